Context: an optimization exercise on an open-source flow, tuned for small area. The choices shown serve that exercise and are no tape-out recipe. Only simulation tests tie the RTL to the original design; equivalence was not proved. Order is by start time. A run may have started before the one above it ended, and the first run may already hold edits. The series may have gaps, and a smaller design here may also do less where the tests do not look. No activity file was given, so power comes from the tool's default toggle rates.

## flow/config.mk

```make
export PLATFORM = sky130hd
export DESIGN_NAME = cpuTop
export DESIGN_NICKNAME = cpuTop
export VERILOG_FILES = /design/flow/design.v
export SDC_FILE = /design/flow/constraint.sdc
export NUM_CORES = 4
export LEC_CHECK = 0
export CAP_MARGIN = 20
export CORE_MARGIN = 2
export CORE_UTILIZATION = 40
export SLEW_MARGIN = 20
```

## flow/constraint.sdc

```tcl
create_clock -name core_clock -period 10.0 [get_ports {Clk}]
set_input_delay 2.0000 -clock core_clock [delete_from_list [all_inputs] [get_ports {Clk}]]
set_output_delay 2.0000 -clock core_clock [all_outputs]
set_load 0.01 [all_outputs]
```

## flow/design.v

```verilog
package cpuPkg;
    typedef logic [32-1:0] word_t;
    typedef logic [$clog2(16)-1:0] regIdx_t;
    typedef enum logic [3:0] {
        OP_AND   = 4'd0,
        OP_EOR   = 4'd1,
        OP_SUB   = 4'd2,
        OP_RSB   = 4'd3,
        OP_ADD   = 4'd4,
        OP_ORR   = 4'd12,
        OP_MOV   = 4'd13,
        OP_PASSA = 4'd14,
        OP_INC4  = 4'd15
    } aluOp_t;
    typedef enum logic [3:0] {
        FETCH0, FETCH1, DECODE, DPREG, DPIMM, MEMADDR,
        LOADWAIT, LOADWB, STOREDATA, STOREWAIT, HALT
    } microState_t;
    typedef enum logic [1:0] {SEQ, DISPATCH, WAITACK, STOP} nextSel_t;
    typedef enum logic [1:0] {A_RN, A_RD, A_PC} aSel_t;
    typedef enum logic [1:0] {B_REG, B_IMM8, B_OFF12, B_MDR} bSel_t;
    typedef struct packed {
        logic        regWrite;
        logic        irLoad;
        logic        marLoad;
        logic        mdrLoad;
        logic        mdrFromBus;
        logic        busReq;
        logic        busWrite;
        aSel_t       aSel;
        bSel_t       bSel;
        aluOp_t      aluOpSel;
        logic        useInstrOp;
        logic        cSelPc;
        nextSel_t    nextSel;
        microState_t target;
    } microWord_t;
endpackage
`timescale 1ns/100ps
module cpuTop (
    input  logic          Clk,
    input  logic          reset,
    output logic          Cyc,
    output logic          Stb,
    output logic          We,
    output cpuPkg::word_t Adr,
    output cpuPkg::word_t DatO,
    input  cpuPkg::word_t DatI,
    input  logic          Ack,
    output logic          Halted
);
    localparam logic [1:0] P_WAIT = 2'd0, P_RUN = 2'd1, P_REQ = 2'd2, P_HALT = 2'd3;
    localparam logic [2:0] K_CLR = 3'd0, K_DP = 3'd1, K_LDWB = 3'd2, K_PLAIN = 3'd3,
                           K_LDA = 3'd4, K_STA = 3'd5;
    logic [31:0] rf [0:15];
    logic [4:0]  cnt;
    logic [1:0]  phase;
    logic [2:0]  kind;
    logic [31:0] mar, dr;
    logic [3:0]  rnIdx, rdIdx;
    logic        carry, carry4;
    logic       dpOk, decDp, decMem, decHalt;
    always_comb begin
        case (DatI[24:21])
            4'd0, 4'd1, 4'd2, 4'd3, 4'd4, 4'd12, 4'd13: dpOk = 1'b1;
            default: dpOk = 1'b0;
        endcase
        decDp  = 1'b0;
        decMem = 1'b0;
        case (DatI[27:25])
            3'b000: decDp  = dpOk && !DatI[20] && DatI[11:4] == 8'h00;
            3'b001: decDp  = dpOk && !DatI[20] && DatI[11:8] == 4'h0;
            3'b010: decMem = DatI[24:21] == 4'b1100;
            default: ;
        endcase
        decHalt = !decDp && !decMem;
    end
    logic run, nextPass, addrPass, first;
    assign run      = (phase == P_RUN);
    assign addrPass = kind[2];
    assign nextPass = !kind[2];
    assign first    = (cnt == 5'd0);
    logic [3:0] bIdx;
    logic       tapA, tapB, tap15, bOp, immBit;
    assign bIdx  = addrPass ? rdIdx : dr[3:0];
    assign tapA  = rf[rnIdx][0];
    assign tapB  = rf[bIdx][0];
    assign tap15 = rf[15][0];
    assign immBit = (cnt[4:3] == 2'b00) ? dr[cnt[2:0]] : 1'b0;
    always_comb begin
        case (kind)
            K_DP:    bOp = dr[25] ? immBit : tapB;
            K_LDWB:  bOp = dr[0];
            default: bOp = (cnt < 5'd12) ? dr[0] : 1'b0;    
        endcase
    end
    logic [3:0] op;
    logic       invA, invB, cin, sum, res;
    assign op   = (kind == K_DP) ? dr[24:21] : 4'd4;
    assign invA = (op == 4'd3);
    assign invB = (op == 4'd2);
    assign cin  = first ? (invA | invB) : carry;
    logic x, y;
    assign x   = tapA ^ invA;
    assign y   = bOp ^ invB;
    assign sum = x ^ y ^ cin;
    always_comb begin
        case (kind)
            K_DP: begin
                case (op)
                    4'd0:    res = tapA & bOp;
                    4'd1:    res = tapA ^ bOp;
                    4'd12:   res = tapA | bOp;
                    4'd13:   res = bOp;
                    default: res = sum;
                endcase
            end
            K_LDWB:  res = bOp;
            K_CLR:   res = 1'b0;
            default: res = sum;
        endcase
    end
    logic wrRd, wrAll, pcIn, t4, pcNext;
    assign wrRd  = run && (kind == K_DP || kind == K_LDWB);
    assign wrAll = run && (kind == K_CLR);
    assign pcIn  = (wrAll || (wrRd && rdIdx == 4'd15)) ? res : tap15;
    assign t4     = (cnt == 5'd2) | (carry4 & !first);
    assign pcNext = pcIn ^ t4;
    always_ff @(posedge Clk) begin
        carry  <= (x & y) | (cin & (x ^ y));
        carry4 <= pcIn & t4;
    end
    always_ff @(posedge Clk) begin
        for (int r = 0; r < 15; r++) begin
            rf[r] <= {(wrAll || (wrRd && rdIdx == 4'(r))) ? res : rf[r][0], rf[r][31:1]};
        end
        rf[15] <= {(run && nextPass) ? pcNext : rf[15][0], rf[15][31:1]};
    end
    logic fetchAck, loadAck, storeAck, req;
    assign req      = (phase == P_REQ);
    assign fetchAck = req && Ack && !kind[2];
    assign loadAck  = req && Ack && kind == K_LDA;
    assign storeAck = req && Ack && kind == K_STA;
    always_ff @(posedge Clk) begin
        if (run) begin
            mar <= {nextPass ? pcIn : res, mar[31:1]};
        end
        if (fetchAck || loadAck) begin
            dr <= DatI;
        end else if (run && kind != K_DP) begin
            dr <= {tapB, dr[31:1]};
        end
        if (fetchAck) begin
            rnIdx <= DatI[19:16];
            rdIdx <= DatI[15:12];
        end
    end
    logic last;
    assign last = (cnt == 5'd31);
    always_ff @(posedge Clk) begin
        if (reset) begin
            cnt   <= 5'd0;
            phase <= P_RUN;
            kind  <= K_CLR;
        end else begin
            cnt <= cnt + 5'd1;
            case (phase)
                P_WAIT: if (last) phase <= P_RUN;
                P_RUN:  if (last) phase <= P_REQ;
                P_REQ: begin
                    if (Ack) begin
                        phase <= last ? P_RUN : P_WAIT;
                        if (fetchAck) begin
                            if (decHalt) phase <= P_HALT;
                            kind <= decDp ? K_DP : (DatI[20] ? K_LDA : K_STA);
                        end else begin
                            kind <= kind[0] ? K_PLAIN : K_LDWB;
                        end
                    end
                end
                default: ;
            endcase
        end
    end
    assign Stb    = req;
    assign Cyc    = req;
    assign We     = (kind == K_STA);
    assign Adr    = mar;
    assign DatO   = dr;
    assign Halted = (phase == P_HALT);
endmodule
```

## flow/run.sh

```bash
#!/bin/bash
# synth_recipe.tcl (not shown) runs the flow's synth.tcl, then flattens the netlist and writes it again
# the make line also repeats each setting of config.mk as NAME=value (left out here)
make -C /OpenROAD-flow-scripts/flow DESIGN_CONFIG=/design/flow/config.mk WORK_HOME=/design/flow/orfs CLKGATE_MAP_FILE= SYNTH_SCRIPT=/design/flow/synth_recipe.tcl finish
```

==> summary.txt, run 1 <==
- Status: no timing/DRC/antenna violations
- Crit path max fanout: 31
- Maximum vdd drop: 0.1731 mV
- RSZ-0062 raised after global routing: false
- Slowest stage cell, crit path: dfxtp_1
- Critical setup path kind: flop to flop
- Final WS setup: 4.911 ns
- Ys flop type: dfxtp_1
- Final slew viol count: 0
- Final Net Count: 1,054
- Initial core utilization: 0.4050
- Compound-cell area share of the yosys netlist: 0.03162
- Crit-path cells: inv_1 > a41oi_1 > a41oi_1 > nor4_1 > nor3_1 > a211o_1 > fa_1 > nor2_1 > o21a_1 > nor2_1 > o32ai_1 > o41ai_2 > buf_4 > o21ba_2 > ha_1 > nand2_1 > nand2_1
- Row count: 70
- # port buffers: 102
- Area growth syn-to-layout: 21.59%
- Synth Instances: 869
- Largest net degree at the start of global routing: 39
- Post CTS Setup Buffer Count: 0
- Xor and xnor area share after synthesis: 0.002967
- # resized after CTS: 0
- Initial DRC Count: 501
- Die X: 196.1 µm
- Routed WL per cell: 14.11 µm
- Multiplexer share of the synthesized area: 0.05104
- Layout cell share with drive strength beyond 1: 0.1474
- RD Place Congestion: 0.8087
- Reg2reg path depth: 17
- Power density cells: 309.2 nW/µm²
- DR vias: 6,515
- FFs w/ async S/R, synth: 0
- Hold depth: 0
- Synth unique cells: 57
- Seq/Total Area, Yosys: 0.8573
- CTS clk-pin slew, worst paths: 0.07 ns
- Reg2Reg Setup Slack: 4.91 ns
- Worst rel slew slack: 0.2904
- CTS tree: done
- Setup crit end kind: flop
- Util after Layout: 0.4925
- Synth Area per Inst: 16.98 µm²
- GRT overflow: 0
- DRC violations left: 0
- Clk buf depth: 3
- Clock Sinks: 596
- Non-filler cells, final: 1,513
- Synthesized flop and latch total: 596
- CTS Root Cell: clkbuf_16
- DRT antenna net count: 0
- Hold Path End: rf[11][8]
- DRT Pass-1 Iters: 4
- Vias/cell: 4.306
- Die footprint: 38,450 µm²
- Skew-Pair Late Insertion Delay: 0.57 ns
- CTS H-tree lvls: 2
- Final setup viols: 0
- WP data arrival: 5.54 ns
- Final worst path period need: 5.089 ns
- Min-delay worst type: flop to flop
- Die height: 196.1 µm
- Synth Cell Area: 14,760 µm²
- R2r endpoint: rf[15][31]
- Critical path required time: 10.45 ns
- First-pass GRT wire length: 34.54 mm
- R2r startpoint: kind[2]
- CP Launch Type: flop
- Maxcap violations: 0
- Placed cells: 1,423
- Antenna violations before repair: 0
- Antenna Cells: 0
- Final hold vios: 0
- Adder-Cell Fraction of Synth Area: 0.01068
- Setup TNS: 0 ns
- Synth Net Count: 916
- Clock skew: 0.02410 ns
- Worst Max-Slew Pin Slew: 1.063 ns
- Simple-Gate Fraction of Synth Area: 0.03552
- P_leak: 6.963 nW
- Final period utilization: 0.5089
- Total routed wirelength: 21.34 mm
- IO Count: 103
- Achievable clock frequency: 196.5 MHz
- Hold-fix buffers, CTS: 0
- Largest family of logic cells by synthesized area: multiplexers
- Tot GR Track Use: 0.1131
- Core Box Area: 36,430 µm²
- Vias in the first global route: 6,481
- Number of synthesized flops with an enable pin: 72
- Biggest cell delay along the critical path: 1.02 ns
- HP Start: rf[11][9]
- HPWL after DPL: 12.85 mm
- Ys Warns: 2
- Worst slack, placed: 5.061 ns
- CTS Buf Count: 50
## worst max-delay path, delay by kind of cell, from the launching register on
kind,cells,cell delay (ns)
compound gates,7,1.34
fa+ha+maj,2,0.78
buf+inv,2,0.58
flops,1,1.02
simple gates,6,1.24
## sequential cells by signal (all words and copies together) (netlist names)
| register | flops |
|---|---|
| phase | 2 |
| carry4 | 1 |
| rnIdx | 4 |
| rf | 512 |
| kind | 3 |
| mar | 32 |
| dr | 32 |
| cnt | 5 |
| carry | 1 |
| rdIdx | 4 |
## cell usage after synthesis (4+ instances only)
cell / instances / share of area
ha_1: 11 / 0.0093
clkbuf_1: 12 / 0.0031
a31oi_1: 8 / 0.0034
nand3_1: 8 / 0.0027
nor2_1: 25 / 0.0064
dfxtp_1: 524 / 0.71
nand2b_1: 5 / 0.0021
nand2_1: 20 / 0.0051
a21oi_1: 15 / 0.0051
o21ai_0: 11 / 0.0037
a211oi_1: 4 / 0.0020
nor3_1: 10 / 0.0034
edfxtp_1: 72 / 0.15
inv_1: 11 / 0.0028
nor2b_1: 8 / 0.0034
mux2_2: 52 / 0.040
a41oi_1: 6 / 0.0036
mux4_2: 6 / 0.0092
## metrics by stage
step                      hold slack [ns]  total power [mW]  instance area (µm²)
after floorplan                    0.3096             3.277                14760
after global placement             0.3103             3.679                16280
after detailed placement           0.3121             3.681                16280
after CTS                          0.3200             5.612                17940
after global routing               0.3245             5.785                17940
final                              0.3187             5.548                17940
## kinds of logic after synthesis
family	after synthesis
compound gates	67
xor+xnor	5
fa+ha+maj	12
buf+inv	31
flops	596
mux	60
simple gates	98
## metal layers
metal,wire length (µm),vias to the layer above,track usage
li1,-,3241,-
met1,11030,3089,0.1637
met2,8894,141,0.1630
met3,1000,44,0.03129
met4,421,0,0.03844
met5,0,-,0
## report_power, final
part / switching [mW] / total [mW] / internal (mW) / leakage [nW]
clock network: 0.820 / 1.92 / 1.10 / 0.814
registers: 0.172 / 2.97 / 2.80 / 4.97
logic: 0.282 / 0.654 / 0.372 / 1.18
total: 1.27 / 5.55 / 4.27 / 6.96
## how the worst max path moves through the flow
stage                        from    endpoint  slack, ns  cells after the start
final                     kind[2]  rf[15][31]       4.91                     17
after global routing      kind[2]  rf[15][31]       4.54                     17
after CTS                 kind[2]  rf[15][31]       5.04                     17
after detailed placement  kind[2]  rf[15][31]       5.06                     17
after global placement    kind[2]  rf[15][31]       5.19                     17
after floorplan             dr[1]  rf[15][31]       6.08                     18
## cells in the final DEF, fill, tap and decap left out, drive strengths merged, types with 4 or more instances in the layout
master | synthesis | routed
dfxtp | 524 | 524
clkdlybuf4s50 | 0 | 102
edfxtp | 72 | 72
clkbuf | 12 | 62
mux2 | 52 | 52
nor2 | 25 | 25
nand2 | 20 | 20
inv | 11 | 18
a21oi | 15 | 15
o21ai | 12 | 12
clkinv | 0 | 12
ha | 11 | 11
nor3 | 10 | 10
nand3 | 8 | 8
nor2b | 8 | 8
a31oi | 8 | 8
mux4 | 6 | 6
a41oi | 6 | 6
nand2b | 5 | 5
bufinv | 0 | 5
a211oi | 4 | 4
clkinvlp | 0 | 4
buf | 8 | 4
## final cells by class
type,count,area (µm²)
Clock buffer,62,1348
Clock inverter,28,317.8
Fill cell,3046,18490
Inverter,11,41.29
Multi-Input combinational cell,242,1948
Sequential cell,596,12650
Tap cell,468,585.6
Timing Repair Buffer,106,1051
==> inputs of run 2 (changes only) <==
--- a/flow/config.mk
+++ b/flow/config.mk
@@ -8,4 +8,6 @@
 export CAP_MARGIN = 20
 export CORE_MARGIN = 2
 export CORE_UTILIZATION = 40
+export CTS_BUF_LIST = sky130_fd_sc_hd__clkbuf_4
+export CTS_CLUSTER_SIZE = 30
 export SLEW_MARGIN = 20
==> run 2 against run 1 <==
Non-clock buffer count did not move. Sequential share of layout area fell by 0.13 points. Combinational power about the same. Flip-flop and latch count is the same. Still clean. Design area rose by 0.18%. Wire length up 4.1%. Largest power group unchanged. First-iteration DRC count is 7.6% lower. Global-route usage up 0.69 points. Critical path depth unchanged.
==> summary.txt, run 2 <==
- Status: no timing/DRC/antenna violations (unchanged)
- Biggest cell delay along the critical path: 1.01 ns (was 1.02 ns)
- Crit-path cells: inv_1 > a41oi_1 > a41oi_1 > nor4_1 > nor3_1 > a211o_1 > fa_1 > nor2_1 > o21a_1 > nor2_1 > o32ai_1 > o41ai_2 > buf_4 > o21ba_2 > ha_1 > nand2_1 > nand2_1 (unchanged)
- Hold depth: 0 (unchanged)
- R2r startpoint: kind[2] (unchanged)
- Synth Net Count: 916 (unchanged)
- Top reg by flops: rf (unchanged)
- Clock Sinks: 596 (unchanged)
- Final period utilization: 0.5023 (was 0.5089)
- Main area contributors after synthesis: dfxtp_1 71%, edfxtp_1 15%, mux2_2 4.0% (unchanged)
- Layout cell share with drive strength beyond 1: 0.2445 (was 0.1474)
- Power, Total: 5.410 mW (was 5.548 mW)
- CTS tree: done (unchanged)
- Slowest stage cell, crit path: dfxtp_1 (unchanged)
- HPWL after DPL: 12.85 mm (unchanged)
- Area leader, netlist: dfxtp_1 (unchanged)
- Clock skew: 0.05217 ns (was 0.02410 ns)
- Achievable clock frequency: 199.1 MHz (was 196.5 MHz)
- Final slew viol count: 0 (unchanged)
- Tot GR Track Use: 0.1199 (was 0.1131)
- Initial DRC Count: 463 (was 501)
- First-pass GRT wire length: 36.41 mm (was 34.54 mm)
- Initial core utilization: 0.4050 (unchanged)
- Final setup viols: 0 (unchanged)
- HP Start: rf[3][2] (was rf[11][9])
- Synth Cell Area: 14,760 µm² (unchanged)
- CTS clk-pin slew, worst paths: 0.06 ns (was 0.07 ns)
- WP data arrival: 5.65 ns (was 5.54 ns)
- Die X: 196.1 µm (unchanged)
- Worst rel slew slack: 0.2993 (was 0.2904)
- IO Count: 103 (unchanged)
- CTS Buf Count: 133 (was 50)
- Final Net Count: 1,137 (was 1,054)
- Reg2reg path depth: 17 (unchanged)
- Synth Instances: 869 (unchanged)
- Maxcap violations: 0 (unchanged)
- Seq/Total Area, Yosys: 0.8573 (unchanged)
- Util after Layout: 0.4934 (was 0.4925)
- GRT overflow: 0 (unchanged)
- Biggest registers after layout: rf x512, dr x32, mar x32 (unchanged)
- CP Launch Type: flop (unchanged)
- Vias/cell: 4.223 (was 4.306)
- Core Box Area: 36,430 µm² (unchanged)
- # port buffers: 102 (unchanged)
- Worst slack, placed: 5.061 ns (unchanged)
- Critical path required time: 10.63 ns (was 10.45 ns)
- Skew-Pair Late Insertion Delay: 0.77 ns (was 0.57 ns)
- RD Place Congestion: 0.8087 (unchanged)
- Ys flop type: dfxtp_1 (unchanged)
- P_leak: 7.154 nW (was 6.963 nW)
- Clk buf depth: 3 (unchanged)
- Die height: 196.1 µm (unchanged)
- Commonest non-fill, non-tap cells in the layout: 524 x dfxtp_1, 201 x clkbuf_4, 102 x clkdlybuf4s50_1, 72 x edfxtp_1, 52 x mux2_2 (was 524 x dfxtp_1, 102 x clkdlybuf4s50_1, 72 x edfxtp_1, 52 x mux2_2, 51 x clkbuf_16)
- CTS Root Cell: clkbuf_4 (was clkbuf_16)
- DRT Pass-1 Iters: 4 (unchanged)
- Hold-fix buffers, CTS: 0 (unchanged)
- Vias in the first global route: 7,265 (was 6,481)
- Post CTS Setup Buffer Count: 0 (unchanged)
- Synthesized flop and latch total: 596 (unchanged)
- Final hold vios: 0 (unchanged)
- Power density cells: 301.0 nW/µm² (was 309.2 nW/µm²)
- Critical setup path kind: flop to flop (unchanged)
- Antenna violations before repair: 2 (was 0)
- Ys Warns: 2 (unchanged)
- # fillers: 3,129 (was 3,046)
- Crit path max fanout: 31 (unchanged)
- Total routed wirelength: 22.22 mm (was 21.34 mm)
- RSZ-0062 raised after global routing: false (unchanged)
- Post-synth top cells: 524 x dfxtp_1, 72 x edfxtp_1, 52 x mux2_2 (unchanged)
- # resized after CTS: 0 (unchanged)
- Commonest non-fill, non-tap cell in the layout: dfxtp_1 (unchanged)
- Die footprint: 38,450 µm² (unchanged)
- Worst Max-Slew Pin Slew: 1.050 ns (was 1.063 ns)
- Setup TNS: 0 ns (unchanged)
- Final WS setup: 4.977 ns (was 4.911 ns)
- DRC violations left: 0 (unchanged)
- Row count: 70 (unchanged)
- DR vias: 6,993 (was 6,515)
- CP Launch Point: kind[2] (unchanged)
- Synth unique cells: 57 (unchanged)
- Setup crit end kind: flop (unchanged)
- R2r endpoint: rf[15][31] (unchanged)
- Largest net degree at the start of global routing: 39 (unchanged)
- Placed cells: 1,423 (unchanged)
- Min-delay worst type: flop to flop (unchanged)
- Routed WL per cell: 13.42 µm (was 14.11 µm)
- Number of synthesized flops with an enable pin: 72 (unchanged)
- FFs w/ async S/R, synth: 0 (unchanged)
- DRT antenna net count: 0 (unchanged)
- Non-filler cells, final: 1,656 (was 1,513)
- Max FFs per register: 512 (unchanged)
- Final worst path period need: 5.023 ns (was 5.089 ns)
- Synth Area per Inst: 16.98 µm² (unchanged)
- Area growth syn-to-layout: 21.81% (was 21.59%)
- Hold Path End: rf[3][1] (was rf[11][8])
- CTS H-tree lvls: 4 (was 2)
- Yosys top cell area share: 0.7108 (unchanged)
- Reg2Reg Setup Slack: 4.98 ns (was 4.91 ns)
- Cell with the most instances after synthesis: dfxtp_1 (unchanged)
- Maximum vdd drop: 0.1367 mV (was 0.1731 mV)
## run 2: cell counts after synthesis
No cell type changed its count.
## run 2: cell families (layout without fill, tap and decap cells)
| family | Yosys count | after routing | synth area share |
|---|---|---|---|
| AO/OA/AOI/OAI | 67 | 67 | 0.03163 |
| other | 0 | 2 | 0 |
| flip-flops | 596 | 596 | 0.8573 |
| adder cells (fa/ha/maj) | 12 | 12 | 0.01068 |
| AND/OR/NAND/NOR | 98 | 98 | 0.03553 |
| buffers and inverters | 31 | 348 | 0.01085 |
| XOR/XNOR | 5 | 5 | 0.002968 |
| multiplexers | 60 | 60 | 0.05104 |
## run 2: worst max path at each step
| stage | end | cells past startpoint |
|---|---|---|
| floorplan | rf[15][31] | 18 |
| global placement | rf[15][31] | 17 |
| detailed placement | rf[15][31] | 17 |
| CTS | rf[15][31] | 17 |
| global route | rf[15][31] | 17 |
| finish | rf[15][31] | 17 |
## run 2: power by group
| group | total [mW] | switching [mW] | internal (mW) | leakage, nW |
|---|---|---|---|---|
| Sequential | 2.97 | 0.169 | 2.80 | 4.97 |
| Combinational | 0.653 | 0.281 | 0.372 | 1.18 |
| Clock | 1.79 | 0.855 | 0.931 | 1.00 |
| Total | 5.41 | 1.31 | 4.10 | 7.15 |
## run 2: routing by layer
| layer | GRT usage | routed length (µm) |
|---|---|---|
| met5 | 0 | 0 |
| met4 | 0.06313 | 395 |
| met3 | 0.04401 | 1276 |
| met2 | 0.1691 | 9629 |
| met1 | 0.1609 | 10920 |
## run 2: critical path, delay by kind of cell, from the launching register on
| family | cells | cell delay (ns) |
|---|---|---|
| AO/OA/AOI/OAI | 7 | 1.32 |
| AND/OR/NAND/NOR | 6 | 1.19 |
| flip-flops | 1 | 1.01 |
| adder cells (fa/ha/maj) | 2 | 0.78 |
| buffers and inverters | 2 | 0.57 |
## run 2: layout make-up
type | count | area [µm²] | area share
flip-flops and latches | 596 | 12650 | 0.7038
well taps | 468 | 585.6 | 0.03257
clock buffers | 201 | 1509 | 0.08394
multi-input cells | 242 | 1948 | 0.1084
clock inverters | 30 | 183.9 | 0.01023
inverters | 11 | 41.29 | 0.002297
diodes | 2 | 5.005 | 0.0002784
repair buffers | 106 | 1051 | 0.05847
## run 2: per-stage QoR
stage	instance area [µm²]	hold slack (ns)
after floorplan	14760	0.3096
after global placement	16280	0.3103
after detailed placement	16280	0.3121
after CTS	17970	0.2870
after global routing	17980	0.2867
final	17980	0.2911
==> inputs of run 3 (changes only) <==
--- a/flow/config.mk
+++ b/flow/config.mk
@@ -8,6 +8,6 @@
 export CAP_MARGIN = 20
 export CORE_MARGIN = 2
 export CORE_UTILIZATION = 40
-export CTS_BUF_LIST = sky130_fd_sc_hd__clkbuf_4
-export CTS_CLUSTER_SIZE = 30
+export CTS_BUF_LIST = sky130_fd_sc_hd__clkbuf_2
+export CTS_CLUSTER_SIZE = 20
 export SLEW_MARGIN = 20
==> run 3 against run 2 <==
Register-to-register slack is essentially flat. Clock skew increased by 0.024 ns. Wire length fell by 0.89%. Cell count is 0.66% lower. Maximum frequency shrank 1.3%. Non-clock buffer count is the same. Global-route usage about the same. Sequential power about the same. Die area unchanged. Sequential share of layout area is 1.8 points higher. Combinational power about the same. Largest power group unchanged.
==> summary.txt, run 3 <==
- Top reg by flops: rf (unchanged)
- Final hold vios: 0 (unchanged)
- Synth Net Count: 916 (unchanged)
- Initial core utilization: 0.4050 (unchanged)
- Number of synthesized flops with an enable pin: 72 (unchanged)
- Final slew viol count: 0 (unchanged)
- Vias/cell: 4.226 (was 4.223)
- Critical setup path kind: flop to primary output (was flop to flop)
- R2r startpoint: kind[2] (unchanged)
- Post-route met1 wirelength: 11.12 mm (was 10.92 mm)
- DRT antenna net count: 0 (unchanged)
- Antenna violations before repair: 1 (was 2)
- Die footprint: 38,450 µm² (unchanged)
- Clk buf depth: 3 (unchanged)
- RSZ-0062 raised after global routing: false (unchanged)
- Achievable clock frequency: 196.5 MHz (was 199.1 MHz)
- Reg2Reg Setup Slack: 4.97 ns (was 4.98 ns)
- Die height: 196.1 µm (unchanged)
- Final worst path period need: 5.088 ns (was 5.023 ns)
- Maximum vdd drop: 0.1215 mV (was 0.1367 mV)
- Met2 wire len: 9.549 mm (was 9.629 mm)
- Highest Signal Layer: met4 (unchanged)
- Final Net Count: 1,136 (was 1,137)
- Synthesized flop and latch total: 596 (unchanged)
- Layout cell share with drive strength beyond 1: 0.2364 (was 0.2445)
- Synth Area per Inst: 16.98 µm² (unchanged)
- Synth Instances: 869 (unchanged)
- Post-synth top cells: 524 x dfxtp_1, 72 x edfxtp_1, 52 x mux2_2 (unchanged)
- Ys flop type: dfxtp_1 (unchanged)
- Worst rel slew slack: 0.3066 (was 0.2993)
- Met3 WL: 921 µm (was 1.276 mm)
- Setup crit end kind: primary output (was flop)
- Largest net degree at the start of global routing: 39 (unchanged)
- Hold-fix buffers, CTS: 0 (unchanged)
- FFs w/ async S/R, synth: 0 (unchanged)
- DR vias: 6,951 (was 6,993)
- Area growth syn-to-layout: 18.72% (was 21.81%)
- Critical path required time: 8.00 ns (was 10.63 ns)
- Seq/Total Area, Yosys: 0.8573 (unchanged)
- RD Place Congestion: 0.8087 (unchanged)
- Crit-path cells: inv_1 > nor2_1 > clkdlybuf4s50_1 (was inv_1 > a41oi_1 > a41oi_1 > nor4_1 > nor3_1 > a211o_1 > fa_1 > nor2_1 > o21a_1 > nor2_1 > o32ai_1 > o41ai_2 > buf_4 > o21ba_2 > ha_1 > nand2_1 > nand2_1)
- DRT Pass-1 Iters: 6 (was 4)
- Skew-Pair Late Insertion Delay: 0.95 ns (was 0.77 ns)
- Yosys top cell area share: 0.7108 (unchanged)
- Die X: 196.1 µm (unchanged)
- Tot GR Track Use: 0.1200 (was 0.1199)
- IO Count: 103 (unchanged)
- Initial DRC Count: 463 (unchanged)
- Max FFs per register: 512 (unchanged)
- CTS Buf Count: 132 (was 133)
- Core Box Area: 36,430 µm² (unchanged)
- Worst Max-Slew Pin Slew: 1.039 ns (was 1.050 ns)
- Total routed wirelength: 22.02 mm (was 22.22 mm)
- Final setup viols: 0 (unchanged)
- Row count: 70 (unchanged)
- Crit path max fanout: 31 (unchanged)
- Reg2reg path depth: 17 (unchanged)
- Ys Warns: 2 (unchanged)
- # resized after CTS: 0 (unchanged)
- Commonest non-fill, non-tap cells in the layout: 524 x dfxtp_1, 188 x clkbuf_2, 102 x clkdlybuf4s50_1, 72 x edfxtp_1, 52 x mux2_2 (was 524 x dfxtp_1, 201 x clkbuf_4, 102 x clkdlybuf4s50_1, 72 x edfxtp_1, 52 x mux2_2)
- GRT overflow: 0 (unchanged)
- R2r endpoint: rf[15][31] (unchanged)
- Fin Hold WS: 0.2772 ns (was 0.2911 ns)
- Min-delay worst type: flop to flop (unchanged)
- HPWL after DPL: 12.85 mm (unchanged)
- WP data arrival: 3.09 ns (was 5.65 ns)
- Biggest cell delay along the critical path: 1.01 ns (about the same)
- Commonest non-fill, non-tap cell in the layout: dfxtp_1 (unchanged)
- Maxcap violations: 0 (unchanged)
- CTS H-tree lvls: 4 (unchanged)
- CP Launch Type: flop (unchanged)
- Area leader, netlist: dfxtp_1 (unchanged)
- Vias in the first global route: 7,322 (was 7,265)
- CTS tree: done (unchanged)
- Power density cells: 291.0 nW/µm² (was 301.0 nW/µm²)
- Clock skew: 0.07571 ns (was 0.05217 ns)
- P_leak: 7.064 nW (was 7.154 nW)
- Synth Cell Area: 14,760 µm² (unchanged)
- First-pass GRT wire length: 36.38 mm (was 36.41 mm)
- CTS Root Cell: clkbuf_2 (was clkbuf_4)
- CP Launch Point: kind[2] (unchanged)
- Critical Path Sink: We (was rf[15][31])
- DRC violations left: 0 (unchanged)
- Clock Sinks: 596 (unchanged)
- Post CTS Setup Buffer Count: 0 (unchanged)
- Final period utilization: 0.5088 (was 0.5023)
- Biggest registers after layout: rf x512, dr x32, mar x32 (unchanged)
- Setup TNS: 0 ns (unchanged)
- Status: no timing/DRC/antenna violations (unchanged)
- Routed WL per cell: 13.39 µm (was 13.42 µm)
- # port buffers: 102 (unchanged)
- Synth unique cells: 57 (unchanged)
- Main area contributors after synthesis: dfxtp_1 71%, edfxtp_1 15%, mux2_2 4.0% (unchanged)
- Cell with the most instances after synthesis: dfxtp_1 (unchanged)
- Slowest stage cell, crit path: dfxtp_1 (unchanged)
- CTS clk-pin slew, worst paths: 0.11 ns (was 0.06 ns)
## run 3: how the worst min path moves through the flow
stage,startpoint,end,depth (start not counted),slack (ns)
after global placement,rf[11][1],rf[11][0],0,0.31
after global routing,rf[15][24],rf[15][23],0,0.27
after detailed placement,rf[0][5],rf[0][4],0,0.31
final,rf[15][24],rf[15][23],0,0.28
after floorplan,rf[0][1],rf[0][0],0,0.31
after CTS,rf[15][24],rf[15][23],0,0.26
## run 3: kinds of logic (layout without fill, tap and decap cells)
group	Yosys count	in the layout	synth area share
multiplexers	60	60	0.05104
buffers and inverters	31	338	0.01085
flip-flops	596	596	0.8573
adder cells (fa/ha/maj)	12	12	0.01068
other	0	1	0
XOR/XNOR	5	5	0.002968
AND/OR/NAND/NOR	98	98	0.03553
AO/OA/AOI/OAI	67	67	0.03163
## run 3: final cells by class
class,instances,area [µm²]
fill,3175,18910
clock inverter,33,299.0
timing repair buffer,106,1051
inverter,11,41.29
tap,468,585.6
sequential,596,12650
clock buffer,188,940.9
multi-input combinational,242,1948
antenna,1,2.502
## run 3: layer usage
metal  track usage  vias up
li1              -     3474
met1        0.1597     3286
met2        0.1716      152
met3       0.04349       39
met4       0.06229        0
met5             0        -
## run 3: through the flow
step                      cells  setup WS, ns  power, mW  utilization  cell area, µm²
final                      1645         4.912      5.099       0.4809           17520
after global routing       1645         4.557      5.395       0.4809           17520
after CTS                  1644         4.825      5.194       0.4808           17520
after detailed placement   1423         5.061      3.681       0.4468           16280
after global placement     1423         5.192      3.679       0.4468           16280
after floorplan             869         6.075      3.277            -           14760
## run 3: report_power, final
part           switching [mW]  total (mW)  internal (mW)
Combinational           0.280       0.652          0.371
Clock                   0.840        1.48          0.638
Sequential              0.170        2.97           2.80
Total                    1.29        5.10           3.81
## run 3: critical path: cells and delay by family, from the launching register on
kind / cells / cell delay, ns
buffers and inverters: 2 / 0.94
and+or+nand+nor: 1 / 0.19
DFF: 1 / 1.01
==> inputs of run 4 (changes only) <==
==> flow/flow/run.sh (new file) <==
#!/bin/bash
# Standard ORFS layout (standard.sh) with two changes:
#  - the port buffers that global placement inserts use the smallest buffer cell
#  - clock tree synthesis without dummy loads, with the buffer list below
set -euo pipefail
here=$(pwd)
export BUFFER_PORTS_ARGS="-buffer_cell sky130_fd_sc_hd__buf_1"
export CTS_ARGS="-sink_clustering_enable -repair_clock_nets -dont_use_dummy_load "
bash standard.sh > "$here/standard_flow.log" 2>&1
==> flow/standard.sh (new file) <==
#!/bin/bash
# synth_recipe.tcl (not shown) runs the flow's synth.tcl, then flattens the netlist and writes it again
# the make line also repeats each setting of config.mk as NAME=value (left out here)
make -C /OpenROAD-flow-scripts/flow DESIGN_CONFIG=/design/flow/config.mk WORK_HOME=/design/flow/orfs CLKGATE_MAP_FILE= SYNTH_SCRIPT=/design/flow/synth_recipe.tcl "${@:-finish}"
--- a/flow/config.mk
+++ b/flow/config.mk
@@ -8,6 +8,4 @@
 export CAP_MARGIN = 20
 export CORE_MARGIN = 2
 export CORE_UTILIZATION = 40
-export CTS_BUF_LIST = sky130_fd_sc_hd__clkbuf_2
-export CTS_CLUSTER_SIZE = 20
 export SLEW_MARGIN = 20
removed: flow/run.sh
==> run 4 against run 3 <==
Global-route usage decreased by 1.2 points. Highest routed layer unchanged. Critical endpoint is now rf[15][31]. Sequential share of layout area increased by 2.7 points. Still clean on timing, DRC and antenna. Critical path depth increased by 14. Design area decreased by 3.6%. Non-clock buffer count unchanged. Sequential power about the same.
==> summary.txt, run 4 <==
- CTS H-tree lvls: 2 (was 4)
- Core Box Area: 36,430 µm² (unchanged)
- Min-delay worst type: flop to flop (unchanged)
- Setup TNS: 0 ns (unchanged)
- R2r startpoint: kind[2] (unchanged)
- Worst path bufs/invs: 2 (unchanged)
- Maximum vdd drop: 0.1752 mV (was 0.1215 mV)
- Hold depth: 0 (unchanged)
- FFs w/ async S/R, synth: 0 (unchanged)
- Die height: 196.1 µm (unchanged)
- Biggest cell delay along the critical path: 1.00 ns (was 1.01 ns)
- Final worst path period need: 4.913 ns (was 5.088 ns)
- Hold Path End: rf[12][24] (was rf[15][23])
- RD Place Congestion: 0.8059 (was 0.8087)
- Max FFs per register: 512 (unchanged)
- Commonest non-fill, non-tap cell in the layout: dfxtp_1 (unchanged)
- Initial DRC Count: 346 (was 463)
- P_leak: 6.490 nW (was 7.064 nW)
- Vias in the first global route: 6,259 (was 7,322)
- DRT antenna net count: 0 (unchanged)
- DRC violations left: 0 (unchanged)
- Antenna violations before repair: 0 (was 1)
- Hold-fix buffers, CTS: 0 (unchanged)
- GRT overflow: 0 (unchanged)
- Post-synth top cells: 524 x dfxtp_1, 72 x edfxtp_1, 52 x mux2_2 (unchanged)
- Final WS setup: 5.087 ns (was 4.912 ns)
- Cell with the most instances after synthesis: dfxtp_1 (unchanged)
- Final Net Count: 1,054 (was 1,136)
- Area growth syn-to-layout: 14.46% (was 18.72%)
- Slowest stage cell, crit path: dfxtp_1 (unchanged)
- HP Start: rf[12][25] (was rf[15][24])
- Commonest non-fill, non-tap cells in the layout: 524 x dfxtp_1, 102 x buf_1, 72 x edfxtp_1, 52 x mux2_2, 50 x clkbuf_16 (was 524 x dfxtp_1, 188 x clkbuf_2, 102 x clkdlybuf4s50_1, 72 x edfxtp_1, 52 x mux2_2)
- WP data arrival: 5.33 ns (was 3.09 ns)
- Clk buf depth: 3 (unchanged)
- Critical setup path kind: flop to flop (was flop to primary output)
- Maxcap violations: 0 (unchanged)
- Worst rel slew slack: 0.3061 (was 0.3066)
- Worst slack, placed: 5.128 ns (was 5.061 ns)
- Achievable clock frequency: 203.5 MHz (was 196.5 MHz)
- Synth Net Count: 916 (unchanged)
- DRT Pass-1 Iters: 5 (was 6)
- Clock Sinks: 596 (unchanged)
- Ys Warns: 2 (unchanged)
- Placed cells: 1,423 (unchanged)
- IO Count: 103 (unchanged)
- Setup crit end kind: flop (was primary output)
- # port buffers: 102 (unchanged)
- Clock skew: 0.06835 ns (was 0.07571 ns)
- Crit-path cells: inv_1 > a41oi_1 > a41oi_1 > nor4_1 > nor3_1 > a211o_1 > fa_1 > nor2_1 > o21a_1 > nor2_1 > o32ai_1 > o41ai_2 > buf_4 > o21ba_2 > ha_1 > nand2_1 > nand2_1 (was inv_1 > nor2_1 > clkdlybuf4s50_1)
- CTS tree: done (unchanged)
- Reg2reg path depth: 17 (unchanged)
- Total routed wirelength: 20.67 mm (was 22.02 mm)
- Final setup viols: 0 (unchanged)
- Synth Instances: 869 (unchanged)
- # resized after CTS: 0 (unchanged)
- Layout cell share with drive strength beyond 1: 0.1224 (was 0.2364)
- Number of synthesized flops with an enable pin: 72 (unchanged)
- Row count: 70 (unchanged)
- Post CTS Setup Buffer Count: 0 (unchanged)
- Status: no timing/DRC/antenna violations (unchanged)
- Antenna Cells: 0 (was 1)
- CP Launch Type: flop (unchanged)
- Yosys top cell area share: 0.7108 (unchanged)
- Final period utilization: 0.4913 (was 0.5088)
- Initial core utilization: 0.4050 (unchanged)
- CTS clk-pin slew, worst paths: 0.06 ns (was 0.11 ns)
- Final hold vios: 0 (unchanged)
- Main area contributors after synthesis: dfxtp_1 71%, edfxtp_1 15%, mux2_2 4.0% (unchanged)
- Worst Max-Slew Pin Slew: 1.039 ns (about the same)
- Synth Cell Area: 14,760 µm² (unchanged)
- Tot GR Track Use: 0.1076 (was 0.1200)
- Largest net degree at the start of global routing: 39 (unchanged)
- HPWL after DPL: 12.56 mm (was 12.85 mm)
- Power density cells: 298.1 nW/µm² (was 291.0 nW/µm²)
- CTS Buf Count: 50 (was 132)
- Seq/Total Area, Yosys: 0.8573 (unchanged)
- Area leader, netlist: dfxtp_1 (unchanged)
- Final slew viol count: 0 (unchanged)
- Die footprint: 38,450 µm² (unchanged)
- First-pass GRT wire length: 33.00 mm (was 36.38 mm)
- Synth unique cells: 57 (unchanged)
- Routed WL per cell: 14.04 µm (was 13.39 µm)
- CTS Root Cell: clkbuf_16 (was clkbuf_2)
- Critical path required time: 10.41 ns (was 8.00 ns)
- R2r endpoint: rf[15][31] (unchanged)
- Synth Area per Inst: 16.98 µm² (unchanged)
- Skew-Pair Late Insertion Delay: 0.56 ns (was 0.95 ns)
- Reg2Reg Setup Slack: 5.09 ns (was 4.97 ns)
- Top Family by Delay on Critical Path: compound AO/OA/AOI/OAI gates (was flip-flops)
- Top reg by flops: rf (unchanged)
- Ys flop type: dfxtp_1 (unchanged)
- Biggest registers after layout: rf x512, dr x32, mar x32 (unchanged)
- DR vias: 6,435 (was 6,951)
- Vias/cell: 4.369 (was 4.226)
- RSZ-0062 raised after global routing: false (unchanged)
- Die X: 196.1 µm (unchanged)
- Non-filler cells, final: 1,473 (was 1,645)
- Crit path max fanout: 31 (unchanged)
- Synthesized flop and latch total: 596 (unchanged)
==> run 4: cell counts after synthesis <==
No cell type changed its count.
==> run 4: final cells by class <==
type / count / area, µm²
Multi-Input combinational cell: 242 / 1948
Inverter: 11 / 41.29
Tap cell: 468 / 585.6
Timing Repair Buffer: 106 / 412.9
Fill cell: 3170 / 19540
Clock buffer: 50 / 1251
Sequential cell: 596 / 12650
==> run 4: how the worst max path moves through the flow <==
| stage | to | cells after the start | slack [ns] | start |
|---|---|---|---|---|
| after global placement | rf[15][31] | 17 | 5.14 | kind[2] |
| final | rf[15][31] | 17 | 5.09 | kind[2] |
| after CTS | rf[15][31] | 17 | 5.13 | kind[2] |
| after global routing | rf[15][31] | 17 | 4.70 | kind[2] |
| after floorplan | rf[15][31] | 18 | 6.08 | dr[1] |
| after detailed placement | rf[15][31] | 17 | 5.13 | kind[2] |
==> run 4: kinds of logic after synthesis <==
family,count (synthesis),share of synthesized area
buf+inv,31,0.01085
flops,596,0.8573
xor+xnor,5,0.002968
compound gates,67,0.03163
simple gates,98,0.03553
fa+ha+maj,12,0.01068
mux,60,0.05104
==> run 4: routing by layer <==
metal  up-vias  part of all wire  GRT usage
met3        50             0.041    0.02751
met1      3071              0.51     0.1542
met4         0             0.025    0.04321
li1       3196                 -          -
met2       118              0.42     0.1558
met5         -                 0          0
==> run 4: report_power, final <==
part,switching (mW),total (mW),internal [mW]
sequential,0.162,2.97,2.80
combinational,0.279,0.477,0.198
clock,0.717,1.59,0.875
total,1.16,5.04,3.88
==> run 4: per-stage QoR <==
stage                 util  hold WS (ns)  power (mW)  cell area, µm²
CTS                 0.4636        0.2862       5.104           16890
detailed placement  0.4293        0.3121       3.500           15640
global route        0.4636        0.3060       5.272           16890
finish              0.4636        0.2955       5.035           16890
global placement    0.4293        0.3098       3.498           15640
floorplan                -        0.3096       3.277           14760
==> run 4: worst register-to-register path, stage by stage, from the launching register on <==
cell and delay (ns):
dfxtp_1 1.00, inv_1 0.36, a41oi_1 0.26, a41oi_1 0.14, nor4_1 0.71, nor3_1 0.21, a211o_1 0.33, fa_1 0.48
nor2_1 0.10, o21a_1 0.12, nor2_1 0.04, o32ai_1 0.15, o41ai_2 0.12, buf_4 0.22, o21ba_2 0.21, ha_1 0.29
nand2_1 0.06, nand2_1 0.04
==> inputs of run 5 (changes only) <==
--- a/flow/flow/run.sh
+++ b/flow/flow/run.sh
@@ -5,5 +5,5 @@
 set -euo pipefail
 here=$(pwd)
 export BUFFER_PORTS_ARGS="-buffer_cell sky130_fd_sc_hd__buf_1"
-export CTS_ARGS="-sink_clustering_enable -repair_clock_nets -dont_use_dummy_load "
+export CTS_ARGS="-sink_clustering_enable -repair_clock_nets -dont_use_dummy_load -buf_list sky130_fd_sc_hd__clkbuf_8 -sink_clustering_size 20 -sink_clustering_max_diameter 80 -sink_buffer_max_cap_derate 1.0"
 bash standard.sh > "$here/standard_flow.log" 2>&1
==> run 5 against run 4 <==
Worst setup slack lost 0.052 ns. Critical endpoint unchanged. Non-clock buffer count is the same. Flip-flop and latch count is the same. Largest power group unchanged. Die area is the same. Cell count shrank 1.0%. Synthesized area is the same. Via count shrank 1.3%. Count of clock-buffer cells in the layout shrank 15. Design area shrank 4.6%.
==> summary.txt, run 5 <==
- Fin Hold WS: 0.3127 ns (was 0.2955 ns)
- Maxcap violations: 0 (unchanged)
- Ys Warns: 2 (unchanged)
- First-pass GRT wire length: 32.13 mm (was 33.00 mm)
- FF/Latch Area: 12,650 µm² (unchanged)
- Worst rel slew slack: 0.3123 (was 0.3061)
- Worst Max-Slew Pin Slew: 1.030 ns (was 1.039 ns)
- Seq/Total Area, Yosys: 0.8573 (unchanged)
- Sequential Power Share: 0.677 (was 0.589)
- Commonest non-fill, non-tap cells in the layout: 524 x dfxtp_1, 102 x buf_1, 72 x edfxtp_1, 52 x mux2_2, 35 x clkbuf_8 (was 524 x dfxtp_1, 102 x buf_1, 72 x edfxtp_1, 52 x mux2_2, 50 x clkbuf_16)
- Die footprint: 38,450 µm² (unchanged)
- HPWL after DPL: 12.56 mm (unchanged)
- Synth unique cells: 57 (unchanged)
- Initial core utilization: 0.4050 (unchanged)
- Area leader, netlist: dfxtp_1 (unchanged)
- WP data arrival: 5.42 ns (was 5.33 ns)
- CTS tree: done (unchanged)
- Antenna violations before repair: 0 (unchanged)
- Main area contributors after synthesis: dfxtp_1 71%, edfxtp_1 15%, mux2_2 4.0% (unchanged)
- Worst slack, placed: 5.128 ns (unchanged)
- Final period utilization: 0.4965 (was 0.4913)
- Synthesized flop and latch total: 596 (unchanged)
- Final setup viols: 0 (unchanged)
- Routed WL per cell: 13.77 µm (was 14.04 µm)
- Clock Sinks: 596 (unchanged)
- Clock group share of total power: 0.214 (was 0.316)
- Power density cells: 271.3 nW/µm² (was 298.1 nW/µm²)
- Final hold vios: 0 (unchanged)
- DRT Pass-1 Iters: 4 (was 5)
- Yosys top cell area share: 0.7108 (unchanged)
- P_leak: 6.126 nW (was 6.490 nW)
- Status: no timing/DRC/antenna violations (unchanged)
- Synth Area per Inst: 16.98 µm² (unchanged)
- Final slew viol count: 0 (unchanged)
- Final Net Count: 1,039 (was 1,054)
- Sw Ratio: 0.2420 (was 0.2300)
- Final WS setup: 5.035 ns (was 5.087 ns)
- Die X: 196.1 µm (unchanged)
- FFs w/ async S/R, synth: 0 (unchanged)
- DRT antenna net count: 0 (unchanged)
- Post CTS Setup Buffer Count: 0 (unchanged)
- Total routed wirelength: 20.08 mm (was 20.67 mm)
- Clk buf depth: 3 (unchanged)
- Number of synthesized flops with an enable pin: 72 (unchanged)
- Antenna Cells: 0 (unchanged)
- Comb power frac: 0.109 (was 0.095)
- Core Box Area: 36,430 µm² (unchanged)
- Ys flop type: dfxtp_1 (unchanged)
- CTS Root Cell: clkbuf_8 (was clkbuf_16)
- Internal: 3.316 mW (was 3.877 mW)
- Placed cells: 1,423 (unchanged)
- CTS Buf Count: 35 (was 50)
- Final worst path period need: 4.965 ns (was 4.913 ns)
- Initial DRC Count: 346 (unchanged)
- Row count: 70 (unchanged)
- Die height: 196.1 µm (unchanged)
- Crit path max fanout: 31 (unchanged)
- CTS clk-pin slew, worst paths: 0.11 ns (was 0.06 ns)
- CP Launch Point: kind[2] (unchanged)
- Setup TNS: 0 ns (unchanged)
- Min-delay worst type: flop to flop (unchanged)
- DR vias: 6,350 (was 6,435)
- R2r startpoint: kind[2] (unchanged)
- Setup crit end kind: flop (unchanged)
- Maximum vdd drop: 0.1682 mV (was 0.1752 mV)
- Non-filler cells, final: 1,458 (was 1,473)
- # fillers: 3,259 (was 3,170)
- IO Count: 103 (unchanged)
- DRC violations left: 0 (unchanged)
- RSZ-0062 raised after global routing: false (unchanged)
- Achievable clock frequency: 201.4 MHz (was 203.5 MHz)
- # port buffers: 102 (unchanged)
- CP Launch Type: flop (unchanged)
- Top reg by flops: rf (unchanged)
- Clock skew: 0.04345 ns (was 0.06835 ns)
- RD Place Congestion: 0.8059 (unchanged)
- # resized after CTS: 0 (unchanged)
- Hold-fix buffers, CTS: 0 (unchanged)
- CTS H-tree lvls: 2 (unchanged)
- Switching power of the nets: 1.059 mW (was 1.158 mW)
- Max FFs per register: 512 (unchanged)
- Biggest registers after layout: rf x512, dr x32, mar x32 (unchanged)
- Cell with the most instances after synthesis: dfxtp_1 (unchanged)
- Critical path required time: 10.46 ns (was 10.41 ns)
- Vias/cell: 4.355 (was 4.369)
- Critical setup path kind: flop to flop (unchanged)
- Post-synth top cells: 524 x dfxtp_1, 72 x edfxtp_1, 52 x mux2_2 (unchanged)
- Commonest non-fill, non-tap cell in the layout: dfxtp_1 (unchanged)
- GRT overflow: 0 (unchanged)
- Tot GR Track Use: 0.1048 (was 0.1076)
- Skew-Pair Late Insertion Delay: 0.56 ns (about the same)
- Synth Net Count: 916 (unchanged)
- Area of the multi-input gates: 1948 µm² (unchanged)
- Area growth syn-to-layout: 9.241% (was 14.46%)
- HP Start: rf[0][20] (was rf[12][25])
- Layout cell share with drive strength beyond 1: 0.1091 (was 0.1224)
- Largest net degree at the start of global routing: 39 (unchanged)
- Synth Instances: 869 (unchanged)
- Vias in the first global route: 6,068 (was 6,259)
- Synth Cell Area: 14,760 µm² (unchanged)
==> run 5: cell types whose count changed in the layout (fill, tap and decap cells not counted), sizes merged <==
cell	before	now
clkbuf	50	35
==> run 5: cell type report <==
cell class / instances / area share
inverters: 11 / 0.002561
flip-flops and latches: 596 / 0.7848
multi-input cells: 242 / 0.1208
well taps: 468 / 0.03632
repair buffers: 106 / 0.02561
clock buffers: 35 / 0.02988
==> run 5: path summary, 6_finish.rpt <==
kind	endpoint	slack, ns	cells past startpoint
max	rf[15][31]	5.04	17
max reg2reg	rf[15][31]	5.04	17
min	rf[0][19]	0.31	0
min reg2reg	rf[0][19]	0.31	0
==> run 5: cell families after synthesis <==
kind of cell,Yosys count,share of synthesized area
flops,596,0.8573
xor+xnor,5,0.002968
buf+inv,31,0.01085
fa+ha+maj,12,0.01068
compound gates,67,0.03163
simple gates,98,0.03553
mux,60,0.05104
==> run 5: power groups by stage <==
stage | Sequential, mW | Combinational [mW] | Clock, mW
after floorplan | 3.02 | 0.255 | 0
after global placement | 3.02 | 0.479 | 0
after detailed placement | 3.02 | 0.481 | 0
after CTS | 2.97 | 0.483 | 0.985
after global routing | 3.00 | 0.525 | 1.07
final | 2.96 | 0.477 | 0.937
==> run 5: metal layers <==
| layer | vias to the layer above | GRT usage | share of wire |
|---|---|---|---|
| met4 | 0 | 0.03844 | 0.026 |
| li1 | 3156 | - | - |
| met1 | 3047 | 0.1518 | 0.52 |
| met5 | - | 0 | 0 |
| met3 | 46 | 0.02372 | 0.039 |
| met2 | 101 | 0.1538 | 0.42 |
==> run 5: worst max-delay path: stages, from the launching register on <==
cell and delay, ns:
dfxtp_1 1.02, inv_1 0.35, a41oi_1 0.26, a41oi_1 0.14, nor4_1 0.70, nor3_1 0.21, a211o_1 0.33, fa_1 0.48
nor2_1 0.10, o21a_1 0.12, nor2_1 0.04, o32ai_1 0.15, o41ai_2 0.12, buf_4 0.22, o21ba_2 0.21, ha_1 0.29
nand2_1 0.06, nand2_1 0.04
==> run 5: stage by stage <==
stage	instance area [µm²]	total power, mW	utilization
final	16120	4.374	0.4425
after global routing	16120	4.603	0.4425
after detailed placement	15640	3.500	0.4293
after CTS	16120	4.437	0.4425
after floorplan	14760	3.277	-
after global placement	15640	3.498	0.4293
==> inputs of run 6 (changes only) <==
--- a/flow/config.mk
+++ b/flow/config.mk
@@ -7,5 +7,5 @@
 export LEC_CHECK = 0
 export CAP_MARGIN = 20
 export CORE_MARGIN = 2
-export CORE_UTILIZATION = 40
+export CORE_UTILIZATION = 65
 export SLEW_MARGIN = 20
==> run 6 against run 5 <==
Still clean. Worst hold slack got worse by 0.012 ns. Count of clock-buffer cells in the layout did not move. Core utilization rose by 27 points. Synthesized area did not move. Sequential power barely moved. Clock skew fell by 0.0099 ns. Total power rose by 0.38%. Global-route usage rose by 8.2 points. Maximum frequency fell by 0.47%. Sequential share of layout area rose by 1.1 points. Worst setup slack got worse by 0.023 ns. Design area fell by 1.4%. Largest power group unchanged.
==> summary.txt, run 6 <==
- Worst path bufs/invs: 1 (was 2)
- Row count: 55 (was 70)
- Sw Ratio: 0.2445 (was 0.2420)
- Crit path max fanout: 31 (unchanged)
- Post-synth top cells: 524 x dfxtp_1, 72 x edfxtp_1, 52 x mux2_2 (unchanged)
- Worst Max-Slew Pin Slew: 0.9978 ns (was 1.030 ns)
- Worst rel slew slack: 0.3339 (was 0.3123)
- Vias in the first global route: 6,457 (was 6,068)
- Synthesized flop and latch total: 596 (unchanged)
- Die footprint: 23,930 µm² (was 38,450 µm²)
- WP data arrival: 5.43 ns (was 5.42 ns)
- Largest net degree at the start of global routing: 39 (unchanged)
- Setup crit end kind: flop (unchanged)
- Setup TNS: 0 ns (unchanged)
- DRC violations left: 0 (unchanged)
- Final worst path period need: 4.988 ns (was 4.965 ns)
- Reg2reg path depth: 17 (unchanged)
- Die height: 154.7 µm (was 196.1 µm)
- Tot GR Track Use: 0.1865 (was 0.1048)
- Initial DRC Count: 356 (was 346)
- Status: no timing/DRC/antenna violations (unchanged)
- P_leak: 6.131 nW (was 6.126 nW)
- Synth unique cells: 57 (unchanged)
- Area growth syn-to-layout: 7.732% (was 9.241%)
- Synth Area per Inst: 16.98 µm² (unchanged)
- Commonest non-fill, non-tap cell in the layout: dfxtp_1 (unchanged)
- Clock Sinks: 596 (unchanged)
- Clock group share of total power: 0.213 (was 0.214)
- Main area contributors after synthesis: dfxtp_1 71%, edfxtp_1 15%, mux2_2 4.0% (unchanged)
- IO Count: 103 (unchanged)
- Power density cells: 276.2 nW/µm² (was 271.3 nW/µm²)
- Fin area: 15,900 µm² (was 16,120 µm²)
- Top reg by flops: rf (unchanged)
- Commonest non-fill, non-tap cells in the layout: 524 x dfxtp_1, 102 x buf_1, 72 x edfxtp_1, 52 x mux2_2, 35 x clkbuf_8 (unchanged)
- Layout cell share with drive strength beyond 1: 0.1090 (was 0.1091)
- Hold depth: 0 (unchanged)
- # port buffers: 102 (unchanged)
- Sequential Power Share: 0.677 (about the same)
- Die X: 154.7 µm (was 196.1 µm)
- HPWL after DPL: 14.09 mm (was 12.56 mm)
- Cell with the most instances after synthesis: dfxtp_1 (unchanged)
- Final Net Count: 1,040 (was 1,039)
- DP Area: 15,420 µm² (was 15,640 µm²)
- Comb power frac: 0.111 (was 0.109)
- Maxcap violations: 0 (unchanged)
- Hold-fix buffers, CTS: 0 (unchanged)
- Maximum vdd drop: 0.1715 mV (was 0.1682 mV)
- Final setup viols: 0 (unchanged)
- GRT overflow: 0 (unchanged)
- Total routed wirelength: 21.83 mm (was 20.08 mm)
- CTS H-tree lvls: 2 (unchanged)
- CTS tree: done (unchanged)
- RSZ-0062 raised after global routing: false (unchanged)
- # resized after CTS: 0 (unchanged)
- Achievable clock frequency: 200.5 MHz (was 201.4 MHz)
- Seq/Total Area, Yosys: 0.8573 (unchanged)
- First-pass GRT wire length: 35.00 mm (was 32.13 mm)
- CTS Buf Count: 35 (unchanged)
- Antenna violations before repair: 1 (was 0)
- DRT Pass-1 Iters: 5 (was 4)
- Switching power of the nets: 1.074 mW (was 1.059 mW)
- Routed WL per cell: 17.11 µm (was 13.77 µm)
- Internal: 3.317 mW (was 3.316 mW)
- Yosys top cell area share: 0.7108 (unchanged)
- Clk buf depth: 3 (unchanged)
- Biggest registers after layout: rf x512, dr x32, mar x32 (unchanged)
- CP Launch Type: flop (unchanged)
- Final period utilization: 0.4988 (was 0.4965)
- Synth Cell Area: 14,760 µm² (unchanged)
- Area leader, netlist: dfxtp_1 (unchanged)
- FFs w/ async S/R, synth: 0 (unchanged)
- Final hold vios: 0 (unchanged)
- Antenna Cells: 0 (unchanged)
- Skew-Pair Late Insertion Delay: 0.54 ns (was 0.56 ns)
- Biggest cell delay along the critical path: 1.00 ns (was 1.02 ns)
- Clock skew: 0.03350 ns (was 0.04345 ns)
- Max FFs per register: 512 (unchanged)
- Min-delay worst type: flop to flop (unchanged)
- Slowest stage cell, crit path: dfxtp_1 (unchanged)
- Post CTS Setup Buffer Count: 0 (unchanged)
- Crit-path cells: mux2_2 > nand3_1 > a41oi_1 > nor4_1 > nor3_1 > a211o_1 > fa_1 > nor2_1 > o21a_1 > nor2_1 > o32ai_1 > o41ai_2 > buf_4 > o21ba_2 > ha_1 > nand2_1 > nand2_1 (was inv_1 > a41oi_1 > a41oi_1 > nor4_1 > nor3_1 > a211o_1 > fa_1 > nor2_1 > o21a_1 > nor2_1 > o32ai_1 > o41ai_2 > buf_4 > o21ba_2 > ha_1 > nand2_1 > nand2_1)
- Critical path required time: 10.45 ns (was 10.46 ns)
- Ys Warns: 2 (unchanged)
- RD Place Congestion: 0.8949 (was 0.8059)
- Worst path depth: 17 (unchanged)
- Top Family by Delay on Critical Path: simple AND/OR/NAND/NOR gates (was compound AO/OA/AOI/OAI gates)
- Synth Net Count: 916 (unchanged)
- Core Box Area: 22,430 µm² (was 36,430 µm²)
- DRT antenna net count: 0 (unchanged)
- Initial core utilization: 0.6578 (was 0.4050)
- CTS clk-pin slew, worst paths: 0.12 ns (was 0.11 ns)
- Critical setup path kind: flop to flop (unchanged)
- CTS Root Cell: clkbuf_8 (unchanged)
- Final slew viol count: 0 (unchanged)
- Ys flop type: dfxtp_1 (unchanged)
- DR vias: 6,466 (was 6,350)
- Number of synthesized flops with an enable pin: 72 (unchanged)
- Synth Instances: 869 (unchanged)
- Vias/cell: 5.067 (was 4.355)
[run 6: layout make-up]
class | instances | area [µm²]
inverters | 11 | 41.29
multi-input cells | 242 | 1947
flip-flops and latches | 596 | 12650
clock buffers | 35 | 481.7
well taps | 285 | 356.6
fillers | 1420 | 6535
repair buffers | 107 | 420.4
[run 6: layer usage]
layer | vias to the layer above | part of all wire | wire length (µm) | global-route usage
li1 | 3152 | - | - | -
met1 | 3100 | 0.49 | 10620 | 0.2786
met2 | 173 | 0.45 | 9724 | 0.2870
met3 | 41 | 0.047 | 1026 | 0.02886
met4 | 0 | 0.021 | 462 | 0.05644
met5 | - | 0 | 0 | 0
[run 6: final timing paths]
path / startpoint / end / slack, ns
max reg2reg: kind[2] / rf[15][31] / 5.01
min reg2reg: rf[1][10] / rf[1][9] / 0.30
max: kind[2] / rf[15][31] / 5.01
min: rf[1][10] / rf[1][9] / 0.30
[run 6: kinds of logic (layout without fill, tap and decap cells)]
logic type	count (synthesis)	in the layout	synth area share
xor+xnor	5	5	0.002968
flops	596	596	0.8573
compound gates	67	67	0.03163
buf+inv	31	153	0.01085
fa+ha+maj	12	12	0.01068
mux	60	60	0.05104
simple gates	98	98	0.03553
[run 6: power by group through the flow]
stage / Clock [mW] / Sequential (mW) / Combinational (mW)
after floorplan: 0 / 3.02 / 0.255
after global placement: 0 / 3.01 / 0.472
after detailed placement: 0 / 3.02 / 0.485
after CTS: 0.963 / 2.98 / 0.487
after global routing: 1.04 / 3.01 / 0.528
final: 0.933 / 2.97 / 0.485
[run 6: through the flow]
stage | utilization | cells | hold slack [ns] | setup slack [ns] | power (mW)
5_1_grt | 0.7087 | 1276 | 0.3120 | 4.650 | 4.581
3_5_place_dp | 0.6872 | 1241 | 0.3121 | 5.070 | 3.509
4_1_cts | 0.7086 | 1276 | 0.3092 | 5.054 | 4.427
6_report | 0.7087 | 1276 | 0.3010 | 5.012 | 4.391
2_1_floorplan | - | 869 | 0.3096 | 6.075 | 3.277
3_3_place_gp | 0.6872 | 1241 | 0.3109 | 5.255 | 3.479
==> inputs of run 7 (changes only) <==
==> flow/flow/run.sh (replaced) <==
#!/bin/bash
# Standard ORFS layout (standard.sh) with two changes:
#  - the port buffers that global placement inserts use the smallest buffer cell
#  - clock tree synthesis without dummy loads, with the buffer list below
set -euo pipefail
here=$(pwd)
export BUFFER_PORTS_ARGS="-buffer_cell sky130_fd_sc_hd__buf_1"
export CTS_ARGS="-sink_clustering_enable -repair_clock_nets -dont_use_dummy_load -buf_list sky130_fd_sc_hd__clkbuf_8 -sink_clustering_size 16 -sink_clustering_max_diameter 60 -sink_buffer_max_cap_derate 1.0"
bash standard.sh > "$here/standard_flow.log" 2>&1
--- a/flow/config.mk
+++ b/flow/config.mk
@@ -7,5 +7,5 @@
 export LEC_CHECK = 0
 export CAP_MARGIN = 20
 export CORE_MARGIN = 2
-export CORE_UTILIZATION = 65
+export CORE_UTILIZATION = 40
 export SLEW_MARGIN = 20
==> run 7 against run 6 <==
Largest cell class unchanged. Design area increased by 2.1%. Total power increased by 1.7%. Worst setup slack improved by 0.069 ns. Worst hold slack got worse by 0.0087 ns. First-iteration DRC count increased by 4.2%. Maximum frequency increased by 1.4%. Core utilization decreased by 26 points. Count of clock-buffer cells in the layout increased by 8. Still clean on timing, DRC and antenna. Cell count increased by 15%. Register-to-register slack improved by 0.07 ns. Critical path type unchanged.
==> summary.txt, run 7 <==
- Synth Cell Area: 14,760 µm² (unchanged)
- Clock skew: 0.08068 ns (was 0.03350 ns)
- Setup TNS: 0 ns (unchanged)
- Commonest non-fill, non-tap cells in the layout: 524 x dfxtp_1, 102 x buf_1, 72 x edfxtp_1, 52 x mux2_2, 43 x clkbuf_8 (was 524 x dfxtp_1, 102 x buf_1, 72 x edfxtp_1, 52 x mux2_2, 35 x clkbuf_8)
- DRT antenna net count: 0 (unchanged)
- Seq/Total Area, Yosys: 0.8573 (unchanged)
- Vias in the first global route: 6,119 (was 6,457)
- Fin Hold WS: 0.2924 ns (was 0.3010 ns)
- Cell with the most instances after synthesis: dfxtp_1 (unchanged)
- Post CTS Setup Buffer Count: 0 (unchanged)
- Layout cell share with drive strength beyond 1: 0.1162 (was 0.1090)
- Area leader, netlist: dfxtp_1 (unchanged)
- Synth Net Count: 916 (unchanged)
- Area growth syn-to-layout: 9.987% (was 7.732%)
- Total routed wirelength: 20.35 mm (was 21.83 mm)
- Top reg by flops: rf (unchanged)
- Commonest non-fill, non-tap cell in the layout: dfxtp_1 (unchanged)
- Worst Max-Slew Pin Slew: 1.032 ns (was 0.9978 ns)
- Skew-Pair Late Insertion Delay: 0.59 ns (was 0.54 ns)
- Post-synth top cells: 524 x dfxtp_1, 72 x edfxtp_1, 52 x mux2_2 (unchanged)
- Synth unique cells: 57 (unchanged)
- Initial core utilization: 0.4050 (was 0.6578)
- Internal: 3.384 mW (was 3.317 mW)
- Achievable clock frequency: 203.3 MHz (was 200.5 MHz)
- CTS clk-pin slew, worst paths: 0.09 ns (was 0.12 ns)
- Util after Layout: 0.4455 (was 0.7087)
- CP Launch Type: flop (unchanged)
- Die X: 196.1 µm (was 154.7 µm)
- CTS Root Cell: clkbuf_8 (unchanged)
- Crit path max fanout: 31 (unchanged)
- Antenna violations before repair: 0 (was 1)
- Min-delay worst type: flop to flop (unchanged)
- Crit-path cells: inv_1 > a41oi_1 > a41oi_1 > nor4_1 > nor3_1 > a211o_1 > fa_1 > nor2_1 > o21a_1 > nor2_1 > o32ai_1 > o41ai_2 > buf_4 > o21ba_2 > ha_1 > nand2_1 > nand2_1 (was mux2_2 > nand3_1 > a41oi_1 > nor4_1 > nor3_1 > a211o_1 > fa_1 > nor2_1 > o21a_1 > nor2_1 > o32ai_1 > o41ai_2 > buf_4 > o21ba_2 > ha_1 > nand2_1 > nand2_1)
- Hold-fix buffers, CTS: 0 (unchanged)
- Yosys top cell area share: 0.7108 (unchanged)
- Status: no timing/DRC/antenna violations (unchanged)
- Synth Instances: 869 (unchanged)
- Biggest registers after layout: rf x512, dr x32, mar x32 (unchanged)
- Clock group share of total power: 0.230 (was 0.213)
- Final Net Count: 1,047 (was 1,040)
- Comb power frac: 0.107 (was 0.111)
- Core Box Area: 36,430 µm² (was 22,430 µm²)
- RD Place Congestion: 0.8059 (was 0.8949)
- FFs w/ async S/R, synth: 0 (unchanged)
- Main area contributors after synthesis: dfxtp_1 71%, edfxtp_1 15%, mux2_2 4.0% (unchanged)
- Max FFs per register: 512 (unchanged)
- CTS H-tree lvls: 2 (unchanged)
- Row count: 70 (was 55)
- Final period utilization: 0.4919 (was 0.4988)
- Final worst path period need: 4.919 ns (was 4.988 ns)
- DRC violations left: 0 (unchanged)
- Final hold vios: 0 (unchanged)
- GRT overflow: 0 (unchanged)
- Synth Area per Inst: 16.98 µm² (unchanged)
- Largest net degree at the start of global routing: 39 (unchanged)
- Maxcap violations: 0 (unchanged)
- Setup crit end kind: flop (unchanged)
- Slowest stage cell, crit path: dfxtp_1 (unchanged)
- Clk buf depth: 3 (unchanged)
- Sequential Power Share: 0.663 (was 0.677)
- Initial DRC Count: 371 (was 356)
- Routed WL per cell: 13.88 µm (was 17.11 µm)
- DRT Pass-1 Iters: 4 (was 5)
- Power density cells: 275.2 nW/µm² (was 276.2 nW/µm²)
- Maximum vdd drop: 0.1827 mV (was 0.1715 mV)
- Final setup viols: 0 (unchanged)
- Vias/cell: 4.356 (was 5.067)
- Worst rel slew slack: 0.3110 (was 0.3339)
- Ys flop type: dfxtp_1 (unchanged)
- Sw Ratio: 0.2424 (was 0.2445)
- First-pass GRT wire length: 32.41 mm (was 35.00 mm)
- Critical path required time: 10.44 ns (was 10.45 ns)
- Antenna Cells: 0 (unchanged)
- Clock Sinks: 596 (unchanged)
- Die height: 196.1 µm (was 154.7 µm)
- Switching power of the nets: 1.083 mW (was 1.074 mW)
- Synthesized flop and latch total: 596 (unchanged)
- Power, Total: 4.466 mW (was 4.391 mW)
- RSZ-0062 raised after global routing: false (unchanged)
- Tot GR Track Use: 0.1059 (was 0.1865)
- Worst path bufs/invs: 2 (was 1)
- P_leak: 6.183 nW (was 6.131 nW)
- IO Count: 103 (unchanged)
- Top Family by Delay on Critical Path: compound AO/OA/AOI/OAI gates (was simple AND/OR/NAND/NOR gates)
- Final slew viol count: 0 (unchanged)
- Ys Warns: 2 (unchanged)
- CTS tree: done (unchanged)
- DR vias: 6,386 (was 6,466)
- CTS Buf Count: 43 (was 35)
- Die footprint: 38,450 µm² (was 23,930 µm²)
- WP data arrival: 5.36 ns (was 5.43 ns)
- Biggest cell delay along the critical path: 1.00 ns (about the same)
- HPWL after DPL: 12.56 mm (was 14.09 mm)
- Critical setup path kind: flop to flop (unchanged)
- # port buffers: 102 (unchanged)
- # resized after CTS: 0 (unchanged)
- Number of synthesized flops with an enable pin: 72 (unchanged)
[run 7: through the flow]
stage	instance area, µm²	instances	setup slack [ns]
after CTS	16230	1466	5.119
final	16230	1466	5.081
after floorplan	14760	869	6.075
after global placement	15640	1423	5.143
after detailed placement	15640	1423	5.128
after global routing	16230	1466	4.685
[run 7: final cells by class]
class	instances	area [µm²]
tap	468	585.6
multi-input combinational	242	1948
timing repair buffer	106	412.9
sequential	596	12650
fill	3241	20200
clock buffer	43	591.8
inverter	11	41.29
[run 7: worst paths after layout]
kind / cells after the start / endpoint / start / slack, ns
max reg2reg: 17 / rf[15][31] / kind[2] / 5.08
min: 0 / rf[10][2] / rf[10][3] / 0.29
max: 17 / rf[15][31] / kind[2] / 5.08
min reg2reg: 0 / rf[10][2] / rf[10][3] / 0.29
[run 7: kinds of logic after synthesis]
logic type | count (synthesis) | share of synthesized area
adder cells (fa/ha/maj) | 12 | 0.01068
flip-flops | 596 | 0.8573
XOR/XNOR | 5 | 0.002968
AO/OA/AOI/OAI | 67 | 0.03163
AND/OR/NAND/NOR | 98 | 0.03553
multiplexers | 60 | 0.05104
buffers and inverters | 31 | 0.01085
[run 7: power groups by stage]
stage / clock network [mW] / logic [mW] / registers (mW)
after global routing: 1.17 / 0.525 / 3.00
after detailed placement: 0 / 0.481 / 3.02
final: 1.03 / 0.478 / 2.96
after CTS: 1.08 / 0.483 / 2.97
after global placement: 0 / 0.479 / 3.02
after floorplan: 0 / 0.255 / 3.02
[run 7: metal layers]
metal  GRT usage  vias up  wire (µm)
met5           0        -          0
met1      0.1518     3052      10520
met4     0.04012        0        557
met2      0.1542      113       8411
li1            -     3168          -
met3     0.02716       53        856
[run 7: worst register-to-register path: stages, from the launching register on]
cell and delay [ns]:
dfxtp_1 1.00, inv_1 0.36, a41oi_1 0.25, a41oi_1 0.14, nor4_1 0.72, nor3_1 0.20, a211o_1 0.32, fa_1 0.48
nor2_1 0.10, o21a_1 0.12, nor2_1 0.04, o32ai_1 0.15, o41ai_2 0.12, buf_4 0.22, o21ba_2 0.22, ha_1 0.29
nand2_1 0.06, nand2_1 0.04
==> inputs of run 8 (changes only) <==
--- a/flow/config.mk
+++ b/flow/config.mk
@@ -5,6 +5,7 @@
 export SDC_FILE = /design/flow/constraint.sdc
 export NUM_CORES = 4
 export LEC_CHECK = 0
+export ABC_AREA = 1
 export CAP_MARGIN = 20
 export CORE_MARGIN = 2
 export CORE_UTILIZATION = 40
==> run 8 against run 7 <==
Sequential power up 28%. Global-route usage up 0.57 points. Design area about the same. Via count up 9.2%. Non-clock buffer count down 2. Clock power about the same. Core utilization up 0.083 points. Combinational power up 19%. Worst setup slack better by 0.85 ns. Critical path type is now flop to primary output.
==> summary.txt, run 8 <==
- Biggest cell delay along the critical path: 0.73 ns (was 1.00 ns)
- HPWL after DPL: 13.22 mm (was 12.56 mm)
- Seq/Total Area, Yosys: 0.8624 (was 0.8573)
- Sw Ratio: 0.2517 (was 0.2424)
- Hold-fix buffers, CTS: 0 (unchanged)
- Slowest stage cell, crit path: dfxtp_1 (unchanged)
- Antenna violations before repair: 0 (unchanged)
- Maxcap violations: 0 (unchanged)
- Clock group share of total power: 0.196 (was 0.230)
- Worst Max-Slew Pin Slew: 1.001 ns (was 1.032 ns)
- CP Launch Type: flop (unchanged)
- Final Net Count: 1,191 (was 1,047)
- Post CTS Setup Buffer Count: 0 (unchanged)
- Comb power frac: 0.104 (was 0.107)
- Die X: 195.5 µm (was 196.1 µm)
- Antenna Cells: 0 (unchanged)
- Final setup viols: 0 (unchanged)
- CTS clk-pin slew, worst paths: 0.10 ns (was 0.09 ns)
- Fin Hold WS: 0.2943 ns (was 0.2924 ns)
- Die height: 195.5 µm (was 196.1 µm)
- DR vias: 6,976 (was 6,386)
- Routed WL per cell: 12.99 µm (was 13.88 µm)
- Clock skew: 0.04543 ns (was 0.08068 ns)
- Core Box Area: 36,350 µm² (was 36,430 µm²)
- Number of synthesized flops with an enable pin: 72 (unchanged)
- # resized after CTS: 0 (unchanged)
- Critical setup path kind: flop to primary output (was flop to flop)
- Reg2Reg Setup Slack: 6.09 ns (was 5.08 ns)
- First-pass GRT wire length: 34.24 mm (was 32.41 mm)
- Worst path bufs/invs: 2 (unchanged)
- Commonest non-fill, non-tap cells in the layout: 524 x dfxtp_1, 132 x nand2_1, 102 x buf_1, 72 x edfxtp_1, 65 x inv_1 (was 524 x dfxtp_1, 102 x buf_1, 72 x edfxtp_1, 52 x mux2_2, 43 x clkbuf_8)
- # port buffers: 102 (unchanged)
- Setup crit end kind: primary output (was flop)
- Synth Cell Area: 14,670 µm² (was 14,760 µm²)
- Main area contributors after synthesis: dfxtp_1 71%, edfxtp_1 15%, nand2_1 3.4% (was dfxtp_1 71%, edfxtp_1 15%, mux2_2 4.0%)
- Clk buf depth: 3 (unchanged)
- Synth Instances: 1,004 (was 869)
- Die footprint: 38,230 µm² (was 38,450 µm²)
- Min-delay worst type: flop to flop (unchanged)
- CTS tree: done (unchanged)
- Internal: 4.060 mW (was 3.384 mW)
- Achievable clock frequency: 245.9 MHz (was 203.3 MHz)
- Maximum vdd drop: 0.1678 mV (was 0.1827 mV)
- Commonest non-fill, non-tap cell in the layout: dfxtp_1 (unchanged)
- Top Family by Delay on Critical Path: flip-flops (was compound AO/OA/AOI/OAI gates)
- DRC violations left: 0 (unchanged)
- Non-filler cells, final: 1,610 (was 1,466)
- P_leak: 6.535 nW (was 6.183 nW)
- Skew-Pair Late Insertion Delay: 0.59 ns (about the same)
- Synth unique cells: 38 (was 57)
- Worst rel slew slack: 0.3304 (was 0.3110)
- Ys flop type: dfxtp_1 (unchanged)
- RD Place Congestion: 0.8699 (was 0.8059)
- Area leader, netlist: dfxtp_1 (unchanged)
- CTS H-tree lvls: 2 (unchanged)
- Largest net degree at the start of global routing: 36 (was 39)
- Initial DRC Count: 262 (was 371)
- Vias in the first global route: 6,871 (was 6,119)
- Cell with the most instances after synthesis: dfxtp_1 (unchanged)
- Synth Area per Inst: 14.61 µm² (was 16.98 µm²)
- Final hold vios: 0 (unchanged)
- DRT Pass-1 Iters: 5 (was 4)
- CTS Buf Count: 45 (was 43)
- Status: no timing/DRC/antenna violations (unchanged)
- Crit-path cells: inv_2 > nor3_1 > buf_1 (was inv_1 > a41oi_1 > a41oi_1 > nor4_1 > nor3_1 > a211o_1 > fa_1 > nor2_1 > o21a_1 > nor2_1 > o32ai_1 > o41ai_2 > buf_4 > o21ba_2 > ha_1 > nand2_1 > nand2_1)
- Synth Net Count: 1,051 (was 916)
- CTS Root Cell: clkbuf_8 (unchanged)
- Max FFs per register: 512 (unchanged)
- Tot GR Track Use: 0.1116 (was 0.1059)
- Initial core utilization: 0.4036 (was 0.4050)
- Switching power of the nets: 1.366 mW (was 1.083 mW)
- Synthesized flop and latch total: 596 (unchanged)
- Final worst path period need: 4.066 ns (was 4.919 ns)
- Final period utilization: 0.4066 (was 0.4919)
- WP data arrival: 2.07 ns (was 5.36 ns)
- Top reg by flops: rf (unchanged)
- Critical path required time: 8.00 ns (was 10.44 ns)
- Yosys top cell area share: 0.7150 (was 0.7108)
- Crit path max fanout: 14 (was 31)
- Final slew viol count: 0 (unchanged)
- Vias/cell: 4.333 (was 4.356)
- RSZ-0062 raised after global routing: false (unchanged)
- IO Count: 103 (unchanged)
- Sequential Power Share: 0.700 (was 0.663)
- Biggest registers after layout: rf x512, dr x32, mar x32 (unchanged)
- FFs w/ async S/R, synth: 0 (unchanged)
- Placed cells: 1,565 (was 1,423)
- DRT antenna net count: 0 (unchanged)
- Clock Sinks: 596 (unchanged)
- GRT overflow: 0 (unchanged)
- Row count: 70 (unchanged)
- Setup TNS: 0 ns (unchanged)
- Layout cell share with drive strength beyond 1: 0.07180 (was 0.1162)
- Ys Warns: 2 (unchanged)
- Power density cells: 334.5 nW/µm² (was 275.2 nW/µm²)
- Total routed wirelength: 20.91 mm (was 20.35 mm)
- Post-synth top cells: 524 x dfxtp_1, 132 x nand2_1, 72 x edfxtp_1 (was 524 x dfxtp_1, 72 x edfxtp_1, 52 x mux2_2)
- Area growth syn-to-layout: 10.58% (was 9.987%)
==> run 8: power groups by stage <==
stage / clock, mW / combinational, mW / sequential, mW
finish: 1.06 / 0.567 / 3.80
global route: 1.21 / 0.640 / 3.91
CTS: 1.12 / 0.574 / 3.82
detailed placement: 0 / 0.573 / 3.85
global placement: 0 / 0.563 / 3.84
floorplan: 0 / 0.306 / 3.79
==> run 8: worst paths after layout <==
path	cells past startpoint	endpoint	startpoint
setup / recovery	3	We	kind[2]
hold / removal	0	rf[12][30]	rf[12][31]
setup reg to reg	25	rf[15][31]	kind[2]
hold reg to reg	0	rf[12][30]	rf[12][31]
==> run 8: kinds of logic (layout without fill, tap and decap cells) <==
kind of cell,Yosys count,in the layout,share of synthesized area
flops,596,596,0.8624
fa+ha+maj,12,12,0.01075
mux,1,1,0.0006823
simple gates,224,224,0.06703
buf+inv,78,216,0.02132
compound gates,91,91,0.03667
xor+xnor,2,2,0.001194
==> run 8: stage by stage <==
stage / setup slack [ns] / instance area (µm²) / total power [mW] / utilization
after floorplan: 5.650 / 14670 / 4.096 / -
after global placement: 6.229 / 15600 / 4.403 / 0.4293
after detailed placement: 6.137 / 15600 / 4.424 / 0.4293
after CTS: 5.850 / 16220 / 5.515 / 0.4463
after global routing: 5.686 / 16220 / 5.758 / 0.4463
final: 5.934 / 16220 / 5.427 / 0.4463
==> run 8: layout make-up <==
cell class	instances	area (µm²)
Fill cell	3265	20120
Timing Repair Buffer	104	397.9
Tap cell	468	585.6
Clock buffer	45	619.3
Sequential cell	596	12650
Multi-Input combinational cell	330	1717
Inverter	67	251.5
==> run 8: per-layer routing <==
| layer | global-route usage | wire length (µm) |
|---|---|---|
| met1 | 0.1536 | 10300 |
| met2 | 0.1610 | 8391 |
| met3 | 0.03316 | 1492 |
| met4 | 0.05428 | 729 |
| met5 | 0 | 0 |
==> inputs of run 9 (changes only) <==
--- a/flow/design.v
+++ b/flow/design.v
@@ -83,8 +83,19 @@
     logic [3:0] bIdx;
     logic       tapA, tapB, tap15, bOp, immBit;
     assign bIdx  = addrPass ? rdIdx : dr[3:0];
-    assign tapA  = rf[rnIdx][0];
-    assign tapB  = rf[bIdx][0];
+    logic [15:0] taps;
+    always_comb begin
+        for (int r = 0; r < 16; r++) taps[r] = rf[r][0];
+    end
+    logic [3:0] mA, mB;
+    always_comb begin
+        for (int g = 0; g < 4; g++) begin
+            mA[g] = taps[4*g + rnIdx[1:0]];
+            mB[g] = taps[4*g + bIdx[1:0]];
+        end
+    end
+    assign tapA  = mA[rnIdx[3:2]];
+    assign tapB  = mB[bIdx[3:2]];
     assign tap15 = rf[15][0];
     assign immBit = (cnt[4:3] == 2'b00) ? dr[cnt[2:0]] : 1'b0;
     always_comb begin
--- a/flow/config.mk
+++ b/flow/config.mk
@@ -5,7 +5,6 @@
 export SDC_FILE = /design/flow/constraint.sdc
 export NUM_CORES = 4
 export LEC_CHECK = 0
-export ABC_AREA = 1
 export CAP_MARGIN = 20
 export CORE_MARGIN = 2
 export CORE_UTILIZATION = 40
==> run 9 against run 8 <==
Sequential share of layout area rose by 0.89 points. Count of clock-buffer cells in the layout decreased by 1. Combinational power down 22%. Register-to-register slack worse by 0.74 ns. Synthesized area is 0.96% lower. Clock skew is 0.021 ns higher. Critical path type is now flop to flop. Largest power group unchanged. Highest routed layer unchanged.
==> summary.txt, run 9 <==
- Status: no timing/DRC/antenna violations (unchanged)
- Commonest non-fill, non-tap cell in the layout: dfxtp_1 (unchanged)
- Critical path required time: 10.45 ns (was 8.00 ns)
- Biggest cell delay along the critical path: 0.71 ns (was 0.73 ns)
- DRC violations left: 0 (unchanged)
- Antenna Cells: 0 (unchanged)
- Final worst path period need: 4.645 ns (was 4.066 ns)
- Final hold vios: 0 (unchanged)
- Critical setup path kind: flop to flop (was flop to primary output)
- CTS clk-pin slew, worst paths: 0.09 ns (was 0.10 ns)
- Power density cells: 275.7 nW/µm² (was 334.5 nW/µm²)
- Hold-fix buffers, CTS: 0 (unchanged)
- Power, Total: 4.423 mW (was 5.427 mW)
- Min-delay worst type: flop to flop (unchanged)
- FFs w/ async S/R, synth: 0 (unchanged)
- IO Count: 103 (unchanged)
- Final period utilization: 0.4645 (was 0.4066)
- Clock skew: 0.06659 ns (was 0.04543 ns)
- Post CTS Setup Buffer Count: 0 (unchanged)
- Vias/cell: 4.278 (was 4.333)
- Max FFs per register: 512 (unchanged)
- Clk buf depth: 3 (unchanged)
- Tot GR Track Use: 0.1049 (was 0.1116)
- Post-synth top cells: 524 x dfxtp_1, 72 x edfxtp_1, 52 x mux2_2 (was 524 x dfxtp_1, 132 x nand2_1, 72 x edfxtp_1)
- Skew-Pair Late Insertion Delay: 0.57 ns (was 0.59 ns)
- Area growth syn-to-layout: 10.39% (was 10.58%)
- DR vias: 6,101 (was 6,976)
- Met2 wire len: 7.895 mm (was 8.391 mm)
- Maxcap violations: 0 (unchanged)
- Cell with the most instances after synthesis: dfxtp_1 (unchanged)
- Antenna violations before repair: 0 (unchanged)
- Worst path bufs/invs: 0 (was 2)
- Biggest registers after layout: rf x512, dr x32, mar x32 (unchanged)
- Routed WL per cell: 13.80 µm (was 12.99 µm)
- Total routed wirelength: 19.68 mm (was 20.91 mm)
- Top Family by Delay on Critical Path: multiplexers (was flip-flops)
- Ys flop type: dfxtp_1 (unchanged)
- DRT antenna net count: 0 (unchanged)
- Initial DRC Count: 292 (was 262)
- RD Place Congestion: 0.8001 (was 0.8699)
- Synth unique cells: 51 (was 38)
- Vias in the first global route: 6,071 (was 6,871)
- CTS H-tree lvls: 2 (unchanged)
- # resized after CTS: 0 (unchanged)
- Largest net degree at the start of global routing: 39 (was 36)
- Commonest non-fill, non-tap cells in the layout: 524 x dfxtp_1, 102 x buf_1, 72 x edfxtp_1, 52 x mux2_2, 44 x clkbuf_8 (was 524 x dfxtp_1, 132 x nand2_1, 102 x buf_1, 72 x edfxtp_1, 65 x inv_1)
- Worst rel slew slack: 0.4239 (was 0.3304)
- Setup crit end kind: flop (was primary output)
- Synth Area per Inst: 17.46 µm² (was 14.61 µm²)
- Ys Warns: 2 (unchanged)
- Final slew viol count: 0 (unchanged)
- Met3 WL: 1.036 mm (was 1.492 mm)
- Synth Net Count: 878 (was 1,051)
- Clock Sinks: 596 (unchanged)
- Final Net Count: 1,013 (was 1,191)
- Crit path max fanout: 20 (was 14)
- CP Launch Type: flop (unchanged)
- Crit-path cells: mux2_2 > mux4_2 > nand2_1 > and4_1 > o21a_1 > o211ai_1 > fa_1 > nand2_1 > o31a_1 > o22ai_1 > a31oi_1 > o211ai_2 > mux2_2 > ha_1 > mux2_2 (was inv_2 > nor3_1 > buf_1)
- Seq/Total Area, Yosys: 0.8707 (was 0.8624)
- Core Box Area: 35,660 µm² (was 36,350 µm²)
- RSZ-0062 raised after global routing: false (unchanged)
- HPWL after DPL: 12.11 mm (was 13.22 mm)
- WP data arrival: 5.09 ns (was 2.07 ns)
- Row count: 69 (was 70)
- Highest Signal Layer: met4 (unchanged)
- Slowest stage cell, crit path: dfxtp_1 (unchanged)
- Die height: 194.6 µm (was 195.5 µm)
- Post-route met1 wirelength: 10.22 mm (was 10.30 mm)
- GRT overflow: 0 (unchanged)
- Top reg by flops: rf (unchanged)
- Final setup viols: 0 (unchanged)
- # port buffers: 102 (unchanged)
- Initial core utilization: 0.4075 (was 0.4036)
- Number of synthesized flops with an enable pin: 72 (unchanged)
- Worst Max-Slew Pin Slew: 0.8642 ns (was 1.001 ns)
- DRT Pass-1 Iters: 4 (was 5)
- Main area contributors after synthesis: dfxtp_1 72%, edfxtp_1 15%, mux2_2 4.0% (was dfxtp_1 71%, edfxtp_1 15%, nand2_1 3.4%)
- First-pass GRT wire length: 31.74 mm (was 34.24 mm)
- Synth Cell Area: 14,530 µm² (was 14,670 µm²)
- Die footprint: 37,870 µm² (was 38,230 µm²)
- CTS tree: done (unchanged)
- Yosys top cell area share: 0.7219 (was 0.7150)
- Achievable clock frequency: 215.3 MHz (was 245.9 MHz)
- Synth Instances: 832 (was 1,004)
- Maximum vdd drop: 0.1409 mV (was 0.1678 mV)
- Setup TNS: 0 ns (unchanged)
- Area leader, netlist: dfxtp_1 (unchanged)
- CTS Buf Count: 44 (was 45)
- Die X: 194.6 µm (was 195.5 µm)
- P_leak: 6.161 nW (was 6.535 nW)
- CP dominant cell by count: mux2_2
- CTS Root Cell: clkbuf_8 (unchanged)
- Layout cell share with drive strength beyond 1: 0.1181 (was 0.07180)
- Synthesized flop and latch total: 596 (unchanged)
==> run 9: cell count changes after synthesis, moves of 6 or more <==
cell / before / now
o21ai_0: 50 / 8
nand2_2: 14 / 0
nand3_1: 27 / 5
nand2_1: 132 / 20
nor2_1: 27 / 19
inv_1: 65 / 12
nor3_1: 9 / 3
mux2_2: 0 / 52
nor2b_1: 0 / 6
mux4_2: 0 / 9
o21ai_2: 11 / 0
==> run 9: per-stage QoR <==
step           hold slack [ns]  area (µm²)  utilization  setup WS, ns  std cells
2_1_floorplan           0.3096       14530            -         6.175        832
3_3_place_gp            0.3101       15430       0.4329         5.412       1382
3_5_place_dp            0.3121       15430       0.4329         5.277       1382
4_1_cts                 0.2892       16040       0.4499         5.321       1426
5_1_grt                 0.2922       16040       0.4499         4.958       1426
6_report                0.2835       16040       0.4499         5.355       1426
==> run 9: cell families (layout without fill, tap and decap cells) <==
family,after synthesis,in the layout,synth area share
buffers and inverters,28,161,0.009040
xor gates and xnor gates,4,4,0.002412
AOI/OAI and AO/OA,56,56,0.02549
muxes,66,66,0.05769
DFF,596,596,0.8707
adders and majority gates,11,11,0.009989
and+or+nand+nor,71,71,0.02463
==> run 9: cell type report <==
type / count / area, µm²
tap: 461 / 576.8
timing repair buffer: 105 / 405.4
fill: 3109 / 19620
clock buffer: 44 / 605.6
multi-input combinational: 208 / 1755
sequential: 596 / 12650
inverter: 12 / 45.04
==> run 9: metal layers <==
layer,up-vias,track usage
met5,-,0
met4,0,0.04330
met3,45,0.02811
met2,119,0.1464
met1,2912,0.1537
li1,3025,-
==> run 9: final timing paths <==
kind	end	depth (start not counted)	slack (ns)	startpoint
setup / recovery	rf[15][31]	15	5.35	kind[2]
hold / removal	rf[0][7]	0	0.28	rf[0][8]
setup reg to reg	rf[15][31]	15	5.35	kind[2]
hold reg to reg	rf[0][7]	0	0.28	rf[0][8]
==> run 9: power breakdown <==
group	switching [mW]	internal (mW)
Sequential	0.156	2.79
Combinational	0.257	0.184
Clock	0.641	0.396
==> inputs of run 10 (changes only) <==
==> flow/flow/run.sh (replaced) <==
#!/bin/bash
# Standard ORFS layout (standard.sh) with two changes:
#  - the port buffers that global placement inserts use the smallest buffer cell
#  - clock tree synthesis without dummy loads, with the buffer list below
set -euo pipefail
here=$(pwd)
export BUFFER_PORTS_ARGS="-buffer_cell sky130_fd_sc_hd__buf_1"
export CTS_ARGS="-sink_clustering_enable -repair_clock_nets -dont_use_dummy_load -buf_list sky130_fd_sc_hd__clkbuf_16 -sink_clustering_size 30 -sink_clustering_max_diameter 80 -sink_buffer_max_cap_derate 1.0"
bash standard.sh > "$here/standard_flow.log" 2>&1
==> run 10 against run 9 <==
Still clean on timing, DRC and antenna. Die area is the same. Core utilization is essentially flat. Synthesized area is the same. Wire length shrank 1.5%. Critical path type unchanged. Critical endpoint unchanged.
==> summary.txt, run 10 <==
- CP Launch Point: kind[2] (unchanged)
- Yosys top cell area share: 0.7219 (unchanged)
- Largest net degree at the start of global routing: 39 (unchanged)
- RSZ-0062 raised after global routing: false (unchanged)
- Initial core utilization: 0.4075 (unchanged)
- CTS Buf Count: 24 (was 44)
- Biggest cell delay along the critical path: 0.74 ns (was 0.71 ns)
- Die footprint: 37,870 µm² (unchanged)
- Max FFs per register: 512 (unchanged)
- CTS clk-pin slew, worst paths: 0.10 ns (was 0.09 ns)
- P_leak: 6.141 nW (was 6.161 nW)
- GRT overflow: 0 (unchanged)
- Final slew viol count: 0 (unchanged)
- DRC violations left: 0 (unchanged)
- DRT Pass-1 Iters: 4 (unchanged)
- Ys Warns: 2 (unchanged)
- FFs w/ async S/R, synth: 0 (unchanged)
- CTS tree: done (unchanged)
- DP Area: 15,430 µm² (unchanged)
- Synth unique cells: 51 (unchanged)
- Seq/Total Area, Yosys: 0.8707 (unchanged)
- Area leader, netlist: dfxtp_1 (unchanged)
- Power density cells: 277.3 nW/µm² (was 275.7 nW/µm²)
- Main area contributors after synthesis: dfxtp_1 72%, edfxtp_1 15%, mux2_2 4.0% (unchanged)
- Tot GR Track Use: 0.1019 (was 0.1049)
- WP data arrival: 5.17 ns (was 5.09 ns)
- DR vias: 6,007 (was 6,101)
- Antenna Cells: 0 (unchanged)
- Clock skew: 0.04199 ns (was 0.06659 ns)
- Worst rel slew slack: 0.4107 (was 0.4239)
- Synth Cell Area: 14,530 µm² (unchanged)
- Maxcap violations: 0 (unchanged)
- Die height: 194.6 µm (unchanged)
- Area growth syn-to-layout: 10.36% (was 10.39%)
- Reg2Reg Setup Slack: 5.26 ns (was 5.35 ns)
- CP dominant cell by count: mux2_2 (unchanged)
- CTS H-tree lvls: 1 (was 2)
- Hold depth: 0 (unchanged)
- Ys flop type: dfxtp_1 (unchanged)
- # port buffers: 102 (unchanged)
- Clock Sinks: 596 (unchanged)
- Cell with the most instances after synthesis: dfxtp_1 (unchanged)
- Synth Instances: 832 (unchanged)
- Fin Hold WS: 0.2812 ns (was 0.2835 ns)
- Biggest registers after layout: rf x512, dr x32, mar x32 (unchanged)
- Achievable clock frequency: 211.1 MHz (was 215.3 MHz)
- Final setup viols: 0 (unchanged)
- First-pass GRT wire length: 31.24 mm (was 31.74 mm)
- Synth Area per Inst: 17.46 µm² (unchanged)
- Slowest stage cell, crit path: dfxtp_1 (unchanged)
- Maximum vdd drop: 0.1519 mV (was 0.1409 mV)
- Setup crit end kind: flop (unchanged)
- Reg2reg path depth: 15 (unchanged)
- Final period utilization: 0.4738 (was 0.4645)
- Final hold vios: 0 (unchanged)
- Power, Total: 4.447 mW (was 4.423 mW)
- DRT antenna net count: 0 (unchanged)
- RD Place Congestion: 0.8001 (unchanged)
- Top reg by flops: rf (unchanged)
- Vias/cell: 4.272 (was 4.278)
- Layout cell share with drive strength beyond 1: 0.09947 (was 0.1181)
- Critical setup path kind: flop to flop (unchanged)
- Vias in the first global route: 5,853 (was 6,071)
- Initial DRC Count: 326 (was 292)
- Commonest non-fill, non-tap cells in the layout: 524 x dfxtp_1, 102 x buf_1, 72 x edfxtp_1, 52 x mux2_2, 24 x clkbuf_16 (was 524 x dfxtp_1, 102 x buf_1, 72 x edfxtp_1, 52 x mux2_2, 44 x clkbuf_8)
- Synth Net Count: 878 (unchanged)
- Core Box Area: 35,660 µm² (unchanged)
- Synthesized flop and latch total: 596 (unchanged)
- Row count: 69 (unchanged)
- Number of synthesized flops with an enable pin: 72 (unchanged)
- IO Count: 103 (unchanged)
- Hold-fix buffers, CTS: 0 (unchanged)
- Worst Max-Slew Pin Slew: 0.8839 ns (was 0.8642 ns)
- Crit path max fanout: 20 (unchanged)
- HPWL after DPL: 12.11 mm (unchanged)
- Status: no timing/DRC/antenna violations (unchanged)
- Setup TNS: 0 ns (unchanged)
- Crit-path cells: mux2_2 > mux4_2 > nand2_1 > and4_1 > o21a_1 > o211ai_1 > fa_1 > nand2_1 > o31a_1 > o22ai_1 > a31oi_1 > o211ai_2 > mux2_2 > ha_1 > mux2_2 (unchanged)
- CP Launch Type: flop (unchanged)
- Die X: 194.6 µm (unchanged)
- CTS Root Cell: clkbuf_16 (was clkbuf_8)
- Final worst path period need: 4.738 ns (was 4.645 ns)
- Final Net Count: 993 (was 1,013)
- Post-synth top cells: 524 x dfxtp_1, 72 x edfxtp_1, 52 x mux2_2 (unchanged)
- Hold Path End: rf[6][19] (was rf[0][7])
- R2r endpoint: rf[15][31] (unchanged)
- # resized after CTS: 0 (unchanged)
- Antenna violations before repair: 0 (unchanged)
- HP Start: rf[6][20] (was rf[0][8])
- Commonest non-fill, non-tap cell in the layout: dfxtp_1 (unchanged)
- Total routed wirelength: 19.38 mm (was 19.68 mm)
- Fin area: 16,040 µm² (about the same)
- Post CTS Setup Buffer Count: 0 (unchanged)
- Clk buf depth: 3 (unchanged)
- Skew-Pair Late Insertion Delay: 0.55 ns (was 0.57 ns)
- Min-delay worst type: flop to flop (unchanged)
- R2r startpoint: kind[2] (unchanged)
- Critical path required time: 10.43 ns (was 10.45 ns)
- Routed WL per cell: 13.78 µm (was 13.80 µm)
## run 10: cells by family after synthesis
logic type | synth area share
AO/OA/AOI/OAI | 0.02549
XOR/XNOR | 0.002412
flip-flops | 0.8707
buffers and inverters | 0.009040
AND/OR/NAND/NOR | 0.02463
multiplexers | 0.05769
adder cells (fa/ha/maj) | 0.009989
## run 10: worst max-delay path, delay by kind of cell (launching register included)
family,cells,cell delay (ns)
simple gates,3,0.49
compound gates,6,1.06
fa+ha+maj,2,0.82
flops,1,0.74
mux,4,1.56
## run 10: how the worst max path moves through the flow
| stage | to | slack, ns |
|---|---|---|
| detailed placement | rf[15][31] | 5.28 |
| CTS | rf[15][31] | 5.29 |
| finish | rf[15][31] | 5.26 |
| global placement | rf[15][31] | 5.41 |
| floorplan | rf[15][31] | 6.17 |
| global route | rf[15][31] | 4.92 |
## run 10: layout make-up
class / instances / area (µm²)
Fill cell: 3102 / 19620
Sequential cell: 596 / 12650
Multi-Input combinational cell: 208 / 1755
Clock buffer: 24 / 600.6
Tap cell: 461 / 576.8
Timing Repair Buffer: 105 / 405.4
Inverter: 12 / 45.04
## run 10: stage by stage
stage / instances / util / setup slack [ns]
2_1_floorplan: 832 / - / 6.175
3_3_place_gp: 1382 / 0.4329 / 5.412
3_5_place_dp: 1382 / 0.4329 / 5.277
4_1_cts: 1406 / 0.4497 / 5.286
5_1_grt: 1406 / 0.4497 / 4.920
6_report: 1406 / 0.4497 / 5.262
## run 10: report_power, final
| part | internal [mW] | leakage, nW | total, mW | switching, mW |
|---|---|---|---|---|
| sequential | 2.79 | 4.97 | 2.95 | 0.157 |
| clock | 0.433 | 0.296 | 1.06 | 0.627 |
| combinational | 0.184 | 0.879 | 0.441 | 0.258 |
## run 10: per-layer routing
layer / vias to the layer above / share of wire / global-route usage
met5: - / 0 / 0
li1: 2992 / - / -
met3: 37 / 0.042 / 0.02013
met4: 0 / 0.025 / 0.03276
met1: 2878 / 0.53 / 0.1544
met2: 100 / 0.40 / 0.1459
==> inputs of run 11 (changes only) <==
==> flow/flow/run.sh (replaced) <==
#!/bin/bash
# Standard ORFS layout (standard.sh) with two changes:
#  - the port buffers that global placement inserts use the smallest buffer cell
#  - clock tree synthesis without dummy loads, with the buffer list below
set -euo pipefail
here=$(pwd)
export BUFFER_PORTS_ARGS="-buffer_cell sky130_fd_sc_hd__buf_1"
export CTS_ARGS="-sink_clustering_enable -repair_clock_nets -dont_use_dummy_load -buf_list sky130_fd_sc_hd__clkbuf_4 -sink_clustering_size 10 -sink_clustering_max_diameter 40 -sink_buffer_max_cap_derate 1.0"
bash standard.sh > "$here/standard_flow.log" 2>&1
==> run 11 against run 10 <==
Maximum frequency increased by 0.20%. Sequential power hardly changed. Cell count increased by 3.6%. Count of clock-buffer cells in the layout rose by 48. Design area down 0.34%. Worst setup slack improved by 0.0093 ns. Flip-flop and latch count is the same. Via count grew 4.7%. Largest power group unchanged. Highest routed layer unchanged.
==> summary.txt, run 11 <==
- Status: no timing/DRC/antenna violations (unchanged)
- Synth Area per Inst: 17.46 µm² (unchanged)
- Final slew viol count: 0 (unchanged)
- Total routed wirelength: 20.11 mm (was 19.38 mm)
- CTS H-tree lvls: 3 (was 1)
- Comb power frac: 0.101 (was 0.099)
- Yosys top cell area share: 0.7219 (unchanged)
- Final WS setup: 5.271 ns (was 5.262 ns)
- Synthesized flop and latch total: 596 (unchanged)
- R2r endpoint: rf[15][31] (unchanged)
- Clk buf depth: 3 (unchanged)
- CTS Root Cell: clkbuf_4 (was clkbuf_16)
- P_leak: 6.176 nW (was 6.141 nW)
- # port buffers: 102 (unchanged)
- Tot GR Track Use: 0.1085 (was 0.1019)
- CTS Buf Count: 72 (was 24)
- Synth Net Count: 878 (unchanged)
- Switching power of the nets: 1.071 mW (was 1.042 mW)
- CTS tree: done (unchanged)
- Number of synthesized flops with an enable pin: 72 (unchanged)
- Vias/cell: 4.320 (was 4.272)
- Critical path required time: 10.58 ns (was 10.43 ns)
- HPWL after DPL: 12.11 mm (unchanged)
- Core Box Area: 35,660 µm² (unchanged)
- Worst Max-Slew Pin Slew: 0.8786 ns (was 0.8839 ns)
- Worst rel slew slack: 0.4143 (was 0.4107)
- Final Net Count: 1,041 (was 993)
- CP Launch Point: kind[2] (unchanged)
- Area growth syn-to-layout: 9.980% (was 10.36%)
- Critical Path Sink: rf[15][31] (unchanged)
- Max FFs per register: 512 (unchanged)
- Hold-fix buffers, CTS: 0 (unchanged)
- Commonest non-fill, non-tap cells in the layout: 524 x dfxtp_1, 102 x buf_1, 72 x clkbuf_4, 72 x edfxtp_1, 52 x mux2_2 (was 524 x dfxtp_1, 102 x buf_1, 72 x edfxtp_1, 52 x mux2_2, 24 x clkbuf_16)
- Sw Ratio: 0.2446 (was 0.2343)
- Ys flop type: dfxtp_1 (unchanged)
- Achievable clock frequency: 211.5 MHz (was 211.1 MHz)
- First-pass GRT wire length: 32.70 mm (was 31.24 mm)
- Post CTS Setup Buffer Count: 0 (unchanged)
- Die footprint: 37,870 µm² (unchanged)
- Reg2reg path depth: 15 (unchanged)
- DRT Pass-1 Iters: 4 (unchanged)
- Placed cells: 1,382 (unchanged)
- Setup crit end kind: flop (unchanged)
- Die height: 194.6 µm (unchanged)
- Final period utilization: 0.4729 (was 0.4738)
- Commonest non-fill, non-tap cell in the layout: dfxtp_1 (unchanged)
- GRT overflow: 0 (unchanged)
- Internal: 3.306 mW (was 3.405 mW)
- Clock group share of total power: 0.226 (was 0.238)
- Final hold vios: 0 (unchanged)
- Worst slack, placed: 5.277 ns (unchanged)
- Top reg by flops: rf (unchanged)
- Min-delay worst type: flop to flop (unchanged)
- Maximum vdd drop: 0.1278 mV (was 0.1519 mV)
- RSZ-0062 raised after global routing: false (unchanged)
- Fin area: 15,980 µm² (was 16,040 µm²)
- Largest net degree at the start of global routing: 39 (unchanged)
- Slowest stage cell, crit path: dfxtp_1 (unchanged)
- DRC violations left: 0 (unchanged)
- Clock Sinks: 596 (unchanged)
- Power density cells: 273.9 nW/µm² (was 277.3 nW/µm²)
- WP data arrival: 5.31 ns (was 5.17 ns)
- Critical setup path kind: flop to flop (unchanged)
- Antenna violations before repair: 1 (was 0)
- Final setup viols: 0 (unchanged)
- FFs w/ async S/R, synth: 0 (unchanged)
- Power, Total: 4.376 mW (was 4.447 mW)
- Crit path max fanout: 20 (unchanged)
- Biggest cell delay along the critical path: 0.73 ns (was 0.74 ns)
- CP Launch Type: flop (unchanged)
- Initial core utilization: 0.4075 (unchanged)
- Final worst path period need: 4.729 ns (was 4.738 ns)
- Initial DRC Count: 274 (was 326)
- Routed WL per cell: 13.81 µm (was 13.78 µm)
- Synth Instances: 832 (unchanged)
- Seq/Total Area, Yosys: 0.8707 (unchanged)
- Synth Cell Area: 14,530 µm² (unchanged)
- DR vias: 6,290 (was 6,007)
- Maxcap violations: 0 (unchanged)
- R2r startpoint: kind[2] (unchanged)
- RD Place Congestion: 0.8001 (unchanged)
- Ys Warns: 2 (unchanged)
- Vias in the first global route: 6,338 (was 5,853)
- Biggest registers after layout: rf x512, dr x32, mar x32 (unchanged)
- Sequential Power Share: 0.673 (was 0.662)
- Area leader, netlist: dfxtp_1 (unchanged)
- Clock skew: 0.07689 ns (was 0.04199 ns)
- Die X: 194.6 µm (unchanged)
- Reg2Reg Setup Slack: 5.27 ns (was 5.26 ns)
- Layout cell share with drive strength beyond 1: 0.1430 (was 0.09947)
- Crit-path cells: mux2_2 > mux4_2 > nand2_1 > and4_1 > o21a_1 > o211ai_1 > fa_1 > nand2_1 > o31a_1 > o22ai_1 > a31oi_1 > o211ai_2 > mux2_2 > ha_1 > mux2_2 (unchanged)
- CP dominant cell by count: mux2_2 (unchanged)
- Cell with the most instances after synthesis: dfxtp_1 (unchanged)
- Setup TNS: 0 ns (unchanged)
- DP Area: 15,430 µm² (unchanged)
- IO Count: 103 (unchanged)
- Row count: 69 (unchanged)
- CTS clk-pin slew, worst paths: 0.10 ns (about the same)
- Skew-Pair Late Insertion Delay: 0.69 ns (was 0.55 ns)
- # resized after CTS: 0 (unchanged)
- Main area contributors after synthesis: dfxtp_1 72%, edfxtp_1 15%, mux2_2 4.0% (unchanged)
- Non-filler cells, final: 1,456 (was 1,406)
- Post-synth top cells: 524 x dfxtp_1, 72 x edfxtp_1, 52 x mux2_2 (unchanged)
- DRT antenna net count: 0 (unchanged)
- Synth unique cells: 51 (unchanged)
run 11: cell counts after synthesis:
Identical to the previous run, type by type.
run 11: cells by family (layout without fill, tap and decap cells):
group / count (synthesis) / count (layout) / share of synthesized area
AOI/OAI and AO/OA: 56 / 56 / 0.02549
xor gates and xnor gates: 4 / 4 / 0.002412
adders and majority gates: 11 / 11 / 0.009989
buffers and inverters: 28 / 189 / 0.009040
DFF: 596 / 596 / 0.8707
muxes: 66 / 66 / 0.05769
other: 0 / 2 / 0
and+or+nand+nor: 71 / 71 / 0.02463
run 11: worst max-delay path, delay by kind of cell, from the launching register on:
kind / cells / cell delay [ns]
flip-flops: 1 / 0.73
adder cells (fa/ha/maj): 2 / 0.82
multiplexers: 4 / 1.55
AND/OR/NAND/NOR: 3 / 0.49
AO/OA/AOI/OAI: 6 / 1.05
run 11: cell type report:
type	count	area, µm²
multi-input cells	208	1755
flip-flops and latches	596	12650
repair buffers	105	405.4
diodes	2	5.005
fillers	3135	19680
well taps	461	576.8
clock buffers	72	540.5
inverters	12	45.04
run 11: power groups by stage:
stage	Clock [mW]	Sequential, mW	Combinational (mW)
final	0.990	2.94	0.442
after global routing	1.14	2.98	0.485
after CTS	1.04	2.95	0.448
after detailed placement	0	3.00	0.446
after global placement	0	3.00	0.443
after floorplan	0	3.01	0.218
run 11: how the worst min path moves through the flow:
stage | from | end | depth (start not counted)
6_report | rf[2][19] | rf[2][18] | 0
5_1_grt | rf[2][19] | rf[2][18] | 0
4_1_cts | rf[2][19] | rf[2][18] | 0
3_5_place_dp | rf[11][21] | rf[11][20] | 0
3_3_place_gp | rf[12][17] | rf[12][16] | 0
2_1_floorplan | rf[0][1] | rf[0][0] | 0
run 11: per-stage QoR:
| stage | hold slack (ns) | utilization |
|---|---|---|
| final | 0.2766 | 0.4482 |
| after detailed placement | 0.3121 | 0.4329 |
| after floorplan | 0.3096 | - |
| after CTS | 0.2798 | 0.4480 |
| after global routing | 0.2817 | 0.4482 |
| after global placement | 0.3101 | 0.4329 |
run 11: metal layers:
| metal | up-vias | share of wire | routed length (µm) | track usage |
|---|---|---|---|---|
| met5 | - | 0 | 0 | 0 |
| met4 | 0 | 0.029 | 593 | 0.05613 |
| met3 | 50 | 0.049 | 982 | 0.03332 |
| met2 | 140 | 0.40 | 8115 | 0.1474 |
| met1 | 2983 | 0.52 | 10420 | 0.1550 |
| li1 | 3117 | - | - | - |
==> inputs of run 12 (changes only) <==
==> flow/flow/run.sh (replaced) <==
#!/bin/bash
# Standard ORFS layout (standard.sh) with two changes:
#  - the port buffers that global placement inserts use the smallest buffer cell
#  - clock tree synthesis without dummy loads, with the buffer list below
set -euo pipefail
here=$(pwd)
export BUFFER_PORTS_ARGS="-buffer_cell sky130_fd_sc_hd__buf_1"
export CTS_ARGS="-sink_clustering_enable -repair_clock_nets -dont_use_dummy_load -buf_list sky130_fd_sc_hd__clkbuf_8 -sink_clustering_size 18 -sink_clustering_max_diameter 50 -sink_buffer_max_cap_derate 1.0"
bash standard.sh > "$here/standard_flow.log" 2>&1
--- a/flow/config.mk
+++ b/flow/config.mk
@@ -7,5 +7,5 @@
 export LEC_CHECK = 0
 export CAP_MARGIN = 20
 export CORE_MARGIN = 2
-export CORE_UTILIZATION = 40
+export CORE_UTILIZATION = 60
 export SLEW_MARGIN = 20
==> run 12 against run 11 <==
Count of clock-buffer cells in the layout is 30 lower. Sequential share of layout area is 0.71 points higher. Clock power hardly changed. Worst setup slack worse by 0.069 ns. Die area is 33% lower. Non-clock buffer count is 1 higher. Critical path depth stayed put. Largest cell class unchanged.
==> summary.txt, run 12 <==
- Min-delay worst type: flop to flop (unchanged)
- Final slew viol count: 0 (unchanged)
- Achievable clock frequency: 208.5 MHz (was 211.5 MHz)
- Initial DRC Count: 361 (was 274)
- CTS clk-pin slew, worst paths: 0.10 ns (about the same)
- Top reg by flops: rf (unchanged)
- Slowest stage cell, crit path: dfxtp_1 (unchanged)
- Seq/Total Area, Yosys: 0.8707 (unchanged)
- CTS H-tree lvls: 2 (was 3)
- IO Count: 103 (unchanged)
- Critical setup path kind: flop to flop (unchanged)
- Max FFs per register: 512 (unchanged)
- Routed WL per cell: 15.03 µm (was 13.81 µm)
- Antenna violations before repair: 0 (was 1)
- Row count: 56 (was 69)
- FF/Latch Area: 12,650 µm² (unchanged)
- P_leak: 6.151 nW (was 6.176 nW)
- Final hold vios: 0 (unchanged)
- Synthesized flop and latch total: 596 (unchanged)
- Total routed wirelength: 19.28 mm (was 20.11 mm)
- Ys Warns: 2 (unchanged)
- DRT antenna net count: 0 (unchanged)
- Final WS setup: 5.203 ns (was 5.271 ns)
- DRC violations left: 0 (unchanged)
- Final worst path period need: 4.797 ns (was 4.729 ns)
- Ys flop type: dfxtp_1 (unchanged)
- Tot GR Track Use: 0.1529 (was 0.1085)
- DRT Pass-1 Iters: 4 (unchanged)
- Hold-fix buffers, CTS: 0 (unchanged)
- Synth Net Count: 878 (unchanged)
- Vias/cell: 4.827 (was 4.320)
- Clk buf depth: 3 (unchanged)
- Area of the multi-input gates: 1753 µm² (was 1755 µm²)
- # fillers: 1,672 (was 3,135)
- Power density cells: 276.9 nW/µm² (was 273.9 nW/µm²)
- Worst slack, placed: 5.270 ns (was 5.277 ns)
- Non-filler cells, final: 1,283 (was 1,456)
- Vias in the first global route: 6,324 (was 6,338)
- Post CTS Setup Buffer Count: 0 (unchanged)
- CTS Buf Count: 42 (was 72)
- CP dominant cell by count: mux2_2 (unchanged)
- Clock Sinks: 596 (unchanged)
- DP Area: 15,260 µm² (was 15,430 µm²)
- Fin area: 15,840 µm² (was 15,980 µm²)
- Crit-path cells: mux2_2 > mux4_2 > nand2_1 > and4_1 > o21a_1 > o211ai_1 > fa_1 > nand2_1 > o31a_1 > o22ai_1 > a31oi_1 > o211ai_2 > mux2_2 > ha_1 > mux2_2 (unchanged)
- Setup TNS: 0 ns (unchanged)
- Number of synthesized flops with an enable pin: 72 (unchanged)
- Clock skew: 0.03919 ns (was 0.07689 ns)
- # port buffers: 102 (unchanged)
- Die height: 159.6 µm (was 194.6 µm)
- Setup crit end kind: flop (unchanged)
- Final setup viols: 0 (unchanged)
- Commonest non-fill, non-tap cells in the layout: 524 x dfxtp_1, 102 x buf_1, 72 x edfxtp_1, 52 x mux2_2, 42 x clkbuf_8 (was 524 x dfxtp_1, 102 x buf_1, 72 x clkbuf_4, 72 x edfxtp_1, 52 x mux2_2)
- Commonest non-fill, non-tap cell in the layout: dfxtp_1 (unchanged)
- Biggest registers after layout: rf x512, dr x32, mar x32 (unchanged)
- Synth Instances: 832 (unchanged)
- Status: no timing/DRC/antenna violations (unchanged)
- Skew-Pair Late Insertion Delay: 0.55 ns (was 0.69 ns)
- GRT overflow: 0 (unchanged)
- Die X: 159.6 µm (was 194.6 µm)
- WP data arrival: 5.24 ns (was 5.31 ns)
- Crit path max fanout: 20 (unchanged)
- RD Place Congestion: 0.8374 (was 0.8001)
- Post-synth top cells: 524 x dfxtp_1, 72 x edfxtp_1, 52 x mux2_2 (unchanged)
- Main area contributors after synthesis: dfxtp_1 72%, edfxtp_1 15%, mux2_2 4.0% (unchanged)
- CTS Root Cell: clkbuf_8 (was clkbuf_4)
- HPWL after DPL: 12.09 mm (was 12.11 mm)
- CP Launch Type: flop (unchanged)
- Worst Max-Slew Pin Slew: 0.7286 ns (was 0.8786 ns)
- # resized after CTS: 0 (unchanged)
- First-pass GRT wire length: 31.43 mm (was 32.70 mm)
- Placed cells: 1,241 (was 1,382)
- Synth Area per Inst: 17.46 µm² (unchanged)
- Final Net Count: 1,012 (was 1,041)
- Final period utilization: 0.4797 (was 0.4729)
- Yosys top cell area share: 0.7219 (unchanged)
- Initial core utilization: 0.6154 (was 0.4075)
- Cell with the most instances after synthesis: dfxtp_1 (unchanged)
- Core Box Area: 23,610 µm² (was 35,660 µm²)
- Maxcap violations: 0 (unchanged)
- Maximum vdd drop: 0.1777 mV (was 0.1278 mV)
- Layout cell share with drive strength beyond 1: 0.1162 (was 0.1430)
- Critical path required time: 10.45 ns (was 10.58 ns)
- Worst rel slew slack: 0.5130 (was 0.4143)
- Synth unique cells: 51 (unchanged)
- Synth Cell Area: 14,530 µm² (unchanged)
- CTS tree: done (unchanged)
- Largest net degree at the start of global routing: 39 (unchanged)
- FFs w/ async S/R, synth: 0 (unchanged)
- Area leader, netlist: dfxtp_1 (unchanged)
- Area growth syn-to-layout: 8.999% (was 9.980%)
- RSZ-0062 raised after global routing: false (unchanged)
- Antenna Cells: 0 (was 2)
- Die footprint: 25,480 µm² (was 37,870 µm²)
- Biggest cell delay along the critical path: 0.73 ns (about the same)
- DR vias: 6,193 (was 6,290)
run 12: layout make-up:
type | count | area share
repair buffers | 106 | 0.02591
clock buffers | 42 | 0.03650
flip-flops and latches | 596 | 0.7989
multi-input cells | 208 | 0.1107
well taps | 319 | 0.02520
inverters | 12 | 0.002844
run 12: report_power, final:
| group | internal [mW] | switching [mW] | total, mW |
|---|---|---|---|
| Sequential | 2.79 | 0.153 | 2.94 |
| Clock | 0.378 | 0.623 | 1.00 |
| Combinational | 0.183 | 0.260 | 0.443 |
| Total | 3.35 | 1.04 | 4.39 |
run 12: critical path, delay by kind of cell, from the launching register on:
kind / cells / cell delay, ns
fa+ha+maj: 2 / 0.82
mux: 4 / 1.56
compound gates: 6 / 1.09
flops: 1 / 0.73
simple gates: 3 / 0.52
run 12: final timing paths:
path	startpoint	endpoint	slack, ns	depth (start not counted)
worst min register to register	rf[14][21]	rf[14][20]	0.30	0
worst max-delay path	kind[2]	rf[15][31]	5.20	15
worst max register to register	kind[2]	rf[15][31]	5.20	15
worst min-delay path	rf[14][21]	rf[14][20]	0.30	0
run 12: kinds of logic after synthesis:
logic type / after synthesis / synth area share
buf+inv: 28 / 0.009040
mux: 66 / 0.05769
compound gates: 56 / 0.02549
xor+xnor: 4 / 0.002412
fa+ha+maj: 11 / 0.009989
simple gates: 71 / 0.02463
flops: 596 / 0.8707
run 12: per-stage QoR:
step / util / hold WS (ns) / power (mW)
finish: 0.6707 / 0.3004 / 4.386
global route: 0.6707 / 0.2982 / 4.591
CTS: 0.6707 / 0.2987 / 4.436
detailed placement: 0.6462 / 0.3121 / 3.438
global placement: 0.6460 / 0.3104 / 3.410
floorplan: - / 0.3096 / 3.228
run 12: metal layers:
metal  wire length, µm  global-route usage  vias up
li1                  -                   -     3024
met1              8985              0.2030     2956
met2              8807              0.2444      155
met3               842             0.03273       58
met4               649             0.06860        0
met5                 0                   0        -

afterwards: timing with drivers on the ports:
The results above use ideal ports. As a check the final layouts listed here were re-extracted and re-timed, cells and wires unchanged. Step 1 sets driving cells, clkbuf_16 on the clock port and buf_2 on the other inputs (assumed; they add their load-dependent delay and slew). Step 2 also shifts input and output timing later by t, the mid clock arrival at the registers, as if the neighbouring blocks saw the same clock. Slacks: ideal ports / drivers / drivers and shift; pairs: ideal ports / drivers.
run	t (ns)	slack for setup (ns)	clock arrival spread, ns
run 1	0.605	4.911 / 4.911 / 4.911	0.027 / 0.027
run 2	0.789	4.977 / 4.977 / 4.977	0.052 / 0.053
run 3	0.962	4.912 / 4.868 / 4.968	0.085 / 0.086
run 4	0.574	5.087 / 5.087 / 5.087	0.071 / 0.071
run 5	0.589	5.035 / 5.035 / 5.035	0.055 / 0.055
run 6	0.568	5.012 / 5.012 / 5.012	0.047 / 0.047
run 7	0.599	5.081 / 5.081 / 5.081	0.083 / 0.084
run 8	0.619	5.934 / 5.889 / 6.094	0.057 / 0.057
run 9	0.586	5.355 / 5.355 / 5.355	0.071 / 0.071
run 10	0.574	5.262 / 5.262 / 5.262	0.042 / 0.043
run 11	0.696	5.271 / 5.271 / 5.271	0.082 / 0.083
run 12	0.577	5.203 / 5.203 / 5.203	0.042 / 0.042
After both steps every run listed still meets setup and hold.
